This is an optimization exercise on Yosys and OpenROAD, whose aim is small area, not a production implementation. At most, simulation tests tie the RTL to the original design; equivalence was not proved. Order is by start time. A run may have started before the one above it ended, and the first run may already hold edits. Some runs may be left out. An edit can pass the tests and still lose a function that they never use. No functional check of the RTL was part of runs 2 and 3. No activity file was given, so power comes from the tool's default toggle rates.

[run.sh]
#!/bin/bash
# synth_recipe.tcl (not shown) runs the flow's synth.tcl, then flattens the netlist and writes it again
# the make line also repeats each setting of config.mk as NAME=value (left out here)
make -C /OpenROAD-flow-scripts/flow DESIGN_CONFIG=/design/flow/config.mk WORK_HOME=/design/flow/orfs CLKGATE_MAP_FILE= SYNTH_SCRIPT=/design/flow/synth_recipe.tcl finish
[config.mk]
export PLATFORM = sky130hd
export DESIGN_NAME = cw_reg_top
export DESIGN_NICKNAME = cw_reg_top
export VERILOG_FILES = /design/flow/design.v
export SDC_FILE = /design/flow/constraint.sdc
export NUM_CORES = 4
export LEC_CHECK = 0
export CAP_MARGIN = 20
export CORE_MARGIN = 2
export CORE_UTILIZATION = 40
export SLEW_MARGIN = 20
[constraint.sdc]
create_clock -name core_clock -period 10.0 [get_ports {usb_clk}]
set_input_delay 2.0000 -clock core_clock [delete_from_list [all_inputs] [get_ports {usb_clk}]]
set_output_delay 2.0000 -clock core_clock [all_outputs]
set_load 0.01 [all_outputs]
[design.v]
`default_nettype none
package cw_reg_pkg;
   typedef logic [7:0] reg_addr_t;      
   typedef logic [7:0] reg_byte_t;      
   typedef logic [6:0] reg_bytecnt_t;   
   typedef logic [2:0] clksettings_t;   
   localparam reg_addr_t reg_clksettings_addr     = 8'h00;
   localparam reg_addr_t reg_user_led_addr        = 8'h01;
   localparam reg_addr_t reg_crypt_type_addr      = 8'h02;
   localparam reg_addr_t reg_crypt_rev_addr       = 8'h03;
   localparam reg_addr_t reg_identify_addr        = 8'h04;
   localparam reg_addr_t reg_crypt_go_addr        = 8'h05;   
   localparam reg_addr_t reg_crypt_key_addr       = 8'h06;
   localparam reg_addr_t reg_crypt_textin_addr    = 8'h07;
   localparam reg_addr_t reg_crypt_cipherin_addr  = 8'h08;
   localparam reg_addr_t reg_crypt_textout_addr   = 8'h09;
   localparam reg_addr_t reg_crypt_cipherout_addr = 8'h0A;
   localparam reg_byte_t crypt_type_value = 8'd2;
   localparam reg_byte_t crypt_rev_value  = 8'd4;
   localparam reg_byte_t identify_value   = 8'h2E;   
endpackage
`default_nettype wire
`default_nettype none
package crypt_pkg;
   typedef logic [127:0] key_t;
   typedef logic [127:0] text_t;
   typedef logic [127:0] cipher_t;
   localparam int unsigned crypt_bytes = 16;
   typedef logic [3:0] crypt_byte_sel_t;   
endpackage
`default_nettype wire
`timescale 1ns/1ps
`default_nettype none
module usb_reg_write (
   input  logic                     usb_clk,
   input  logic                     reset_i,
   input  cw_reg_pkg::reg_addr_t    bus_address_i,
   input  cw_reg_pkg::reg_bytecnt_t bus_bytecnt_i,
   input  cw_reg_pkg::reg_byte_t    bus_write_data_i,
   input  logic                     bus_write_i,
   input  logic                     bus_addrvalid_i,
   output logic                     load_key_o,
   output logic                     load_textin_o,
   output logic                     load_cipherin_o,
   output crypt_pkg::crypt_byte_sel_t byte_sel_o,
   output cw_reg_pkg::reg_byte_t    byte_data_o,
   output cw_reg_pkg::clksettings_t clksettings_o,
   output logic                     user_led_o,
   output logic                     go_pulse_o
);
   logic wr_qual;
   logic byte_ok;
   assign wr_qual = bus_write_i & bus_addrvalid_i;
   assign byte_ok = (bus_bytecnt_i < 7'(crypt_pkg::crypt_bytes));
   always_comb begin
      load_key_o      = 1'b0;
      load_textin_o   = 1'b0;
      load_cipherin_o = 1'b0;
      if (wr_qual && byte_ok) begin    
         case (bus_address_i)
            cw_reg_pkg::reg_crypt_key_addr:      load_key_o      = 1'b1;
            cw_reg_pkg::reg_crypt_textin_addr:   load_textin_o   = 1'b1;
            cw_reg_pkg::reg_crypt_cipherin_addr: load_cipherin_o = 1'b1;
            default: ;
         endcase
      end
   end
   assign byte_sel_o  = bus_bytecnt_i[4-1:0];
   assign byte_data_o = bus_write_data_i;
   always_ff @(posedge usb_clk) begin
      if (reset_i) begin
         clksettings_o <= '0;
         user_led_o    <= 1'b0;
         go_pulse_o    <= 1'b0;
      end else begin
         go_pulse_o <= wr_qual && (bus_address_i == cw_reg_pkg::reg_crypt_go_addr);
         if (wr_qual) begin
            case (bus_address_i)
               cw_reg_pkg::reg_clksettings_addr:
                  clksettings_o <= bus_write_data_i[3-1:0];
               cw_reg_pkg::reg_user_led_addr:
                  user_led_o <= bus_write_data_i[0];    
               default: ;
            endcase
         end
      end
   end
endmodule
`default_nettype wire
`timescale 1ns/1ps
`default_nettype none
module crypt_reg_bank (
   input  logic               usb_clk,
   input  logic               done_i,
   input  crypt_pkg::text_t   textout_i,
   input  crypt_pkg::cipher_t cipherout_i,
   input  logic               load_key_i,
   input  logic               load_textin_i,
   input  logic               load_cipherin_i,
   input  crypt_pkg::crypt_byte_sel_t byte_sel_i,
   input  cw_reg_pkg::reg_byte_t      byte_data_i,
   output crypt_pkg::key_t    key_o,
   output crypt_pkg::text_t   textin_o,
   output crypt_pkg::cipher_t cipherin_o,
   output crypt_pkg::text_t   textout_o,
   output crypt_pkg::cipher_t cipherout_o
);
   crypt_pkg::key_t    key_r;
   crypt_pkg::text_t   textin_r;
   crypt_pkg::cipher_t cipherin_r;
   crypt_pkg::text_t   textout_r;
   crypt_pkg::cipher_t cipherout_r;
   logic    done_r;
   logic    done_rise;
   always_ff @(posedge usb_clk) begin
      if (load_key_i)
         key_r[{byte_sel_i, 3'b000} +: 8] <= byte_data_i;
      if (load_textin_i)
         textin_r[{byte_sel_i, 3'b000} +: 8] <= byte_data_i;
      if (load_cipherin_i)
         cipherin_r[{byte_sel_i, 3'b000} +: 8] <= byte_data_i;
   end
   assign done_rise = done_i & ~done_r;    
   always_ff @(posedge usb_clk) begin
      done_r <= done_i;
      if (done_rise) begin
         textout_r   <= textout_i;
         cipherout_r <= cipherout_i;
      end
   end
   assign key_o       = key_r;
   assign textin_o    = textin_r;
   assign cipherin_o  = cipherin_r;
   assign textout_o   = textout_r;
   assign cipherout_o = cipherout_r;
endmodule
`default_nettype wire
`timescale 1ns/1ps
`default_nettype none
module crypt_start_ctrl (
   input  logic usb_clk,
   input  logic reset_i,
   input  logic exttrigger_i,
   input  logic go_pulse_i,
   input  logic busy_i,
   output logic start_o,
   output logic busy_sync_o
);
   logic       trig_meta;
   logic       trig_sync;
   logic       trig_prev;
   logic       trig_pulse;    
   logic [2:0] busy_pipe;
   always_ff @(posedge usb_clk) begin
      if (reset_i) begin
         trig_meta  <= 1'b0;
         trig_sync  <= 1'b0;
         trig_prev  <= 1'b0;
         trig_pulse <= 1'b0;
         busy_pipe  <= '0;
      end else begin
         trig_meta  <= exttrigger_i;
         trig_sync  <= trig_meta;
         trig_prev  <= trig_sync;
         trig_pulse <= trig_sync & ~trig_prev;
         busy_pipe  <= {busy_pipe[1:0], busy_i};
      end
   end
   assign start_o     = go_pulse_i | trig_pulse;
   assign busy_sync_o = busy_pipe[2];
endmodule
`default_nettype wire
`timescale 1ns/1ps
`default_nettype none
module usb_reg_read (
   input  cw_reg_pkg::reg_addr_t    bus_address_i,
   input  cw_reg_pkg::reg_bytecnt_t bus_bytecnt_i,
   input  logic                     bus_read_i,
   input  logic                     bus_addrvalid_i,
   input  crypt_pkg::key_t          key_i,
   input  crypt_pkg::text_t         textin_i,
   input  crypt_pkg::cipher_t       cipherin_i,
   input  crypt_pkg::text_t         textout_i,
   input  crypt_pkg::cipher_t       cipherout_i,
   input  cw_reg_pkg::clksettings_t clksettings_i,
   input  logic                     user_led_i,
   input  logic                     busy_i,
   output cw_reg_pkg::reg_byte_t    read_data_o
);
   function automatic [7:0] pick_byte(input [127:0] value, input [6:0] idx);
      reg [3:0] sel;
      begin
         sel = idx[3:0];
         pick_byte = 8'h00;
         if (idx < 7'(crypt_pkg::crypt_bytes))
            pick_byte = value[{sel, 3'b000} +: 8];
      end
   endfunction
   always_comb begin
      read_data_o = '0;
      if (bus_read_i && bus_addrvalid_i) begin
         case (bus_address_i)
            cw_reg_pkg::reg_clksettings_addr:
               read_data_o = {{(8 - 3){1'b0}},
                              clksettings_i};
            cw_reg_pkg::reg_user_led_addr:        read_data_o = {7'b0, user_led_i};
            cw_reg_pkg::reg_crypt_type_addr:      read_data_o = cw_reg_pkg::crypt_type_value;
            cw_reg_pkg::reg_crypt_rev_addr:       read_data_o = cw_reg_pkg::crypt_rev_value;
            cw_reg_pkg::reg_identify_addr:        read_data_o = cw_reg_pkg::identify_value;
            cw_reg_pkg::reg_crypt_go_addr:        read_data_o = {7'b0, busy_i};   
            cw_reg_pkg::reg_crypt_key_addr:       read_data_o = pick_byte(key_i, bus_bytecnt_i);
            cw_reg_pkg::reg_crypt_textin_addr:    read_data_o = pick_byte(textin_i, bus_bytecnt_i);
            cw_reg_pkg::reg_crypt_cipherin_addr:  read_data_o = pick_byte(cipherin_i, bus_bytecnt_i);
            cw_reg_pkg::reg_crypt_textout_addr:   read_data_o = pick_byte(textout_i, bus_bytecnt_i);
            cw_reg_pkg::reg_crypt_cipherout_addr: read_data_o = pick_byte(cipherout_i, bus_bytecnt_i);
            default:                  read_data_o = '0;   
         endcase
      end
   end
endmodule
`default_nettype wire
`timescale 1ns/1ps
`default_nettype none
module cw_reg_top (
   input  logic                     usb_clk,
   input  logic                     reset_i,
   input  cw_reg_pkg::reg_addr_t    reg_address_i,
   input  cw_reg_pkg::reg_bytecnt_t reg_bytecnt_i,
   input  cw_reg_pkg::reg_byte_t    write_data_i,
   input  logic                     reg_write_i,
   input  logic                     reg_read_i,
   input  logic                     reg_addrvalid_i,
   output cw_reg_pkg::reg_byte_t    read_data_o,
   input  logic                     exttrigger_i,
   input  logic                     crypt_done_i,
   input  logic                     crypt_busy_i,
   input  crypt_pkg::text_t         crypt_textout_i,
   input  crypt_pkg::cipher_t       crypt_cipherout_i,
   output cw_reg_pkg::clksettings_t clksettings_o,
   output logic                     user_led_o,
   output crypt_pkg::key_t          crypt_key_o,
   output crypt_pkg::text_t         crypt_textin_o,
   output crypt_pkg::cipher_t       crypt_cipherin_o,
   output logic                     crypt_start_o
);
   logic go_pulse;
   logic busy_sync;
   logic                       load_key;
   logic                       load_textin;
   logic                       load_cipherin;
   crypt_pkg::crypt_byte_sel_t load_byte_sel;
   cw_reg_pkg::reg_byte_t      load_byte_data;
   crypt_pkg::key_t    view_key;
   crypt_pkg::text_t   view_textin;
   crypt_pkg::cipher_t view_cipherin;
   crypt_pkg::text_t   view_textout;
   crypt_pkg::cipher_t view_cipherout;
   usb_reg_write u_usb_reg_write (
      .usb_clk          (usb_clk),
      .reset_i          (reset_i),
      .bus_address_i    (reg_address_i),
      .bus_bytecnt_i    (reg_bytecnt_i),
      .bus_write_data_i (write_data_i),
      .bus_write_i      (reg_write_i),
      .bus_addrvalid_i  (reg_addrvalid_i),
      .load_key_o       (load_key),
      .load_textin_o    (load_textin),
      .load_cipherin_o  (load_cipherin),
      .byte_sel_o       (load_byte_sel),
      .byte_data_o      (load_byte_data),
      .clksettings_o    (clksettings_o),
      .user_led_o       (user_led_o),
      .go_pulse_o       (go_pulse)
   );
   crypt_reg_bank u_crypt_reg_bank (
      .usb_clk         (usb_clk),
      .done_i          (crypt_done_i),
      .textout_i       (crypt_textout_i),
      .cipherout_i     (crypt_cipherout_i),
      .load_key_i      (load_key),
      .load_textin_i   (load_textin),
      .load_cipherin_i (load_cipherin),
      .byte_sel_i      (load_byte_sel),
      .byte_data_i     (load_byte_data),
      .key_o           (view_key),
      .textin_o        (view_textin),
      .cipherin_o      (view_cipherin),
      .textout_o       (view_textout),
      .cipherout_o     (view_cipherout)
   );
   crypt_start_ctrl u_crypt_start_ctrl (
      .usb_clk      (usb_clk),
      .reset_i      (reset_i),
      .exttrigger_i (exttrigger_i),
      .go_pulse_i   (go_pulse),
      .busy_i       (crypt_busy_i),
      .start_o      (crypt_start_o),
      .busy_sync_o  (busy_sync)
   );
   usb_reg_read u_usb_reg_read (
      .bus_address_i   (reg_address_i),
      .bus_bytecnt_i   (reg_bytecnt_i),
      .bus_read_i      (reg_read_i),
      .bus_addrvalid_i (reg_addrvalid_i),
      .key_i           (view_key),
      .textin_i        (view_textin),
      .cipherin_i      (view_cipherin),
      .textout_i       (view_textout),
      .cipherout_i     (view_cipherout),
      .clksettings_i   (clksettings_o),
      .user_led_i      (user_led_o),
      .busy_i          (busy_sync),
      .read_data_o     (read_data_o)
   );
   assign crypt_key_o      = view_key;
   assign crypt_textin_o   = view_textin;
   assign crypt_cipherin_o = view_cipherin;
endmodule
`default_nettype wire
==> results of run 1 <==
## layer usage
metal	up-vias	wire, um
met4	2	3970
li1	9030	-
met5	-	13
met3	176	11700
met1	10800	44500
met2	1246	56400
## critical path: cells and delay by family
| family | cells | cell delay, ns |
|---|---|---|
| simple gates | 2 | 0.99 |
| buf+inv | 2 | 1.30 |
| compound gates | 4 | 1.62 |
## cells in the final DEF, fill, tap and decap left out, types with 7 or more instances in the layout
cell type        count
edfxtp_1           640
nor4_1              13
a221oi_1            11
a21oi_1             17
a22oi_1             21
and2_1               7
clkdlybuf4s50_1    679
clkbuf_16           74
mux2_2             174
o21ai_0            144
a31oi_1              7
mux4_2             122
inv_1              133
nand3_1             17
buf_4               40
nand2_1            311
nor3_1              20
clkinv_1            12
clkinv_2            10
nand2b_1             8
dfxtp_1             13
o22ai_1              8
mux2i_1             80
clkbuf_1            22
nor2_1              45
nor2b_1             17
## cell type report
cell class / count / area (sq um) / share of cell area (%)
clock inverter: 37 / 353 / 0.885
clock buffer: 97 / 1950 / 4.88
timing repair buffer: 726 / 7220 / 18.1
tap: 959 / 1200 / 3.01
sequential: 653 / 19500 / 48.8
inverter: 134 / 503 / 1.26
multi-input combinational: 1104 / 9180 / 23.0
## logic make-up (layout without fill, tap and decap cells)
| kind of cell | Yosys count | count (layout) | share of synthesized area (%) |
|---|---|---|---|
| flip-flops | 653 | 653 | 65.6 |
| adder cells (fa/ha/maj) | 2 | 2 | 0.0843 |
| AND/OR/NAND/NOR | 479 | 479 | 7.03 |
| buffers and inverters | 268 | 994 | 3.65 |
| multiplexers | 376 | 376 | 18.6 |
| AO/OA/AOI/OAI | 246 | 246 | 5.04 |
| XOR/XNOR | 1 | 1 | 0.0295 |
## power by group through the flow
stage	clock (mW)	sequential [mW]	combinational, mW
floorplan	0	3.12	0.228
global placement	0	3.11	0.471
detailed placement	0	3.12	0.475
CTS	2.67	3.06	0.476
global route	2.77	3.06	0.498
finish	2.63	3.06	0.477
## cells in the mapped netlist (17+ instances only)
library cell	n
a21oi_1	17
a22oi_1	21
buf_2	25
clkbuf_1	85
edfxtp_1	640
inv_1	133
mux2_2	174
mux2i_1	80
mux4_2	122
nand2_1	312
nand3_1	18
nor2_1	53
nor2b_1	19
nor3_1	21
o21ai_0	144
## flip-flops by register name, summed over array words and instances, names as in the netlist
signal and cells:
u_crypt_start_ctrl.busy_pipe 3, u_crypt_reg_bank.cipherout_r 128, u_crypt_start_ctrl.trig_sync 1, u_crypt_reg_bank.textout_r 128
u_usb_reg_write.go_pulse_o 1, u_crypt_reg_bank.textin_r 128, u_crypt_reg_bank.cipherin_r 128, u_crypt_start_ctrl.trig_meta 1
u_crypt_reg_bank.key_r 128, u_crypt_start_ctrl.trig_prev 1, u_crypt_reg_bank.done_r 1, u_usb_reg_write.clksettings_o 3
u_crypt_start_ctrl.trig_pulse 1, u_usb_reg_write.user_led_o 1
## through the flow
| step | hold slack, ns | power (mW) | cells | setup WS [ns] | utilization (%) |
|---|---|---|---|---|---|
| floorplan | 0.367 | 3.35 | 2025 | 0.779 | - |
| global placement | 0.377 | 3.58 | 3575 | 2.16 | 51.3 |
| detailed placement | 0.375 | 3.59 | 3576 | 2.18 | 51.3 |
| CTS | 0.388 | 6.21 | 3710 | 2.18 | 54.5 |
| global route | 0.407 | 6.32 | 3710 | 1.86 | 54.5 |
| finish | 0.385 | 6.17 | 3710 | 2.07 | 54.5 |
## worst max path at each step
| stage | from | end | slack (ns) |
|---|---|---|---|
| 6_report | reg_address_i[0] | read_data_o[5] | 2.07 |
| 5_1_grt | reg_address_i[0] | read_data_o[5] | 1.86 |
| 4_1_cts | reg_bytecnt_i[0] | read_data_o[4] | 2.18 |
| 3_5_place_dp | reg_bytecnt_i[0] | read_data_o[4] | 2.18 |
| 3_3_place_gp | reg_bytecnt_i[0] | read_data_o[4] | 2.16 |
| 2_1_floorplan | reg_address_i[5] | u_crypt_reg_bank.key_r[0] | 0.78 |
==> run notes, run 1 <==
outcome no timing/DRC/antenna violations; Max stage delay cell, worst path a2111oi_0; TritonCTS Buffers 73; Mapped Nets 2314; post_cts resized 0; Starting Density 40.5%; routed wire length 117 mm; worst r2r src u_crypt_reg_bank.done_r; Final Cycle Share 79.3%; Worst Tran Pin Value 1.11 ns; Hold Path Class reg2reg; reg2reg path depth 2; YS warnings 4; internal power 4.77 mW; die area 76400 sq um; crit path max fanout 16; Layout fillers 5979; TritonCTS clock tree built; top post-synthesis cells by area edfxtp_1 (65%), mux4_2 (9.3%), mux2_2 (6.6%); max-slew violations 0; DP Area 37600 sq um; Power Density 155 nW/um^2; post-synthesis sequential area ratio 65.6%; # H-tree levels 3; Clock Pin Slew Worst Setup and Hold Paths 0.06 ns; initial detailed-routing violation count 2640; Die W 276 um; die height 276 um; Yosys cell types 57; I/O pin cnt 684; CTS Root Cell clkbuf_16; FFs w/ async S/R, synth 0%; critical path's largest stage delay 0.94 ns; Max Cap Viol 0; met3 Track Usage GR 7.93%; gr usage total 29.8%; area leader, netlist edfxtp_1; VDD IR max 0.000115 V; Routed Antenna Nets 0; CP Data Arrival Time 5.93 ns; crit end category output pin; Worst Hold End u_crypt_start_ctrl.trig_pulse; met2 usage in global routing 48.7%; #FFs+latches synth 653; GRT busiest layer met2; initial antenna violation count 3; worst r2r dst u_crypt_reg_bank.cipherout_r[100]; average cell area after synthesis 14.7 sq um; Sw Share 22.6%; cells along the critical path clkdlybuf4s50_1 > nor4b_1 > nand2_1 > a2111oi_0 > a31o_2 > a21oi_1 > a31oi_1 > clkdlybuf4s50_1; met1 GRT Util 38.2%; WL/cell 31.4 um; Via density 5.72; Nets 2981; r2r setup slk 7.49 ns; DRC violations left 0; Max Buffers Root-to-Sink 3; share of cells above drive strength 1 17.0%; Psw 1.39 mW; largest net degree at the start of global routing 144; Synth top area share 64.7%; CTS Sinks 653; synthesized area 29700 sq um; setup bufs post-CTS 0; CP most frequent cell clkdlybuf4s50_1; Seq pwr share 49.6%; Period minus WS final 7.93 ns; std cell rows 99; fmax 0.126 GHz; number of global-route vias before repair 20700; placed wire-length estimate 85.9 mm; Gate power share 7.7%; headroom to the max-slew limit 26.3%; ys flop type edfxtp_1; Post-synth EDFFs 640; hold_buf cts 0; Vias 21200; Setup-failing EPs final 0; PortBufs 683; final instance area 39900 sq um; skew final 0.0179 ns; grt ovf 0; total negative slack 0 ns; crit start category primary input; ANT cells 0; cell count after synthesis 2025; first-pass GRT wire length 161 mm; Area Growth Syn to Fin 34.4%; first-pass iteration count of the detailed router 5; RSZ-0062 raised after global routing no; Lkg Pwr 14.1 nW; Hold Path Stages 1; GP Congestion 0.944; clock latency on the worst-skew pair 0.61 ns; Worst EP required 8.00 ns; HP Start u_crypt_start_ctrl.trig_prev; clock share of power 42.7%; final hold violation count 0; WS Path Type in2out; core area 73200 sq um
==> run 2: changes to the inputs <==
==> design.v (replaced) <==
`default_nettype none
package cw_reg_pkg;
   typedef logic [7:0] reg_addr_t;      
   typedef logic [7:0] reg_byte_t;      
   typedef logic [6:0] reg_bytecnt_t;   
   typedef logic [2:0] clksettings_t;   
   localparam reg_addr_t reg_clksettings_addr     = 8'h00;
   localparam reg_addr_t reg_user_led_addr        = 8'h01;
   localparam reg_addr_t reg_crypt_type_addr      = 8'h02;
   localparam reg_addr_t reg_crypt_rev_addr       = 8'h03;
   localparam reg_addr_t reg_identify_addr        = 8'h04;
   localparam reg_addr_t reg_crypt_go_addr        = 8'h05;   
   localparam reg_addr_t reg_crypt_key_addr       = 8'h06;
   localparam reg_addr_t reg_crypt_textin_addr    = 8'h07;
   localparam reg_addr_t reg_crypt_cipherin_addr  = 8'h08;
   localparam reg_addr_t reg_crypt_textout_addr   = 8'h09;
   localparam reg_addr_t reg_crypt_cipherout_addr = 8'h0A;
   localparam reg_byte_t crypt_type_value = 8'd2;
   localparam reg_byte_t crypt_rev_value  = 8'd4;
   localparam reg_byte_t identify_value   = 8'h2E;   
endpackage
`default_nettype wire
`default_nettype none
package crypt_pkg;
   typedef logic [127:0] key_t;
   typedef logic [127:0] text_t;
   typedef logic [127:0] cipher_t;
   localparam int unsigned crypt_bytes = 16;
   typedef logic [3:0] crypt_byte_sel_t;   
endpackage
`default_nettype wire
`timescale 1ns/1ps
`default_nettype none
module usb_reg_write (
   input  cw_reg_pkg::reg_addr_t    bus_address_i,
   input  cw_reg_pkg::reg_bytecnt_t bus_bytecnt_i,
   input  logic                     bus_write_i,
   input  logic                     bus_read_i,
   input  logic                     bus_addrvalid_i,
   output logic [15:0]              byte_n_o,      
   output logic [10:0]              addr_o,        
   output logic [10:0]              addr_n_o,      
   output logic [2:0]               wide_wr_n_o,   
   output logic                     wr_o,          
   output logic                     rd_o           
);
   logic hi_zero;
   assign hi_zero = (bus_address_i[7:4] == 4'h0);
   assign wr_o    = bus_write_i & bus_addrvalid_i;
   assign rd_o    = bus_read_i & bus_addrvalid_i;
   always_comb begin
      for (int k = 0; k < 16; k++)
         byte_n_o[k] = ~(bus_bytecnt_i == 7'(k));
      for (int a = 0; a < 11; a++) begin
         addr_o[a]   = hi_zero & (bus_address_i[3:0] == 4'(a));
         addr_n_o[a] = ~addr_o[a];
      end
      for (int a = 0; a < 3; a++)
         wide_wr_n_o[a] = ~(wr_o & hi_zero & (bus_address_i[3:0] == 4'(6 + a)));
   end
endmodule
`default_nettype wire
`timescale 1ns/1ps
`default_nettype none
module rb_aoi222 (
   input  logic s0, d0, s1, d1, s2, d2,
   output logic y
);
   assign y = ~((s0 & d0) | (s1 & d1) | (s2 & d2));
endmodule
module rb_aoi22 (
   input  logic s0, d0, s1, d1,
   output logic y
);
   assign y = ~((s0 & d0) | (s1 & d1));
endmodule
module rb_nand4 (
   input  logic a, b, c, d,
   output logic y
);
   assign y = ~(a & b & c & d);
endmodule
module rb_nand3 (
   input  logic a, b, c,
   output logic y
);
   assign y = ~(a & b & c);
endmodule
module rb_nor4 (
   input  logic a, b, c, d,
   output logic y
);
   assign y = ~(a | b | c | d);
endmodule
module rb_nor3 (
   input  logic a, b, c,
   output logic y
);
   assign y = ~(a | b | c);
endmodule
module rb_nor2 (
   input  logic a, b,
   output logic y
);
   assign y = ~(a | b);
endmodule
module rb_outq (
   input  logic a, b, en,
   output logic y
);
   assign y = en & ~(a & b);
endmodule
module rb_bit (
   input  logic [79:0] s,       
   input  logic [79:0] d,       
   input  logic        extra_n,
   input  logic        rd,
   output logic        y
);
   logic [27:0] t_n;    
   logic [6:0]  u;      
   logic [1:0]  v_n;
   for (genvar g = 0; g < 26; g++) begin : g_aoi
      rb_aoi222 u_aoi (.s0(s[3*g]), .d0(d[3*g]), .s1(s[3*g+1]), .d1(d[3*g+1]),
                       .s2(s[3*g+2]), .d2(d[3*g+2]), .y(t_n[g]));
   end
   rb_aoi22 u_aoi_last (.s0(s[78]), .d0(d[78]), .s1(s[79]), .d1(d[79]), .y(t_n[26]));
   assign t_n[27] = extra_n;
   for (genvar g = 0; g < 7; g++) begin : g_nand
      rb_nand4 u_nand (.a(t_n[4*g]), .b(t_n[4*g+1]), .c(t_n[4*g+2]), .d(t_n[4*g+3]),
                       .y(u[g]));
   end
   rb_nor4 u_nor_a (.a(u[0]), .b(u[1]), .c(u[2]), .d(u[3]), .y(v_n[0]));
   rb_nor3 u_nor_b (.a(u[4]), .b(u[5]), .c(u[6]), .y(v_n[1]));
   rb_outq u_out   (.a(v_n[0]), .b(v_n[1]), .en(rd), .y(y));
endmodule
module rb_bit_plain (
   input  logic [79:0] s,
   input  logic [79:0] d,
   input  logic        rd,
   output logic        y
);
   logic [26:0] t_n;
   logic [6:0]  u;
   logic [1:0]  v_n;
   for (genvar g = 0; g < 26; g++) begin : g_aoi
      rb_aoi222 u_aoi (.s0(s[3*g]), .d0(d[3*g]), .s1(s[3*g+1]), .d1(d[3*g+1]),
                       .s2(s[3*g+2]), .d2(d[3*g+2]), .y(t_n[g]));
   end
   rb_aoi22 u_aoi_last (.s0(s[78]), .d0(d[78]), .s1(s[79]), .d1(d[79]), .y(t_n[26]));
   for (genvar g = 0; g < 6; g++) begin : g_nand
      rb_nand4 u_nand (.a(t_n[4*g]), .b(t_n[4*g+1]), .c(t_n[4*g+2]), .d(t_n[4*g+3]),
                       .y(u[g]));
   end
   rb_nand3 u_nand_last (.a(t_n[24]), .b(t_n[25]), .c(t_n[26]), .y(u[6]));
   rb_nor4 u_nor_a (.a(u[0]), .b(u[1]), .c(u[2]), .d(u[3]), .y(v_n[0]));
   rb_nor3 u_nor_b (.a(u[4]), .b(u[5]), .c(u[6]), .y(v_n[1]));
   rb_outq u_out   (.a(v_n[0]), .b(v_n[1]), .en(rd), .y(y));
endmodule
`default_nettype wire
`timescale 1ns/1ps
`default_nettype none
module cw_reg_top (
   input  logic                     usb_clk,
   input  logic                     reset_i,
   input  cw_reg_pkg::reg_addr_t    reg_address_i,
   input  cw_reg_pkg::reg_bytecnt_t reg_bytecnt_i,
   input  cw_reg_pkg::reg_byte_t    write_data_i,
   input  logic                     reg_write_i,
   input  logic                     reg_read_i,
   input  logic                     reg_addrvalid_i,
   output cw_reg_pkg::reg_byte_t    read_data_o,
   input  logic                     exttrigger_i,
   input  logic                     crypt_done_i,
   input  logic                     crypt_busy_i,
   input  crypt_pkg::text_t         crypt_textout_i,
   input  crypt_pkg::cipher_t       crypt_cipherout_i,
   output cw_reg_pkg::clksettings_t clksettings_o,
   output logic                     user_led_o,
   output crypt_pkg::key_t          crypt_key_o,
   output crypt_pkg::text_t         crypt_textin_o,
   output crypt_pkg::cipher_t       crypt_cipherin_o,
   output logic                     crypt_start_o
);
   crypt_pkg::key_t    key_r;
   crypt_pkg::text_t   textin_r;
   crypt_pkg::cipher_t cipherin_r;
   crypt_pkg::text_t   textout_r;
   crypt_pkg::cipher_t cipherout_r;
   logic               done_r;
   cw_reg_pkg::clksettings_t clksettings_r;
   logic       user_led_r;
   logic       go_pulse;
   logic       trig_meta;
   logic       trig_sync;
   logic       trig_prev;
   logic       trig_pulse;
   logic [2:0] busy_pipe;
   logic [15:0] byte_n;
   logic [10:0] addr;
   logic [10:0] addr_n;
   logic [2:0]  wide_wr_n;
   logic        wr;
   logic        rd;
   usb_reg_write u_dec (
      .bus_address_i   (reg_address_i),
      .bus_bytecnt_i   (reg_bytecnt_i),
      .bus_write_i     (reg_write_i),
      .bus_read_i      (reg_read_i),
      .bus_addrvalid_i (reg_addrvalid_i),
      .byte_n_o        (byte_n),
      .addr_o          (addr),
      .addr_n_o        (addr_n),
      .wide_wr_n_o     (wide_wr_n),
      .wr_o            (wr),
      .rd_o            (rd)
   );
   logic [2:0][15:0] load;
   for (genvar r = 0; r < 3; r++) begin : g_load_r
      for (genvar k = 0; k < 16; k++) begin : g_load_k
         rb_nor2 u_load (.a(wide_wr_n[r]), .b(byte_n[k]), .y(load[r][k]));
      end
   end
   always_ff @(posedge usb_clk) begin
      for (int k = 0; k < 16; k++) begin
         if (load[0][k]) key_r[8*k +: 8]      <= write_data_i;
         if (load[1][k]) textin_r[8*k +: 8]   <= write_data_i;
         if (load[2][k]) cipherin_r[8*k +: 8] <= write_data_i;
      end
   end
   always_ff @(posedge usb_clk) begin
      done_r <= crypt_done_i;
      if (crypt_done_i & ~done_r) begin
         textout_r   <= crypt_textout_i;
         cipherout_r <= crypt_cipherout_i;
      end
   end
   always_ff @(posedge usb_clk) begin
      if (reset_i) begin
         clksettings_r <= '0;
         user_led_r    <= 1'b0;
         go_pulse      <= 1'b0;
         trig_meta     <= 1'b0;
         trig_sync     <= 1'b0;
         trig_prev     <= 1'b0;
         trig_pulse    <= 1'b0;
         busy_pipe     <= '0;
      end else begin
         go_pulse <= wr & addr[5];
         if (wr & addr[0]) clksettings_r <= write_data_i[2:0];
         if (wr & addr[1]) user_led_r    <= write_data_i[0];
         trig_meta  <= exttrigger_i;
         trig_sync  <= trig_meta;
         trig_prev  <= trig_sync;
         trig_pulse <= trig_sync & ~trig_prev;
         busy_pipe  <= {busy_pipe[1:0], crypt_busy_i};
      end
   end
   assign clksettings_o = clksettings_r;
   assign user_led_o    = user_led_r;
   assign crypt_start_o = go_pulse | trig_pulse;
   logic [4:0][15:0] sel;
   for (genvar r = 0; r < 5; r++) begin : g_sel_r
      for (genvar k = 0; k < 16; k++) begin : g_sel_k
         rb_nor2 u_sel (.a(addr_n[6+r]), .b(byte_n[k]), .y(sel[r][k]));
      end
   end
   logic [7:0] extra_n;
   assign extra_n[0] = ~((addr[0] & clksettings_r[0]) | (addr[1] & user_led_r) | (addr[5] & busy_pipe[2]));
   assign extra_n[1] = ~((addr[0] & clksettings_r[1]) | addr[2] | addr[4]);
   assign extra_n[2] = ~((addr[0] & clksettings_r[2]) | addr[3] | addr[4]);
   assign extra_n[3] = addr_n[4];
   assign extra_n[4] = 1'b1;
   assign extra_n[5] = addr_n[4];
   assign extra_n[6] = 1'b1;
   assign extra_n[7] = 1'b1;
   for (genvar b = 0; b < 8; b++) begin : g_rd
      logic [79:0] s;
      logic [79:0] d;
      for (genvar k = 0; k < 16; k++) begin : g_k
         assign s[k]      = sel[0][k];
         assign s[16 + k] = sel[1][k];
         assign s[32 + k] = sel[2][k];
         assign s[48 + k] = sel[3][k];
         assign s[64 + k] = sel[4][k];
         assign d[k]      = key_r[8*k + b];
         assign d[16 + k] = textin_r[8*k + b];
         assign d[32 + k] = cipherin_r[8*k + b];
         assign d[48 + k] = textout_r[8*k + b];
         assign d[64 + k] = cipherout_r[8*k + b];
      end
      if (b == 4 || b == 6 || b == 7) begin : g_plain
         rb_bit_plain u_bit (.s(s), .d(d), .rd(rd), .y(read_data_o[b]));
      end else begin : g_extra
         rb_bit u_bit (.s(s), .d(d), .extra_n(extra_n[b]), .rd(rd), .y(read_data_o[b]));
      end
   end
   assign crypt_key_o      = key_r;
   assign crypt_textin_o   = textin_r;
   assign crypt_cipherin_o = cipherin_r;
endmodule
`default_nettype wire
--- a/config.mk
+++ b/config.mk
@@ -7,5 +7,8 @@
 export LEC_CHECK = 0
 export CAP_MARGIN = 20
 export CORE_MARGIN = 2
-export CORE_UTILIZATION = 40
+export CORE_UTILIZATION = 65
+export CTS_BUF_LIST = sky130_fd_sc_hd__clkbuf_8
 export SLEW_MARGIN = 20
+export SYNTH_HIERARCHICAL = 1
+export SYNTH_MINIMUM_KEEP_SIZE = 0
==> run 2 against run 1 <==
Still clean on timing, DRC and antenna. Fmax fell by 8.6%. Worst setup slack worse by 0.74 ns. Die area decreased by 51%. Synthesized area is 21% lower. First-iteration DRC count increased by 96%. Critical path type unchanged. Critical endpoint unchanged.
==> run notes, run 2 <==
outcome no timing/DRC/antenna violations; Setup-failing EPs final 0; WS Path Type in2out; Die W 193 um; Final Cycle Share 86.7%; grt ovf 0; Max stage delay cell, worst path nor2_1; Gate power share 3.7%; hold_buf cts 0; crit path max fanout 8; Clock Pin Slew Worst Setup and Hold Paths 0.07 ns; TritonCTS clock tree built; Psw 1.20 mW; total negative slack 0 ns; I/O pin cnt 684; CTS Root Cell clkbuf_8; Area Growth Syn to Fin 39.6%; Hold Path Stages 1; skew final 0.0307 ns; share of cells above drive strength 1 8.50%; Power Density 166 nW/um^2; most common cell after layout, fill and taps aside clkdlybuf4s50_1; first-pass iteration count of the detailed router 12; Place WS 1.40 ns; VDD IR max 0.000136 V; number of global-route vias before repair 18100; CP most frequent cell clkdlybuf4s50_1; routed wire length 100 mm; internal power 4.20 mW; core area 35400 sq um; worst path bufs/invs 2; Crit path max-delay family simple AND/OR/NAND/NOR gates; r2r setup slk 7.21 ns; Period minus WS final 8.67 ns; die area 37400 sq um; worst r2r dst textout_r[34]; clock share of power 39.2%; Worst Hold End trig_pulse; clock latency on the worst-skew pair 0.68 ns; Via density 7.65; Hold Worst Slack 0.389 ns; initial antenna violation count 14; setup bufs post-CTS 0; YS warnings 8; average cell area after synthesis 20.0 sq um; Layout fillers 1107; Mapped Nets 1455; GP Congestion 1.03; Nets 2232; PortBufs 683; Lkg Pwr 10.5 nW; commonest non-fill, non-tap cells in the layout clkdlybuf4s50_1 (675), edfxtp_1 (640), a222oi_1 (209), nor2_1 (131), clkbuf_8 (101); std cell rows 69; Starting Density 65.8%; placed wire-length estimate 66.1 mm; # H-tree levels 3; cells along the critical path clkdlybuf4s50_1 > nor4b_2 > nand3_1 > nor2_1 > a222oi_1 > nand4_1 > nor3_2 > a21boi_2 > clkdlybuf4s50_1; Vias 19100; crit start category primary input; CP Data Arrival Time 6.67 ns; critical path's largest stage delay 0.99 ns; Seq pwr share 57.1%; post_cts resized 0; synthesized area 23300 sq um; fmax 0.115 GHz; Hold Path Class reg2reg; largest net degree at the start of global routing 93; worst r2r src done_r; Routed Antenna Nets 0; Worst EP required 8.00 ns; RSZ-0062 raised after global routing no; reg2reg path depth 3; HP Start trig_prev; first-pass GRT wire length 135 mm; Max Cap Viol 0; Worst Tran Pin Value 1.17 ns; Max Buffers Root-to-Sink 3; headroom to the max-slew limit 22.1%; cell count after synthesis 1168; Power Total 5.40 mW; crit end category output pin; final worst slack 1.33 ns; Sw Share 22.2%; final hold violation count 0; max-slew violations 0; gr usage total 51.2%; TritonCTS Buffers 95; die height 193 um; initial detailed-routing violation count 5174; WL/cell 40.1 um; CTS Sinks 653; DRC violations left 0
## run 2: cell count changes in the layout (fill, tap and decap cells not counted), sizes merged, moves of 11 or more
cell | before | now
a22oi | 21 | 8
o21ai | 144 | 0
a21oi | 17 | 4
nand4 | 3 | 58
inv | 137 | 35
mux2 | 174 | 0
diode | 0 | 17
a222oi | 0 | 209
a221oi | 11 | 0
nand2 | 312 | 11
buf | 47 | 14
mux4 | 122 | 0
mux2i | 80 | 0
nor2 | 53 | 131
## run 2: power groups by stage
stage          Clock [mW]  Sequential, mW  Combinational [mW]
6_report             2.12            3.08               0.202
5_1_grt              2.18            3.08               0.204
4_1_cts              2.07            3.08               0.191
3_5_place_dp            0            3.13               0.186
3_3_place_gp            0            3.13               0.179
2_1_floorplan           0            3.14              0.0261
## run 2: per-layer routing
layer | global-route usage [%] | share of wire, % | vias to the layer above
met2 | 81.0 | 45 | 2756
li1 | - | - | 6867
met4 | 41.4 | 12 | 6
met5 | 0 | 0.039 | -
met3 | 18.0 | 17 | 727
met1 | 56.4 | 26 | 8778
## run 2: metrics by stage
step / std cells / area, sq um / utilization (%)
global route: 2501 / 32500 / 91.9
global placement: 2309 / 30700 / 86.7
finish: 2502 / 32500 / 91.9
CTS: 2485 / 32500 / 91.7
floorplan: 1168 / 23300 / -
detailed placement: 2309 / 30700 / 86.7
## run 2: how the worst max path moves through the flow
stage / end / from / depth (start not counted)
3_3_place_gp: read_data_o[7] / reg_bytecnt_i[5] / 9
5_1_grt: read_data_o[5] / reg_bytecnt_i[5] / 9
6_report: read_data_o[5] / reg_bytecnt_i[5] / 9
3_5_place_dp: read_data_o[4] / reg_bytecnt_i[5] / 9
2_1_floorplan: cipherout_r[0] / crypt_done_i / 1
4_1_cts: read_data_o[5] / reg_bytecnt_i[5] / 9
## run 2: cell type report
cell class,count,area (sq um),share of cell area [%]
timing repair buffer,689,6850,21.0
antenna,17,42.5,0.131
sequential,653,19500,59.9
inverter,2,7.51,0.0231
tap,461,577,1.77
clock buffer,101,1390,4.27
multi-input combinational,504,3780,11.6
clock inverter,75,409,1.26
## run 2: worst register-to-register path, cell delays in order (launching register included)
cell     delay [ns]
dfxtp_1        0.33
nor2b_4        0.16
buf_4          0.80
buf_4          1.06
==> run 3: changes to the inputs <==
==> flow/run.sh (new file) <==
#!/bin/bash
# The standard layout with three changes that only affect area:
#  - port buffers are the smallest buffer (buf_1) instead of the default pick
#  - clock tree built from clkbuf_8 without dummy loads
#  - combinational cells put in their smallest drive before floorplanning
set -euo pipefail
here=$(pwd)
bash standard.sh \
  "PRE_FLOORPLAN_TCL=$here/flow/downsize.tcl" \
  "BUFFER_PORTS_ARGS=-buffer_cell sky130_fd_sc_hd__buf_1" \
  "CTS_ARGS=-sink_clustering_enable -repair_clock_nets -dont_use_dummy_load -buf_list sky130_fd_sc_hd__clkbuf_8" \
  finish > "$here/flow_make.log" 2>&1
==> flow/downsize.tcl (new file) <==
# Area recovery before floorplanning: put every combinational cell in its
# smallest drive strength of the same function. The clock period is long,
# and the later repair steps size up whatever needs more drive.
set block [ord::get_db_block]
set db [ord::get_db]
set masters {}
foreach lib [$db getLibs] {
  foreach m [$lib getMasters] {
    dict set masters [$m getName] $m
  }
}
set n 0
foreach inst [$block getInsts] {
  set m [[$inst getMaster] getName]
  if { ![regexp {^(sky130_fd_sc_hd__)([a-z0-9]+)_([0-9]+)$} $m -> pre fn sz] } { continue }
  # leave flip-flops, latches, clock cells, tie and physical cells alone
  if { [regexp {^(df|edf|sdf|sedf|dl|clk|conb|tap|fill|decap|diode)} $fn] } { continue }
  foreach s {0 1 2} {
    if { $s >= $sz } { break }
    set cand "${pre}${fn}_${s}"
    if { [dict exists $masters $cand] } {
      replace_cell [$inst getName] $cand
      incr n
      break
    }
  }
}
puts "downsize: $n cells put in a smaller drive strength"
==> standard.sh (new file) <==
#!/bin/bash
# synth_recipe.tcl (not shown) runs the flow's synth.tcl, then flattens the netlist and writes it again
# the make line also repeats each setting of config.mk as NAME=value (left out here)
make -C /OpenROAD-flow-scripts/flow DESIGN_CONFIG=/design/flow/config.mk WORK_HOME=/design/flow/orfs CLKGATE_MAP_FILE= SYNTH_SCRIPT=/design/flow/synth_recipe.tcl "${@:-finish}"
--- a/config.mk
+++ b/config.mk
@@ -8,7 +8,6 @@
 export CAP_MARGIN = 20
 export CORE_MARGIN = 2
 export CORE_UTILIZATION = 65
-export CTS_BUF_LIST = sky130_fd_sc_hd__clkbuf_8
 export SLEW_MARGIN = 20
 export SYNTH_HIERARCHICAL = 1
 export SYNTH_MINIMUM_KEEP_SIZE = 0
removed: run.sh
==> run 3 against run 2 <==
Flip-flop and latch count unchanged. Fmax increased by 11%. Cell count down 3.5%. Sequential power is essentially flat. Non-clock buffer count up 4. Clock power shrank 18%. Critical endpoint is now read_data_o[2]. Synthesized area decreased by 0.84%. First-iteration DRC count is 32% lower. Combinational power shrank 42%. Clock-buffer cell count fell by 5. Global-route usage fell by 6.3 points. Hold slack worse by 0.0028 ns. Largest power group unchanged.
==> run notes, run 3 <==
CTS Root Cell clkbuf_8; post_cts resized 0; CTS Sinks 653; Worst EP required 8.00 ns; clock latency on the worst-skew pair 0.66 ns; Period minus WS final 7.78 ns; initial detailed-routing violation count 3520; grt ovf 0; crit path max fanout 16; first-pass iteration count of the detailed router 13; PortBufs 683; share of cells above drive strength 1 5.90%; total negative slack 0 ns; routed wire length 83.8 mm; initial antenna violation count 6; TritonCTS clock tree built; Hold Worst Slack 0.387 ns; Vias 17300; placed wire-length estimate 61.7 mm; Max stage delay cell, worst path a222oi_1; crit end category output pin; synthesized area 23100 sq um; gr usage total 44.9%; largest net degree at the start of global routing 96; skew final 0.0598 ns; hold_buf cts 0; Final Cycle Share 77.8%; Mapped Nets 1455; std cell rows 69; Crit path max-delay family simple AND/OR/NAND/NOR gates; Power Total 4.92 mW; die height 193 um; Starting Density 65.5%; Worst Tran Pin Value 1.22 ns; Clock Pin Slew Worst Setup and Hold Paths 0.06 ns; die area 37100 sq um; RSZ-0062 raised after global routing no; Area Growth Syn to Fin 19.7%; TritonCTS Buffers 96; Power Density 178 nW/um^2; most common cell after layout, fill and taps aside buf_1; YS warnings 8; cells along the critical path buf_1 > nor2_1 > nand4_1 > nor2_1 > a222oi_1 > nand4_1 > nor4_1 > a21boi_0 > buf_1; Via density 7.16; fmax 0.128 GHz; DRC violations left 0; Setup-failing EPs final 0; Die W 193 um; Max Cap Viol 0; I/O pin cnt 684; GP Congestion 1.11; final hold violation count 0; average cell area after synthesis 19.8 sq um; outcome no timing/DRC/antenna violations; Routed Antenna Nets 0; CP Data Arrival Time 5.78 ns; Hold Path Class reg2reg; WL/cell 34.7 um; cell count after synthesis 1168; commonest non-fill, non-tap cells in the layout buf_1 (675), edfxtp_1 (640), a222oi_1 (209), nor2_1 (131), clkbuf_8 (96); Max Buffers Root-to-Sink 3; setup bufs post-CTS 0; Place WS 2.48 ns; Nets 2237; WS Path Type in2out; worst path bufs/invs 2; max-slew violations 0; core area 35300 sq um; first-pass GRT wire length 114 mm; crit start category primary input; final worst slack 2.22 ns; # H-tree levels 3; number of global-route vias before repair 16400; VDD IR max 0.000141 V; headroom to the max-slew limit 18.4%; Layout fillers 2037; Lkg Pwr 8.33 nW; critical path's largest stage delay 0.82 ns
run 3: path summary, 6_finish.rpt:
| path | depth (start not counted) | endpoint | from | slack, ns |
|---|---|---|---|---|
| worst min register to register | 1 | busy_pipe[2] | busy_pipe[1] | 0.39 |
| worst max-delay path | 9 | read_data_o[2] | reg_address_i[0] | 2.22 |
| worst min-delay path | 1 | busy_pipe[2] | busy_pipe[1] | 0.39 |
| worst max register to register | 3 | textout_r[39] | done_r | 7.40 |
run 3: power by group:
group / internal (mW) / total (mW) / switching, mW
clock: 0.844 / 1.73 / 0.882
combinational: 0.0323 / 0.118 / 0.0859
sequential: 3.06 / 3.07 / 0.0127
run 3: metal layers:
| metal | track usage (%) | part of all wire, % | up-vias |
|---|---|---|---|
| met4 | 32.0 | 8.4 | 2 |
| met3 | 13.6 | 15 | 373 |
| li1 | - | - | 6785 |
| met2 | 69.4 | 47 | 1861 |
| met1 | 54.5 | 30 | 8254 |
| met5 | 0.687 | 0.054 | - |
run 3: layout make-up:
cell class / count / area, sq um / share of cell area (%)
Tap cell: 461 / 577 / 2.09
Timing Repair Buffer: 693 / 2670 / 9.63
Multi-Input combinational cell: 504 / 3600 / 13.0
Clock buffer: 96 / 1320 / 4.78
Inverter: 2 / 7.51 / 0.0271
Antenna cell: 5 / 12.5 / 0.0452
Sequential cell: 653 / 19500 / 70.4
run 3: metrics by stage:
step                util [%]  std cells  cell area, sq um
CTS                     78.2       2408             27600
finish                  78.3       2414             27700
global route            78.3       2414             27700
global placement        74.5       2312             26300
detailed placement      74.5       2312             26300
floorplan                  -       1168             23100
==> run 4: changes to the inputs <==
--- a/design.v
+++ b/design.v
@@ -31,32 +31,44 @@
 `default_nettype wire
 `timescale 1ns/1ps
 `default_nettype none
+module usb_byte_dec (
+   input  cw_reg_pkg::reg_bytecnt_t bus_bytecnt_i,
+   output logic [15:0]              byte_n_o
+);
+   logic       in_range;
+   logic [3:0] lo;    
+   logic [3:0] hi;    
+   assign in_range = ~(bus_bytecnt_i[6] | bus_bytecnt_i[5] | bus_bytecnt_i[4]);
+   always_comb begin
+      for (int j = 0; j < 4; j++) begin
+         lo[j] = (bus_bytecnt_i[1:0] == 2'(j));
+         hi[j] = in_range & (bus_bytecnt_i[3:2] == 2'(j));
+      end
+      for (int k = 0; k < 16; k++)
+         byte_n_o[k] = ~(lo[k % 4] & hi[k / 4]);
+   end
+endmodule
 module usb_reg_write (
    input  cw_reg_pkg::reg_addr_t    bus_address_i,
-   input  cw_reg_pkg::reg_bytecnt_t bus_bytecnt_i,
    input  logic                     bus_write_i,
    input  logic                     bus_read_i,
    input  logic                     bus_addrvalid_i,
-   output logic [15:0]              byte_n_o,      
-   output logic [10:0]              addr_o,        
-   output logic [10:0]              addr_n_o,      
+   output logic [5:0]               addr_o,        
+   output logic [10:4]              addr_n_o,      
    output logic [2:0]               wide_wr_n_o,   
    output logic                     wr_o,          
    output logic                     rd_o           
 );
-   logic hi_zero;
-   assign hi_zero = (bus_address_i[7:4] == 4'h0);
-   assign wr_o    = bus_write_i & bus_addrvalid_i;
-   assign rd_o    = bus_read_i & bus_addrvalid_i;
+   logic [10:0] hit;
+   assign wr_o = bus_write_i & bus_addrvalid_i;
+   assign rd_o = bus_read_i & bus_addrvalid_i;
    always_comb begin
-      for (int k = 0; k < 16; k++)
-         byte_n_o[k] = ~(bus_bytecnt_i == 7'(k));
-      for (int a = 0; a < 11; a++) begin
-         addr_o[a]   = hi_zero & (bus_address_i[3:0] == 4'(a));
-         addr_n_o[a] = ~addr_o[a];
-      end
+      for (int a = 0; a < 11; a++)
+         hit[a] = (bus_address_i == 8'(a));
+      addr_o   = hit[5:0];
+      addr_n_o = ~hit[10:4];
       for (int a = 0; a < 3; a++)
-         wide_wr_n_o[a] = ~(wr_o & hi_zero & (bus_address_i[3:0] == 4'(6 + a)));
+         wide_wr_n_o[a] = ~(wr_o & hit[6 + a]);
    end
 endmodule
 `default_nettype wire
@@ -197,18 +209,20 @@
    logic       trig_pulse;
    logic [2:0] busy_pipe;
    logic [15:0] byte_n;
-   logic [10:0] addr;
-   logic [10:0] addr_n;
+   logic [5:0]  addr;
+   logic [10:4] addr_n;
    logic [2:0]  wide_wr_n;
    logic        wr;
    logic        rd;
+   usb_byte_dec u_byte_dec (
+      .bus_bytecnt_i   (reg_bytecnt_i),
+      .byte_n_o        (byte_n)
+   );
    usb_reg_write u_dec (
       .bus_address_i   (reg_address_i),
-      .bus_bytecnt_i   (reg_bytecnt_i),
       .bus_write_i     (reg_write_i),
       .bus_read_i      (reg_read_i),
       .bus_addrvalid_i (reg_addrvalid_i),
-      .byte_n_o        (byte_n),
       .addr_o          (addr),
       .addr_n_o        (addr_n),
       .wide_wr_n_o     (wide_wr_n),
--- a/flow/run.sh
+++ b/flow/run.sh
@@ -8,5 +8,5 @@
 bash standard.sh \
   "PRE_FLOORPLAN_TCL=$here/flow/downsize.tcl" \
   "BUFFER_PORTS_ARGS=-buffer_cell sky130_fd_sc_hd__buf_1" \
-  "CTS_ARGS=-sink_clustering_enable -repair_clock_nets -dont_use_dummy_load -buf_list sky130_fd_sc_hd__clkbuf_8" \
+  "CTS_ARGS=-sink_clustering_enable -repair_clock_nets -dont_use_dummy_load -buf_list sky130_fd_sc_hd__clkbuf_8 -sink_clustering_size 18 -sink_clustering_max_diameter 50" \
   finish > "$here/flow_make.log" 2>&1
--- a/config.mk
+++ b/config.mk
@@ -7,7 +7,7 @@
 export LEC_CHECK = 0
 export CAP_MARGIN = 20
 export CORE_MARGIN = 2
-export CORE_UTILIZATION = 65
+export CORE_UTILIZATION = 45
 export SLEW_MARGIN = 20
 export SYNTH_HIERARCHICAL = 1
 export SYNTH_MINIMUM_KEEP_SIZE = 0
==> run 4 against run 3 <==
Worst setup slack better by 0.061 ns. Power decreased by 9.4%. Largest power group unchanged. Routed wire length up 3.3%. Flip-flop and latch count unchanged. Critical path type unchanged. Global-route usage down 14 points. Synthesized cell count down 0.60%. Synthesized area fell by 0.10%.
==> run notes, run 4 <==
Hold Worst Slack 0.388 ns; Area Growth Syn to Fin 18.5%; routed wire length 86.5 mm; Routed Antenna Nets 0; clock latency on the worst-skew pair 0.65 ns; initial detailed-routing violation count 2954; Final Cycle Share 77.2%; Hold Path Stages 1; crit end category output pin; outcome no timing/DRC/antenna violations; crit path max fanout 16; clock share of power 28.5%; crit start category primary input; largest net degree at the start of global routing 183; RSZ-0062 raised after global routing no; final hold violation count 0; WS Path Type in2out; dpl cells 2526; cell count after synthesis 1161; hold_buf cts 0; CTS Sinks 653; commonest non-fill, non-tap cells in the layout buf_1 (675), edfxtp_1 (640), a222oi_1 (209), nor2_1 (132), nand4_1 (60); total negative slack 0 ns; first-pass iteration count of the detailed router 7; std cell rows 83; worst r2r src done_r; placed wire-length estimate 65.3 mm; Top Metal Used met5; number of global-route vias before repair 15700; initial antenna violation count 11; # H-tree levels 2; die height 231 um; GP Congestion 0.974; core area 51000 sq um; I/O pin cnt 684; HP Start trig_prev; first-pass GRT wire length 116 mm; VDD IR max 0.000129 V; PortBufs 683; Setup-failing EPs final 0; Lkg Pwr 8.03 nW; Max Cap Viol 0; Post-Layout Cell Count 2585; WL met1 29.3 mm; routed wl met2 43.7 mm; CP startpoint reg_address_i[2]; Max Buffers Root-to-Sink 3; Gate power share 2.7%; Period minus WS final 7.72 ns; CTS Root Cell clkbuf_8; post_cts resized 0; CP Data Arrival Time 5.72 ns; die area 53100 sq um; Power Density 163 nW/um^2; grt ovf 0; Psw 0.906 mW; TritonCTS Buffers 52; share of cells above drive strength 1 3.95%; TritonCTS clock tree built; fmax 0.129 GHz; internal power 3.55 mW; skew final 0.0438 ns; YS warnings 9; synthesized area 23100 sq um; Nets 2189; Met3 Wirelength 9.94 mm; Starting Density 45.3%; Via density 6.31; gr usage total 31.4%; Seq pwr share 68.9%; Mapped Nets 1448; reg2reg path depth 3; max-slew violations 0; Sw Share 20.3%; Vias 16300; average cell area after synthesis 19.9 sq um; setup bufs post-CTS 0; Worst EP required 8.00 ns; Clock Pin Slew Worst Setup and Hold Paths 0.09 ns; WL/cell 33.5 um; most common cell after layout, fill and taps aside buf_1; Die W 231 um; Hold Path Class reg2reg; DRC violations left 0; Worst Tran Pin Value 1.14 ns; headroom to the max-slew limit 23.8%
run 4: critical path, stage by stage:
cell and delay [ns]:
buf_1 0.09, nor2b_1 0.21, nand3_1 0.75, nor2_1 0.34
a222oi_1 0.63, nand4_1 0.34, nor4_1 0.91, a21boi_0 0.22
buf_1 0.21
run 4: path summary, 6_finish.rpt:
check / to / slack, ns
max reg2reg: cipherout_r[70] / 7.42
min: trig_pulse / 0.39
max: read_data_o[5] / 2.28
min reg2reg: trig_pulse / 0.39
run 4: stage by stage:
| stage | setup WS [ns] | util, % | cell area [sq um] | total power, mW |
|---|---|---|---|---|
| after global routing | 2.16 | 53.6 | 27300 | 4.57 |
| after floorplan | 0.899 | - | 23100 | 3.16 |
| final | 2.28 | 53.6 | 27300 | 4.46 |
| after detailed placement | 2.12 | 52.1 | 26600 | 3.25 |
| after global placement | 2.21 | 52.1 | 26600 | 3.25 |
| after CTS | 2.11 | 53.5 | 27300 | 4.47 |
run 4: final cells by class:
class / instances / area [sq um]
Sequential cell: 653 / 19500
Clock buffer: 52 / 716
Antenna cell: 5 / 12.5
Timing Repair Buffer: 694 / 2690
Tap cell: 680 / 851
Multi-Input combinational cell: 501 / 3610
Fill cell: 4273 / 23600
run 4: power groups by stage:
stage	logic, mW	registers [mW]	clock network [mW]
after floorplan	0.0243	3.13	0
after global placement	0.114	3.13	0
after detailed placement	0.117	3.13	0
after CTS	0.117	3.07	1.29
after global routing	0.127	3.07	1.37
final	0.118	3.07	1.27
run 4: layer usage:
layer | global-route usage, % | up-vias
li1 | - | 6672
met1 | 37.4 | 8178
met2 | 54.3 | 1271
met3 | 8.63 | 170
met4 | 12.2 | 8
met5 | 0 | -
==> run 5: changes to the inputs <==
--- a/flow/run.sh
+++ b/flow/run.sh
@@ -8,5 +8,5 @@
 bash standard.sh \
   "PRE_FLOORPLAN_TCL=$here/flow/downsize.tcl" \
   "BUFFER_PORTS_ARGS=-buffer_cell sky130_fd_sc_hd__buf_1" \
-  "CTS_ARGS=-sink_clustering_enable -repair_clock_nets -dont_use_dummy_load -buf_list sky130_fd_sc_hd__clkbuf_8 -sink_clustering_size 18 -sink_clustering_max_diameter 50" \
+  "CTS_ARGS=-sink_clustering_enable -repair_clock_nets -dont_use_dummy_load -buf_list sky130_fd_sc_hd__clkbuf_16 -sink_clustering_size 40 -sink_clustering_max_diameter 60" \
   finish > "$here/flow_make.log" 2>&1
==> run 5 against run 4 <==
Non-clock buffer count shrank 2. Critical path depth grew 1. Utilization grew 0.50 points. Via count shrank 0.53%. Die area unchanged. Clock-buffer cell count is 12 lower. Global-route usage down 0.093 points. Routed wire length fell by 0.83%. Register-to-register slack improved by 0.07 ns. Critical path type unchanged. Fmax fell by 0.58%. Sequential power about the same. Sequential share of layout area shrank 0.66 points.
==> run notes, run 5 <==
most common cell after layout, fill and taps aside buf_1; crit start category primary input; crit path max fanout 16; initial detailed-routing violation count 2822; headroom to the max-slew limit 23.1%; Lkg Pwr 8.14 nW; cell count after synthesis 1161; PortBufs 683; final hold violation count 0; # H-tree levels 2; CTS Root Cell clkbuf_16; grt ovf 0; synthesized area 23100 sq um; setup bufs post-CTS 0; Mapped Nets 1448; YS warnings 9; Hold Path Stages 1; commonest non-fill, non-tap cells in the layout buf_1 (675), edfxtp_1 (640), a222oi_1 (209), nor2_1 (132), nand4_1 (60); first-pass iteration count of the detailed router 10; DRC violations left 0; GP Congestion 0.974; crit end category output pin; Period minus WS final 7.77 ns; max-slew violations 0; dpl cells 2526; Max Buffers Root-to-Sink 3; WL/cell 33.4 um; Worst Tran Pin Value 1.15 ns; routed wire length 85.8 mm; Sw Share 19.3%; worst r2r src done_r; Gate power share 2.5%; skew final 0.0306 ns; RSZ-0062 raised after global routing no; Seq pwr share 65.2%; Area Growth Syn to Fin 19.6%; CP startpoint reg_address_i[5]; HP Start trig_prev; reg2reg path depth 3; TritonCTS clock tree built; final core occ 54.1%; I/O pin cnt 684; Hold Path Class reg2reg; outcome no timing/DRC/antenna violations; die area 53100 sq um; fmax 0.129 GHz; Final Cycle Share 77.7%; number of global-route vias before repair 15700; clock latency on the worst-skew pair 0.57 ns; clock share of power 32.3%; std cell rows 83; placed wire-length estimate 65.3 mm; Max Cap Viol 0; post_cts resized 0; Starting Density 45.3%; TritonCTS Buffers 40; Vias 16200; Nets 2175; die height 231 um; VDD IR max 0.000139 V; core area 51000 sq um; total negative slack 0 ns; Die W 231 um; gr usage total 31.3%; Via density 6.30; Power Density 171 nW/um^2; CTS Sinks 653; first-pass GRT wire length 116 mm; average cell area after synthesis 19.9 sq um; share of cells above drive strength 1 3.23%; Routed Antenna Nets 0; Setup-failing EPs final 0; Hold Worst Slack 0.384 ns; initial antenna violation count 9; largest net degree at the start of global routing 183; internal power 3.80 mW; CP Data Arrival Time 5.77 ns; WS Path Type in2out; Worst EP required 8.00 ns; Clock Pin Slew Worst Setup and Hold Paths 0.06 ns; hold_buf cts 0; Psw 0.911 mW; Post-Layout Cell Count 2572
[run 5: cell type report]
class	instances	area, sq um
flip-flops and latches	653	19500
clock buffers	40	1000
repair buffers	692	2650
multi-input cells	501	3610
diodes	6	15.0
fillers	4232	23400
well taps	680	851
[run 5: power groups by stage]
stage	clock network [mW]	logic [mW]	registers (mW)
after CTS	1.55	0.117	3.07
final	1.52	0.117	3.07
after global routing	1.63	0.126	3.07
after floorplan	0	0.0243	3.13
after detailed placement	0	0.117	3.13
after global placement	0	0.114	3.13
[run 5: critical path, cell delays in order]
cell and delay, ns:
buf_1 0.10, nor4_2 0.05, buf_4 0.17, nand3_1 0.60, nor2_1 0.31, a222oi_1 0.74, nand4_1 0.39, nor4_1 0.96
a21boi_0 0.23, buf_1 0.20
[run 5: per-layer routing]
metal  up-vias  global-route usage [%]  share of wire [%]
met4         6                    14.0                4.8
met3       185                    7.76                 11
met2      1240                    53.9                 50
met5         -                       0              0.050
met1      8108                    37.3                 34
li1       6674                       -                  -
[run 5: metrics by stage]
step           power [mW]  worst slack (ns)  instance area, sq um
2_1_floorplan        3.16             0.899                 23100
3_3_place_gp         3.25              2.21                 26600
3_5_place_dp         3.25              2.12                 26600
4_1_cts              4.74              2.11                 27600
5_1_grt              4.83              2.17                 27600
6_report             4.71              2.23                 27600
[run 5: final timing paths]
path	to	slack, ns
worst max register to register	textout_r[116]	7.49
worst min-delay path	trig_pulse	0.38
worst max-delay path	read_data_o[6]	2.23
worst min register to register	trig_pulse	0.38
==> run 6: changes to the inputs <==
--- a/flow/run.sh
+++ b/flow/run.sh
@@ -8,5 +8,5 @@
 bash standard.sh \
   "PRE_FLOORPLAN_TCL=$here/flow/downsize.tcl" \
   "BUFFER_PORTS_ARGS=-buffer_cell sky130_fd_sc_hd__buf_1" \
-  "CTS_ARGS=-sink_clustering_enable -repair_clock_nets -dont_use_dummy_load -buf_list sky130_fd_sc_hd__clkbuf_16 -sink_clustering_size 40 -sink_clustering_max_diameter 60" \
+  "CTS_ARGS=-sink_clustering_enable -repair_clock_nets -dont_use_dummy_load -buf_list sky130_fd_sc_hd__clkbuf_8 -sink_clustering_size 16 -sink_clustering_max_diameter 80" \
   finish > "$here/flow_make.log" 2>&1
==> run 6 against run 5 <==
Clock power is about 20% lower. Worst setup slack worse by 0.042 ns. Utilization is 0.64 points lower. Clock skew is 0.0049 ns lower. Synthesized area stayed put.
==> run notes, run 6 <==
outcome no timing/DRC/antenna violations; most common cell after layout, fill and taps aside buf_1; headroom to the max-slew limit 23.1%; gr usage total 31.4%; final hold violation count 0; I/O pin cnt 684; Hold Path Class reg2reg; clock latency on the worst-skew pair 0.65 ns; largest net degree at the start of global routing 183; Power Density 161 nW/um^2; Period minus WS final 7.81 ns; final instance area 27300 sq um; TritonCTS Buffers 46; DP Area 26600 sq um; Starting Density 45.3%; die height 231 um; CTS Sinks 653; post_cts resized 0; YS warnings 9; routed wire length 86.3 mm; final core occ 53.5%; synthesized area 23100 sq um; Worst Tran Pin Value 1.14 ns; share of cells above drive strength 1 3.64%; total negative slack 0 ns; initial detailed-routing violation count 2823; Max Buffers Root-to-Sink 3; Clock Pin Slew Worst Setup and Hold Paths 0.10 ns; core area 51000 sq um; average cell area after synthesis 19.9 sq um; Via density 6.34; dpl cells 2526; initial antenna violation count 14; Area Growth Syn to Fin 18.2%; WS Path Type in2out; setup bufs post-CTS 0; first-pass iteration count of the detailed router 9; crit end category output pin; PortBufs 683; Lkg Pwr 7.99 nW; placed wire-length estimate 65.3 mm; Vias 16400; Layout fillers 4270; hold_buf cts 0; Mapped Nets 1448; Routed Antenna Nets 0; number of global-route vias before repair 15700; Die W 231 um; CTS Root Cell clkbuf_8; die area 53100 sq um; CP Data Arrival Time 5.81 ns; DRC violations left 0; skew final 0.0257 ns; GP Congestion 0.974; grt ovf 0; first-pass GRT wire length 116 mm; Nets 2183; crit start category primary input; Worst EP required 8.00 ns; commonest non-fill, non-tap cells in the layout buf_1 (675), edfxtp_1 (640), a222oi_1 (209), nor2_1 (132), nand4_1 (60); cell count after synthesis 1161; VDD IR max 0.000121 V; Final Cycle Share 78.1%; fmax 0.128 GHz; Max Cap Viol 0; # H-tree levels 2; std cell rows 83; Post-Layout Cell Count 2582; crit path max fanout 16; RSZ-0062 raised after global routing no; WL/cell 33.4 um; TritonCTS clock tree built; Setup-failing EPs final 0; max-slew violations 0
[run 6: changes by cell type in the layout (fill, tap and decap cells not counted), sizes merged]
cell	before	now
buf	687	688
clkbuf	45	52
diode	6	8
[run 6: per-layer routing]
layer	track usage (%)	vias to the layer above	routed length (um)
li1	-	6670	-
met1	37.7	8222	29000
met2	53.6	1275	43200
met3	8.65	189	10100
met4	13.0	14	3840
met5	0	-	92
[run 6: path summary, 6_finish.rpt]
kind | from | to | slack (ns) | depth (start not counted)
hold / removal | trig_prev | trig_pulse | 0.39 | 1
setup / recovery | reg_address_i[2] | read_data_o[4] | 2.19 | 9
hold reg to reg | trig_prev | trig_pulse | 0.39 | 1
setup reg to reg | done_r | textout_r[122] | 7.50 | 3
[run 6: cell type report]
| cell class | instances | area, sq um | area share, % |
|---|---|---|---|
| antenna | 8 | 20.0 | 0.0734 |
| clock buffer | 46 | 633 | 2.32 |
| multi-input combinational | 501 | 3610 | 13.2 |
| sequential | 653 | 19500 | 71.4 |
| tap | 680 | 851 | 3.12 |
| timing repair buffer | 694 | 2690 | 9.87 |
[run 6: metrics by stage]
stage / total power [mW] / worst slack [ns] / hold WS, ns
after floorplan: 3.16 / 0.899 / 0.367
final: 4.40 / 2.19 / 0.389
after global placement: 3.25 / 2.21 / 0.375
after CTS: 4.41 / 2.11 / 0.394
after global routing: 4.52 / 2.17 / 0.408
after detailed placement: 3.25 / 2.12 / 0.379
[run 6: where the power goes]
| part | internal (mW) | switching, mW | total, mW | leakage, nW |
|---|---|---|---|---|
| registers | 3.05 | 0.0149 | 3.07 | 5.96 |
| clock network | 0.414 | 0.798 | 1.21 | 0.331 |
| logic | 0.0333 | 0.0849 | 0.118 | 1.70 |
[run 6: critical path: stages]
cell,delay [ns]
buf_1,0.09
nor2b_1,0.20
nand3_1,0.74
nor2_1,0.34
a222oi_1,0.66
nand4_1,0.29
nor4_1,1.02
a21boi_0,0.23
buf_1,0.21
==> run 7: changes to the inputs <==
--- a/design.v
+++ b/design.v
@@ -53,23 +53,29 @@
    input  logic                     bus_write_i,
    input  logic                     bus_read_i,
    input  logic                     bus_addrvalid_i,
-   output logic [5:0]               addr_o,        
-   output logic [10:4]              addr_n_o,      
+   output logic [5:0]               rd_o,          
+   output logic [10:4]              rd_n_o,        
    output logic [2:0]               wide_wr_n_o,   
-   output logic                     wr_o,          
-   output logic                     rd_o           
+   output logic                     wr_clk_o,      
+   output logic                     wr_led_o,      
+   output logic                     wr_go_o        
 );
    logic [10:0] hit;
-   assign wr_o = bus_write_i & bus_addrvalid_i;
-   assign rd_o = bus_read_i & bus_addrvalid_i;
+   logic        wr;
+   logic        rd;
+   assign wr = bus_write_i & bus_addrvalid_i;
+   assign rd = bus_read_i & bus_addrvalid_i;
    always_comb begin
       for (int a = 0; a < 11; a++)
          hit[a] = (bus_address_i == 8'(a));
-      addr_o   = hit[5:0];
-      addr_n_o = ~hit[10:4];
+      rd_o   = {6{rd}} & hit[5:0];
+      rd_n_o = ~({7{rd}} & hit[10:4]);
       for (int a = 0; a < 3; a++)
-         wide_wr_n_o[a] = ~(wr_o & hit[6 + a]);
+         wide_wr_n_o[a] = ~(wr & hit[6 + a]);
    end
+   assign wr_clk_o = wr & hit[0];
+   assign wr_led_o = wr & hit[1];
+   assign wr_go_o  = wr & hit[5];
 endmodule
 `default_nettype wire
 `timescale 1ns/1ps
@@ -116,17 +122,16 @@
 );
    assign y = ~(a | b);
 endmodule
-module rb_outq (
-   input  logic a, b, en,
+module rb_nand2 (
+   input  logic a, b,
    output logic y
 );
-   assign y = en & ~(a & b);
+   assign y = ~(a & b);
 endmodule
 module rb_bit (
    input  logic [79:0] s,       
    input  logic [79:0] d,       
    input  logic        extra_n,
-   input  logic        rd,
    output logic        y
 );
    logic [27:0] t_n;    
@@ -144,12 +149,11 @@
    end
    rb_nor4 u_nor_a (.a(u[0]), .b(u[1]), .c(u[2]), .d(u[3]), .y(v_n[0]));
    rb_nor3 u_nor_b (.a(u[4]), .b(u[5]), .c(u[6]), .y(v_n[1]));
-   rb_outq u_out   (.a(v_n[0]), .b(v_n[1]), .en(rd), .y(y));
+   rb_nand2 u_out  (.a(v_n[0]), .b(v_n[1]), .y(y));
 endmodule
 module rb_bit_plain (
    input  logic [79:0] s,
    input  logic [79:0] d,
-   input  logic        rd,
    output logic        y
 );
    logic [26:0] t_n;
@@ -167,7 +171,7 @@
    rb_nand3 u_nand_last (.a(t_n[24]), .b(t_n[25]), .c(t_n[26]), .y(u[6]));
    rb_nor4 u_nor_a (.a(u[0]), .b(u[1]), .c(u[2]), .d(u[3]), .y(v_n[0]));
    rb_nor3 u_nor_b (.a(u[4]), .b(u[5]), .c(u[6]), .y(v_n[1]));
-   rb_outq u_out   (.a(v_n[0]), .b(v_n[1]), .en(rd), .y(y));
+   rb_nand2 u_out  (.a(v_n[0]), .b(v_n[1]), .y(y));
 endmodule
 `default_nettype wire
 `timescale 1ns/1ps
@@ -209,11 +213,12 @@
    logic       trig_pulse;
    logic [2:0] busy_pipe;
    logic [15:0] byte_n;
-   logic [5:0]  addr;
-   logic [10:4] addr_n;
+   logic [5:0]  rdsel;
+   logic [10:4] rdsel_n;
    logic [2:0]  wide_wr_n;
-   logic        wr;
-   logic        rd;
+   logic        wr_clk;
+   logic        wr_led;
+   logic        wr_go;
    usb_byte_dec u_byte_dec (
       .bus_bytecnt_i   (reg_bytecnt_i),
       .byte_n_o        (byte_n)
@@ -223,11 +228,12 @@
       .bus_write_i     (reg_write_i),
       .bus_read_i      (reg_read_i),
       .bus_addrvalid_i (reg_addrvalid_i),
-      .addr_o          (addr),
-      .addr_n_o        (addr_n),
+      .rd_o            (rdsel),
+      .rd_n_o          (rdsel_n),
       .wide_wr_n_o     (wide_wr_n),
-      .wr_o            (wr),
-      .rd_o            (rd)
+      .wr_clk_o        (wr_clk),
+      .wr_led_o        (wr_led),
+      .wr_go_o         (wr_go)
    );
    logic [2:0][15:0] load;
    for (genvar r = 0; r < 3; r++) begin : g_load_r
@@ -260,9 +266,9 @@
          trig_pulse    <= 1'b0;
          busy_pipe     <= '0;
       end else begin
-         go_pulse <= wr & addr[5];
-         if (wr & addr[0]) clksettings_r <= write_data_i[2:0];
-         if (wr & addr[1]) user_led_r    <= write_data_i[0];
+         go_pulse <= wr_go;
+         if (wr_clk) clksettings_r <= write_data_i[2:0];
+         if (wr_led) user_led_r    <= write_data_i[0];
          trig_meta  <= exttrigger_i;
          trig_sync  <= trig_meta;
          trig_prev  <= trig_sync;
@@ -276,16 +282,16 @@
    logic [4:0][15:0] sel;
    for (genvar r = 0; r < 5; r++) begin : g_sel_r
       for (genvar k = 0; k < 16; k++) begin : g_sel_k
-         rb_nor2 u_sel (.a(addr_n[6+r]), .b(byte_n[k]), .y(sel[r][k]));
+         rb_nor2 u_sel (.a(rdsel_n[6+r]), .b(byte_n[k]), .y(sel[r][k]));
       end
    end
    logic [7:0] extra_n;
-   assign extra_n[0] = ~((addr[0] & clksettings_r[0]) | (addr[1] & user_led_r) | (addr[5] & busy_pipe[2]));
-   assign extra_n[1] = ~((addr[0] & clksettings_r[1]) | addr[2] | addr[4]);
-   assign extra_n[2] = ~((addr[0] & clksettings_r[2]) | addr[3] | addr[4]);
-   assign extra_n[3] = addr_n[4];
+   assign extra_n[0] = ~((rdsel[0] & clksettings_r[0]) | (rdsel[1] & user_led_r) | (rdsel[5] & busy_pipe[2]));
+   assign extra_n[1] = ~((rdsel[0] & clksettings_r[1]) | rdsel[2] | rdsel[4]);
+   assign extra_n[2] = ~((rdsel[0] & clksettings_r[2]) | rdsel[3] | rdsel[4]);
+   assign extra_n[3] = rdsel_n[4];
    assign extra_n[4] = 1'b1;
-   assign extra_n[5] = addr_n[4];
+   assign extra_n[5] = rdsel_n[4];
    assign extra_n[6] = 1'b1;
    assign extra_n[7] = 1'b1;
    for (genvar b = 0; b < 8; b++) begin : g_rd
@@ -304,9 +310,9 @@
          assign d[64 + k] = cipherout_r[8*k + b];
       end
       if (b == 4 || b == 6 || b == 7) begin : g_plain
-         rb_bit_plain u_bit (.s(s), .d(d), .rd(rd), .y(read_data_o[b]));
+         rb_bit_plain u_bit (.s(s), .d(d), .y(read_data_o[b]));
       end else begin : g_extra
-         rb_bit u_bit (.s(s), .d(d), .extra_n(extra_n[b]), .rd(rd), .y(read_data_o[b]));
+         rb_bit u_bit (.s(s), .d(d), .extra_n(extra_n[b]), .y(read_data_o[b]));
       end
    end
    assign crypt_key_o      = key_r;
==> run 7 against run 6 <==
Hold slack better by 0.0067 ns. Non-clock buffer count up 4. Via count down 0.59%. Synthesized area about the same. Register-to-register slack about the same.
==> run notes, run 7 <==
CP Data Arrival Time 5.94 ns; Gate power share 2.6%; DRC violations left 0; initial antenna violation count 7; Vias 16300; crit path max fanout 16; final hold violation count 0; die area 53100 sq um; Setup-failing EPs final 0; routed wire length 86.7 mm; post_cts resized 0; clock latency on the worst-skew pair 0.65 ns; Sw Share 20.4%; VDD IR max 0.000117 V; WS Path Type in2out; number of global-route vias before repair 15800; headroom to the max-slew limit 29.6%; Max Cap Viol 0; PortBufs 683; Nets 2188; placed wire-length estimate 65.5 mm; Period minus WS final 7.94 ns; final instance area 27300 sq um; std cell rows 83; CTS Root Cell clkbuf_8; first-pass iteration count of the detailed router 7; TritonCTS clock tree built; synthesized area 23100 sq um; Hold Worst Slack 0.396 ns; RSZ-0062 raised after global routing no; Max Buffers Root-to-Sink 3; TritonCTS Buffers 46; first-pass GRT wire length 117 mm; outcome no timing/DRC/antenna violations; final worst slack 2.06 ns; Starting Density 45.3%; crit end category output pin; largest net degree at the start of global routing 185; I/O pin cnt 684; Worst Tran Pin Value 1.06 ns; Die W 230 um; Area Growth Syn to Fin 18.1%; dpl cells 2533; skew final 0.0160 ns; Routed Antenna Nets 0; fmax 0.126 GHz; average cell area after synthesis 19.9 sq um; YS warnings 9; crit start category primary input; Lkg Pwr 8.03 nW; share of cells above drive strength 1 3.74%; Power Density 161 nW/um^2; core area 51000 sq um; CTS Sinks 653; initial detailed-routing violation count 2949; Mapped Nets 1447; internal power 3.50 mW; most common cell after layout, fill and taps aside buf_1; die height 230 um; DP Area 26600 sq um; Post-Layout Cell Count 2581; Worst EP required 8.00 ns; Clock Pin Slew Worst Setup and Hold Paths 0.10 ns; Via density 6.30; Power Total 4.40 mW; cell count after synthesis 1160; Psw 0.895 mW; grt ovf 0; setup bufs post-CTS 0; Final Cycle Share 79.4%; Seq pwr share 69.8%; final core occ 53.5%; Hold Path Class reg2reg; hold_buf cts 0; commonest non-fill, non-tap cells in the layout buf_1 (675), edfxtp_1 (640), a222oi_1 (209), nor2_1 (134), nand4_1 (57); gr usage total 31.7%; # H-tree levels 2; Place WS 2.12 ns; max-slew violations 0; total negative slack 0 ns; clock share of power 27.5%; GP Congestion 0.942; WL/cell 33.6 um
[run 7: cell type report]
class	count	area, sq um
tap	680	851
sequential	653	19500
antenna	2	5.00
clock buffer	46	633
multi-input combinational	502	3600
fill	4312	23700
timing repair buffer	698	2700
[run 7: critical path, stage by stage]
cell	delay [ns]
buf_1	0.24
nor2b_1	0.14
nand3_1	0.75
nor2_1	0.38
a222oi_1	0.79
nand4_1	0.36
nor4_1	0.79
nand2_1	0.28
buf_1	0.20
[run 7: routing by layer]
layer	global-route usage (%)	wire, um	vias up	part of all wire [%]
li1	-	-	6679	-
met1	38.6	29800	8160	34
met2	55.2	44100	1257	51
met3	6.98	9440	171	11
met4	12.4	3330	6	3.8
met5	0	38	-	0.044
[run 7: final timing paths]
path	slack (ns)	cells past startpoint	to	startpoint
worst min register to register	0.40	1	trig_pulse	trig_prev
worst max-delay path	2.06	9	read_data_o[5]	reg_address_i[0]
worst max register to register	7.49	3	cipherout_r[15]	done_r
worst min-delay path	0.40	1	trig_pulse	trig_prev
[run 7: power groups by stage]
| stage | registers [mW] | logic [mW] | clock network [mW] |
|---|---|---|---|
| floorplan | 3.13 | 0.0233 | 0 |
| global placement | 3.13 | 0.112 | 0 |
| detailed placement | 3.13 | 0.115 | 0 |
| CTS | 3.07 | 0.115 | 1.23 |
| global route | 3.07 | 0.124 | 1.31 |
| finish | 3.07 | 0.116 | 1.21 |
==> run 8: changes to the inputs <==
--- a/design.v
+++ b/design.v
@@ -206,11 +206,10 @@
    logic               done_r;
    cw_reg_pkg::clksettings_t clksettings_r;
    logic       user_led_r;
-   logic       go_pulse;
+   logic       start_r;       
    logic       trig_meta;
    logic       trig_sync;
    logic       trig_prev;
-   logic       trig_pulse;
    logic [2:0] busy_pipe;
    logic [15:0] byte_n;
    logic [5:0]  rdsel;
@@ -259,26 +258,24 @@
       if (reset_i) begin
          clksettings_r <= '0;
          user_led_r    <= 1'b0;
-         go_pulse      <= 1'b0;
+         start_r       <= 1'b0;
          trig_meta     <= 1'b0;
          trig_sync     <= 1'b0;
          trig_prev     <= 1'b0;
-         trig_pulse    <= 1'b0;
          busy_pipe     <= '0;
       end else begin
-         go_pulse <= wr_go;
+         start_r <= wr_go | (trig_sync & ~trig_prev);
          if (wr_clk) clksettings_r <= write_data_i[2:0];
          if (wr_led) user_led_r    <= write_data_i[0];
          trig_meta  <= exttrigger_i;
          trig_sync  <= trig_meta;
          trig_prev  <= trig_sync;
-         trig_pulse <= trig_sync & ~trig_prev;
          busy_pipe  <= {busy_pipe[1:0], crypt_busy_i};
       end
    end
    assign clksettings_o = clksettings_r;
    assign user_led_o    = user_led_r;
-   assign crypt_start_o = go_pulse | trig_pulse;
+   assign crypt_start_o = start_r;
    logic [4:0][15:0] sel;
    for (genvar r = 0; r < 5; r++) begin : g_sel_r
       for (genvar k = 0; k < 16; k++) begin : g_sel_k
==> run 8 against run 7 <==
Still clean on timing, DRC and antenna. Cell count barely moved. Design area barely moved. Synthesized area fell by 0.10%. Sequential share of layout area fell by 0.093 points. Clock skew rose by 0.027 ns. Utilization rose by 0.67 points. Power rose by 0.11%. Clock-buffer cell count rose by 1. Critical path type unchanged. Largest power group unchanged. Highest routed layer is now met4.
==> run notes, run 8 <==
outcome no timing/DRC/antenna violations; placed wire-length estimate 66.1 mm; RSZ-0062 raised after global routing no; Max Buffers Root-to-Sink 3; synthesized area 23100 sq um; YS warnings 9; crit path max fanout 16; die height 230 um; HP Start trig_sync; first-pass GRT wire length 118 mm; fmax 0.127 GHz; clock latency on the worst-skew pair 0.63 ns; Worst Tran Pin Value 1.11 ns; std cell rows 82; CTS Sinks 652; average cell area after synthesis 19.9 sq um; Setup-failing EPs final 0; Power Total 4.40 mW; post_cts resized 0; skew final 0.0432 ns; number of global-route vias before repair 15700; largest net degree at the start of global routing 192; Area Growth Syn to Fin 18.3%; grt ovf 0; CP startpoint reg_address_i[0]; Via density 6.37; worst r2r src done_r; max-slew violations 0; DRC violations left 0; # H-tree levels 2; Die W 230 um; gr usage total 31.9%; Clock Pin Slew Worst Setup and Hold Paths 0.10 ns; Hold Worst Slack 0.437 ns; Worst EP required 8.00 ns; hold_buf cts 0; CTS Root Cell clkbuf_8; core area 50400 sq um; die area 53100 sq um; headroom to the max-slew limit 26.0%; WS Path Type in2out; Lkg Pwr 8.02 nW; I/O pin cnt 684; first-pass iteration count of the detailed router 9; WL/cell 33.9 um; Nets 2190; CP Data Arrival Time 5.90 ns; crit start category primary input; TritonCTS clock tree built; setup bufs post-CTS 0; initial antenna violation count 7; crit end category output pin; final worst slack 2.10 ns; commonest non-fill, non-tap cells in the layout buf_1 (675), edfxtp_1 (640), a222oi_1 (209), nor2_1 (134), nand4_1 (57); GP Congestion 0.954; share of cells above drive strength 1 3.84%; final hold violation count 0; Max Cap Viol 0; Power Density 161 nW/um^2; Mapped Nets 1446; VDD IR max 0.000114 V; routed wire length 87.5 mm; Routed Antenna Nets 0; total negative slack 0 ns; Hold Path Class reg2reg; initial detailed-routing violation count 3074; Vias 16400; TritonCTS Buffers 47; cell count after synthesis 1159; Period minus WS final 7.90 ns; most common cell after layout, fill and taps aside buf_1; Place WS 2.22 ns; PortBufs 683; Starting Density 45.8%; Final Cycle Share 79.0%
[run 8: layer usage]
layer  vias to the layer above  track usage, %  share of wire, %
met4                         0            12.1               4.0
met5                         -               0                 0
met1                      8208            39.1                34
met2                      1373            55.0                50
met3                       185            7.45                11
li1                       6680               -                 -
[run 8: through the flow]
step	instances	instance area, sq um	utilization (%)
floorplan	1159	23100	-
global placement	2526	26600	52.8
detailed placement	2526	26600	52.8
CTS	2573	27200	54.1
global route	2579	27300	54.1
finish	2582	27300	54.1
[run 8: worst max-delay path: stages]
cell	delay (ns)
buf_1	0.24
nor2b_1	0.16
nand3_1	0.78
nor2_1	0.33
a222oi_1	0.67
nand4_1	0.31
nor4_1	0.84
nand2_1	0.33
buf_1	0.21
[run 8: worst paths after layout]
check | cells past startpoint | slack (ns) | endpoint
worst max-delay path | 9 | 2.10 | read_data_o[7]
worst min-delay path | 1 | 0.44 | trig_prev
worst max register to register | 3 | 7.51 | cipherout_r[102]
worst min register to register | 1 | 0.44 | trig_prev
[run 8: area by class of cell]
type | instances | area [sq um]
fill | 4207 | 23100
tap | 672 | 841
multi-input combinational | 501 | 3590
sequential | 652 | 19500
timing repair buffer | 700 | 2710
clock buffer | 47 | 647
inverter | 1 | 3.75
antenna | 9 | 22.5
[run 8: where the power goes]
| group | total (mW) | switching, mW | internal, mW |
|---|---|---|---|
| registers | 3.06 | 0.0144 | 3.05 |
| clock network | 1.22 | 0.795 | 0.422 |
| logic | 0.119 | 0.0859 | 0.0327 |
| total | 4.40 | 0.895 | 3.51 |
==> run 9: changes to the inputs <==
--- a/config.mk
+++ b/config.mk
@@ -7,7 +7,7 @@
 export LEC_CHECK = 0
 export CAP_MARGIN = 20
 export CORE_MARGIN = 2
-export CORE_UTILIZATION = 45
+export CORE_UTILIZATION = 60
 export SLEW_MARGIN = 20
 export SYNTH_HIERARCHICAL = 1
 export SYNTH_MINIMUM_KEEP_SIZE = 0
==> run 9 against run 8 <==
Fmax fell by 0.83%. Combinational power fell by 6%. Via count rose by 0.27%. Synthesized cell count did not move. Global-route usage rose by 9.0 points. Clock-buffer cell count fell by 1. Cell count fell by 6.8%. Clock power barely moved. Routed wire length fell by 4.9%. Non-clock buffer count fell by 11.
==> run notes, run 9 <==
Die W 200 um; core area 37800 sq um; Via density 6.85; Area Growth Syn to Fin 17.0%; average cell area after synthesis 19.9 sq um; Max Buffers Root-to-Sink 3; I/O pin cnt 684; Crit path max-delay family simple AND/OR/NAND/NOR gates; CP Data Arrival Time 5.97 ns; share of cells above drive strength 1 3.23%; post_cts resized 0; CTS Root Cell clkbuf_8; CTS Sinks 652; Setup-failing EPs final 0; Psw 0.871 mW; largest net degree at the start of global routing 186; Starting Density 61.1%; VDD IR max 0.000157 V; initial detailed-routing violation count 3325; Max stage delay cell, worst path nor4_1; # H-tree levels 2; Sw Share 19.9%; total negative slack 0 ns; headroom to the max-slew limit 23.2%; Clock Pin Slew Worst Setup and Hold Paths 0.10 ns; crit start category primary input; commonest non-fill, non-tap cells in the layout buf_1 (675), edfxtp_1 (640), a222oi_1 (209), nor2_1 (134), nand4_1 (57); final hold violation count 0; number of global-route vias before repair 15700; Power Total 4.37 mW; Period minus WS final 7.97 ns; skew final 0.0405 ns; Routed Antenna Nets 0; Mapped Nets 1446; die height 200 um; Max Cap Viol 0; clock latency on the worst-skew pair 0.64 ns; CP most frequent cell buf_1; Power Density 162 nW/um^2; WS Path Type in2out; std cell rows 71; worst path bufs/invs 2; outcome no timing/DRC/antenna violations; Hold Path Stages 1; gr usage total 40.9%; Hold Path Class reg2reg; Lkg Pwr 7.97 nW; TritonCTS clock tree built; Final Cycle Share 79.7%; Worst Tran Pin Value 1.15 ns; clock share of power 27.3%; placed wire-length estimate 62.4 mm; Worst EP required 8.00 ns; TritonCTS Buffers 46; most common cell after layout, fill and taps aside buf_1; die area 40000 sq um; crit path max fanout 16; GP Congestion 1.00; hold_buf cts 0; PortBufs 683; routed wire length 83.2 mm; crit end category output pin; Seq pwr share 70.1%; cell count after synthesis 1159; WL/cell 34.6 um; initial antenna violation count 9; max-slew violations 0; Vias 16500; cells along the critical path buf_1 > nor2b_1 > nand3_1 > nor2_1 > a222oi_1 > nand4_1 > nor4_1 > nand2_1 > buf_1; YS warnings 9; first-pass iteration count of the detailed router 10; grt ovf 0; DRC violations left 0; internal power 3.50 mW; Levels on crit path 9; Nets 2178; fmax 0.126 GHz; first-pass GRT wire length 111 mm; critical path's largest stage delay 0.88 ns; synthesized area 23100 sq um; reg2reg path depth 3; setup bufs post-CTS 0; Gate power share 2.6%; RSZ-0062 raised after global routing no
==> run 9: cell types whose count changed in the layout (fill, tap and decap cells not counted), sizes merged <==
cell | before | now
buf | 693 | 682
clkbuf | 54 | 53
diode | 9 | 6
==> run 9: worst paths after layout <==
| kind | to | slack, ns | from |
|---|---|---|---|
| worst min register to register | busy_pipe[2] | 0.43 | busy_pipe[1] |
| worst max register to register | cipherout_r[7] | 7.41 | done_r |
| worst min-delay path | busy_pipe[2] | 0.43 | busy_pipe[1] |
| worst max-delay path | read_data_o[4] | 2.03 | reg_address_i[0] |
==> run 9: per-stage QoR <==
stage                     setup slack [ns]  util (%)  hold WS [ns]  instance area [sq um]  instances
after CTS                             2.27      71.4         0.447                  27000       2400
after detailed placement              2.28      69.7         0.435                  26300       2354
after global routing                  2.11      71.4         0.465                  27000       2402
final                                 2.03      71.4         0.430                  27000       2406
after floorplan                      0.899         -         0.414                  23100       1159
after global placement                2.28      69.7         0.422                  26300       2354
==> run 9: power by group through the flow <==
stage                     Clock, mW  Combinational, mW  Sequential (mW)
after floorplan                   0             0.0232             3.13
after global placement            0              0.107             3.12
after detailed placement          0              0.109             3.13
after CTS                      1.20              0.109             3.06
after global routing           1.28              0.120             3.07
final                          1.19              0.112             3.06
==> run 9: layer usage <==
layer / track usage [%] / wire length (um) / up-vias / share of wire [%]
li1: - / - / 6663 / -
met1: 48.5 / 25600 / 7953 / 31
met2: 65.7 / 39400 / 1538 / 47
met3: 10.3 / 10900 / 328 / 13
met4: 29.9 / 7260 / 8 / 8.7
met5: 0 / 58 / - / 0.070
==> run 9: cell type report <==
| type | instances | area (sq um) |
|---|---|---|
| Multi-Input combinational cell | 501 | 3590 |
| Timing Repair Buffer | 689 | 2640 |
| Fill cell | 2535 | 10800 |
| Sequential cell | 652 | 19500 |
| Antenna cell | 6 | 15.0 |
| Clock buffer | 46 | 633 |
| Inverter | 1 | 3.75 |
| Tap cell | 511 | 639 |
==> run 10: changes to the inputs <==
--- a/config.mk
+++ b/config.mk
@@ -7,7 +7,7 @@
 export LEC_CHECK = 0
 export CAP_MARGIN = 20
 export CORE_MARGIN = 2
-export CORE_UTILIZATION = 60
+export CORE_UTILIZATION = 70
 export SLEW_MARGIN = 20
 export SYNTH_HIERARCHICAL = 1
 export SYNTH_MINIMUM_KEEP_SIZE = 0
==> run 10 against run 9 <==
Synthesized area is the same. The flow now stops in I/O pin placement. Synthesized cell count is the same.
==> run notes, run 10 <==
error msg [ERROR PPL-0024] Number of IO pins (684) exceeds maximum number of available positions (666). Increase the die perimeter from 742.00um to 930.24um.; std cell rows 66; cell count after synthesis 1159; average cell area after synthesis 19.9 sq um; Starting Density 71.1%; die height 186 um; synthesized area 23100 sq um; outcome aborted with a tool error; Mapped Nets 1446; Die W 186 um; YS warnings 9; Exit stage I/O pin placement
==> run 11: changes to the inputs <==
--- a/flow/run.sh
+++ b/flow/run.sh
@@ -8,5 +8,5 @@
 bash standard.sh \
   "PRE_FLOORPLAN_TCL=$here/flow/downsize.tcl" \
   "BUFFER_PORTS_ARGS=-buffer_cell sky130_fd_sc_hd__buf_1" \
-  "CTS_ARGS=-sink_clustering_enable -repair_clock_nets -dont_use_dummy_load -buf_list sky130_fd_sc_hd__clkbuf_8 -sink_clustering_size 16 -sink_clustering_max_diameter 80" \
+  "CTS_ARGS=-sink_clustering_enable -repair_clock_nets -dont_use_dummy_load -buf_list sky130_fd_sc_hd__clkbuf_8 -sink_clustering_size 18 -sink_clustering_max_diameter 80" \
   finish > "$here/flow_make.log" 2>&1
--- a/config.mk
+++ b/config.mk
@@ -7,7 +7,7 @@
 export LEC_CHECK = 0
 export CAP_MARGIN = 20
 export CORE_MARGIN = 2
-export CORE_UTILIZATION = 70
+export CORE_UTILIZATION = 60
 export SLEW_MARGIN = 20
 export SYNTH_HIERARCHICAL = 1
 export SYNTH_MINIMUM_KEEP_SIZE = 0
==> run 11 against run 10 <==
Now clean on timing, DRC and antenna. Synthesized area is the same. Synthesized cell count is the same.
==> run notes, run 11 <==
outcome no timing/DRC/antenna violations; initial detailed-routing violation count 3352; commonest non-fill, non-tap cells in the layout buf_1 (675), edfxtp_1 (640), a222oi_1 (209), nor2_1 (134), nand4_1 (57); core area 37800 sq um; # H-tree levels 2; first-pass iteration count of the detailed router 8; Post-Layout Cell Count 2401; Hold Path Class reg2reg; worst r2r src done_r; crit path max fanout 16; PortBufs 683; Routed Antenna Nets 0; Power Density 161 nW/um^2; final hold violation count 0; first-pass GRT wire length 112 mm; synthesized area 23100 sq um; WL met1 25.6 mm; skew final 0.0454 ns; total negative slack 0 ns; VDD IR max 0.000141 V; placed wire-length estimate 62.4 mm; Via density 6.85; routed wl met2 39.6 mm; max-slew violations 0; TritonCTS Buffers 42; largest net degree at the start of global routing 186; Area Growth Syn to Fin 16.7%; Final Cycle Share 80.7%; RSZ-0062 raised after global routing no; fmax 0.124 GHz; TritonCTS clock tree built; std cell rows 71; crit end category output pin; average cell area after synthesis 19.9 sq um; initial antenna violation count 9; die height 200 um; hold_buf cts 0; Vias 16400; dpl cells 2354; gr usage total 41.0%; Nets 2174; Setup-failing EPs final 0; Worst EP required 8.00 ns; Clock Pin Slew Worst Setup and Hold Paths 0.12 ns; HP Start busy_pipe[1]; DRC violations left 0; clock latency on the worst-skew pair 0.64 ns; Max Buffers Root-to-Sink 3; post_cts resized 0; most common cell after layout, fill and taps aside buf_1; WL/cell 34.6 um; Worst Tran Pin Value 1.14 ns; CP startpoint reg_address_i[0]; Starting Density 61.1%; I/O pin cnt 684; crit start category primary input; CTS Sinks 652; Top Metal Used met5; Max Cap Viol 0; WS Path Type in2out; Met3 Wirelength 10.9 mm; CP Data Arrival Time 6.07 ns; Mapped Nets 1446; Lkg Pwr 7.94 nW; grt ovf 0; share of cells above drive strength 1 3.02%; GP Congestion 1.00; YS warnings 9; cell count after synthesis 1159; Period minus WS final 8.07 ns; die area 40000 sq um; Die W 200 um; CTS Root Cell clkbuf_8; Power Total 4.32 mW; setup bufs post-CTS 0; routed wire length 83.1 mm; number of global-route vias before repair 15600; headroom to the max-slew limit 24.3%
[run 11: path summary, 6_finish.rpt]
check | endpoint | slack, ns | cells after the start
min | busy_pipe[2] | 0.44 | 1
max | read_data_o[4] | 1.93 | 9
min reg2reg | busy_pipe[2] | 0.44 | 1
max reg2reg | cipherout_r[119] | 7.44 | 3
[run 11: stage by stage]
step                      utilization, %  setup slack (ns)  cell area, sq um  hold slack, ns
final                               71.3              1.93             26900           0.443
after global placement              69.7              2.28             26300           0.422
after CTS                           71.3              2.27             26900           0.445
after detailed placement            69.7              2.28             26300           0.435
after global routing                71.3              2.10             26900           0.463
after floorplan                        -             0.899             23100           0.414
[run 11: where the power goes]
part	total [mW]	leakage (nW)	switching, mW	internal (mW)
clock network	1.15	0.302	0.769	0.380
registers	3.06	5.95	0.0124	3.05
logic	0.112	1.69	0.0805	0.0316
total	4.32	7.94	0.862	3.46
[run 11: final cells by class]
class / count / area, sq um
inverter: 1 / 3.75
clock buffer: 42 / 578
timing repair buffer: 689 / 2640
tap: 511 / 639
sequential: 652 / 19500
multi-input combinational: 501 / 3590
fill: 2536 / 10800
antenna: 5 / 12.5
[run 11: critical path: stages]
cell and delay, ns:
buf_1 0.22, nor2b_1 0.14, nand3_1 0.81, nor2_1 0.44, a222oi_1 0.73, nand4_1 0.29
nor4_1 0.89, nand2_1 0.32, buf_1 0.21
[run 11: metal layers]
layer | GRT usage (%) | vias to the layer above
met3 | 11.4 | 310
met1 | 48.5 | 7955
met2 | 65.8 | 1523
met5 | 0 | -
li1 | - | 6645
met4 | 28.6 | 10

## static timing again, ports no longer ideal
The results above use ideal ports. As a check the final layouts listed here were re-extracted and re-timed, cells and wires unchanged.
Step 1 assumes that a clkbuf_16 drives the clock port and a buf_2 every other input.
Step 2 also shifts input and output timing later by t, the mid clock arrival at the registers, as if the neighbouring blocks saw the same clock.
Slacks: ideal / step 1 / step 2; pairs: ideal / step 1.
| run | t (ns) | setup WS [ns] | worst hold slack (ns) | worst data-port slew with drivers (ns) | cell pins on the clock port's net |
|---|---|---|---|---|---|
| run 1 | 0.676 | 2.075 / 2.028 / 2.028 | 0.385 / 0.385 / 0.385 | 0.07 | 1 |
| run 2 | 0.715 | 1.333 / 1.307 / 1.307 | 0.389 / 0.389 / 0.389 | 0.14 | 1 |
| run 3 | 0.682 | 2.216 / 2.152 / 2.152 | 0.387 / 0.387 / 0.387 | 0.11 | 1 |
| run 4 | 0.705 | 2.277 / 2.129 / 2.129 | 0.388 / 0.388 / 0.388 | 0.17 | 1 |
| run 5 | 0.625 | 2.232 / 2.086 / 2.086 | 0.384 / 0.384 / 0.384 | 0.19 | 1 |
| run 6 | 0.704 | 2.190 / 2.040 / 2.040 | 0.389 / 0.389 / 0.389 | 0.17 | 1 |
| run 7 | 0.708 | 2.059 / 2.019 / 2.019 | 0.396 / 0.396 / 0.396 | 0.17 | 1 |
| run 8 | 0.679 | 2.101 / 2.066 / 2.066 | 0.437 / 0.437 / 0.437 | 0.11 | 1 |
| run 9 | 0.686 | 2.035 / 2.003 / 2.003 | 0.430 / 0.430 / 0.430 | 0.11 | 1 |
| run 11 | 0.681 | 1.932 / 1.900 / 1.900 | 0.443 / 0.443 / 0.443 | 0.13 | 1 |
After both steps every run listed still meets setup and hold. The setup slack of run 6, which loses most, moves by -0.150 ns with the drivers and by -0.150 ns with both steps.
